This is an optimization exercise on Yosys and OpenROAD, whose aim is small area, a short achievable clock period and few clock cycles, not a production implementation.
In this exercise RTL edits were held to simulation tests only and were not proved equivalent to the original.
Runs are listed by start time; runs that overlapped did not see each other's results, and the first one shown may already differ from the original design.
Not every run is shown, and edits may drop behaviour that the tests do not exercise.
Power is estimated from default activity; no workload was simulated.

==> flow/design.v <==
module gc_controller_param #(
    parameter int BLK_W         = 8,
    parameter int PAGES_PER_BLK = 64,
    parameter int FREE_HIGH     = 8,
    parameter int FREE_LOW      = 2
) (
    input  logic             CLK,
    input  logic             nRST,
    input  logic             gc_ini,
    input  logic             gc_start,
    input  logic             invalid_flag,
    input  logic [BLK_W-1:0] invalid_blk_num,
    input  logic             new_active_request,
    input  logic             move_done_flag,
    output logic             gc_request,
    output logic             gc_interrupt,
    output logic             req_done,
    output logic [BLK_W-1:0] erase_blk_num,
    output logic [BLK_W-1:0] active_blk_num,
    output logic             move_flag,
    output logic [BLK_W:0]   free_cnt,
    output logic             busy
);
    localparam int NUM_BLK = 1 << BLK_W;
    localparam int PC_W    = $clog2(PAGES_PER_BLK + 1);
    localparam int NSTEP   = (PC_W + 1) / 2;
    localparam logic [PC_W-1:0]  PC_MAX      = PC_W'(PAGES_PER_BLK);
    localparam logic [BLK_W-1:0] LAST_IDX    = BLK_W'(NUM_BLK - 1);
    localparam logic [BLK_W-1:0] ONE_BLK     = BLK_W'(1);
    localparam logic [BLK_W:0]   ONE_FC      = (BLK_W + 1)'(1);
    localparam logic [BLK_W:0]   FREE_HIGH_C = (BLK_W + 1)'(FREE_HIGH);
    localparam logic [BLK_W:0]   FREE_LOW_C  = (BLK_W + 1)'(FREE_LOW);
    typedef enum logic [2:0] {
        ST_UNINIT,
        ST_INIT,
        ST_READY,
        ST_SEARCH,
        ST_PICK,
        ST_MOVE,
        ST_DONE
    } state_t;
    state_t           state_q, state_d;
    logic [BLK_W-1:0] idx_q, idx_d;
    logic [BLK_W-1:0] rd_ptr_q, rd_ptr_d;
    logic [BLK_W-1:0] wr_ptr_q, wr_ptr_d;
    logic [BLK_W:0]   free_cnt_q, free_cnt_d;
    logic [BLK_W-1:0] active_q, active_d;
    logic [BLK_W-1:0] erase_blk_q, erase_blk_d;
    logic [PC_W-1:0]  max_q, max_d;
    logic             erase_q, erase_d;
    logic             gc_request_q, gc_request_d;
    logic             gc_interrupt_q, gc_interrupt_d;
    logic             req_done_q, req_done_d;
    logic             move_flag_q, move_flag_d;
    logic             busy_q, busy_d;
    logic [PC_W-1:0]  inv_cnt_q [NUM_BLK];
    logic             closed_q  [NUM_BLK];
    logic             closed_d  [NUM_BLK];
    logic [BLK_W-1:0] fifo_q    [NUM_BLK];
    logic [NUM_BLK-1:0] alive_q, alive_d;
    logic             inc_en;
    logic             clr_en;
    logic [BLK_W-1:0] clr_blk;
    logic             close_en;
    logic             push_en;
    logic [BLK_W-1:0] push_data;
    logic             pop_en;
    logic             live;
    logic             load_alive;
    logic [NUM_BLK-1:0] bit_hi, bit_lo, alive_mid, alive_nxt;
    logic               any_hi, any_lo;
    logic [BLK_W-1:0]   pick_blk;
    logic [1:0]         step_q, step_d;
    always_comb begin
        for (int i = 0; i < NUM_BLK; i++) begin
            bit_hi[i] = 1'b0;
            bit_lo[i] = 1'b0;
            for (int s = 0; s < NSTEP; s++) begin
                if (step_q == 2'(s)) begin
                    bit_hi[i] = inv_cnt_q[i][PC_W-1-2*s];
                    if (PC_W-2-2*s >= 0) bit_lo[i] = inv_cnt_q[i][(PC_W-2-2*s >= 0) ? PC_W-2-2*s : 0];
                end
            end
        end
        any_hi    = |(alive_q & bit_hi);
        alive_mid = alive_q & (bit_hi | {NUM_BLK{~any_hi}});
        any_lo    = |(alive_mid & bit_lo);
        alive_nxt = alive_mid & (bit_lo | {NUM_BLK{~any_lo}});
    end
    always_comb begin
        pick_blk = '0;
        for (int i = NUM_BLK - 1; i >= 0; i--) begin
            if (alive_q[i]) pick_blk = BLK_W'(i);
        end
    end
    always_comb begin
        state_d     = state_q;
        idx_d       = idx_q;
        step_d      = step_q;
        rd_ptr_d    = rd_ptr_q;
        wr_ptr_d    = wr_ptr_q;
        free_cnt_d  = free_cnt_q;
        active_d    = active_q;
        erase_blk_d = erase_blk_q;
        max_d       = max_q;
        erase_d     = erase_q;
        alive_d     = alive_q;
        load_alive  = 1'b0;
        clr_en    = 1'b0;
        clr_blk   = idx_q;
        push_en   = 1'b0;
        push_data = idx_q;
        pop_en    = 1'b0;
        live   = (state_q != ST_UNINIT) && (state_q != ST_INIT);
        inc_en = live && invalid_flag;
        if (gc_ini) begin
            state_d    = ST_INIT;
            idx_d      = '0;
            rd_ptr_d   = '0;
            wr_ptr_d   = '0;
            free_cnt_d = '0;
        end else begin
            case (state_q)
                ST_UNINIT: begin
                    state_d = ST_UNINIT;
                end
                ST_INIT: begin
                    clr_en  = 1'b1;
                    clr_blk = idx_q;
                    if (idx_q != '0) begin
                        push_en   = 1'b1;
                        push_data = idx_q;
                    end
                    idx_d = idx_q + ONE_BLK;
                    if (idx_q == LAST_IDX) begin
                        state_d  = ST_READY;
                        active_d = '0;
                    end
                end
                ST_READY: begin
                    if (gc_start && gc_request_q) begin
                        state_d    = ST_SEARCH;
                        step_d     = '0;
                        load_alive = 1'b1;
                    end
                end
                ST_SEARCH: begin
                    alive_d = alive_nxt;
                    max_d[PC_W-1-2*0] = max_q[PC_W-1-2*0];
                    for (int s = 0; s < NSTEP; s++) begin
                        if (step_q == 2'(s)) begin
                            max_d[PC_W-1-2*s] = any_hi;
                            if (PC_W-2-2*s >= 0) max_d[(PC_W-2-2*s >= 0) ? PC_W-2-2*s : 0] = any_lo;
                        end
                    end
                    step_d = step_q + 2'd1;
                    if (step_q == 2'(NSTEP - 1)) begin
                        state_d = ST_PICK;
                    end
                end
                ST_PICK: begin
                    erase_blk_d = pick_blk;
                    erase_d     = (max_q != '0);
                    if ((max_q == '0) || (max_q == PC_MAX)) begin
                        state_d = ST_DONE;
                    end else begin
                        state_d = ST_MOVE;
                    end
                end
                ST_MOVE: begin
                    if (move_done_flag) begin
                        state_d = ST_DONE;
                    end
                end
                ST_DONE: begin
                    if (erase_q) begin
                        clr_en    = 1'b1;
                        clr_blk   = erase_blk_q;
                        push_en   = 1'b1;
                        push_data = erase_blk_q;
                    end
                    state_d = ST_READY;
                end
                default: begin
                    state_d = ST_UNINIT;
                end
            endcase
            if (live && new_active_request && (free_cnt_q != '0)) begin
                pop_en = 1'b1;
            end
        end
        close_en = pop_en;
        if (pop_en) begin
            active_d = fifo_q[rd_ptr_q];
            rd_ptr_d = rd_ptr_q + ONE_BLK;
        end
        if (push_en) begin
            wr_ptr_d = wr_ptr_q + ONE_BLK;
        end
        if (push_en && !pop_en) begin
            free_cnt_d = free_cnt_q + ONE_FC;
        end else if (pop_en && !push_en) begin
            free_cnt_d = free_cnt_q - ONE_FC;
        end
        if (load_alive) begin
            for (int i = 0; i < NUM_BLK; i++) alive_d[i] = closed_d[i];
        end
        gc_request_d   = (state_d == ST_READY) && (free_cnt_d < FREE_HIGH_C);
        gc_interrupt_d = gc_request_d && (free_cnt_d <= FREE_LOW_C);
        req_done_d     = (state_d == ST_DONE);
        move_flag_d    = (state_d == ST_MOVE);
        busy_d         = (state_d != ST_UNINIT) && (state_d != ST_READY);
    end
    always_ff @(posedge CLK) begin
        if (!nRST) begin
            state_q        <= ST_UNINIT;
            idx_q          <= '0;
            step_q         <= '0;
            rd_ptr_q       <= '0;
            wr_ptr_q       <= '0;
            free_cnt_q     <= '0;
            active_q       <= '0;
            erase_blk_q    <= '0;
            max_q          <= '0;
            erase_q        <= 1'b0;
            gc_request_q   <= 1'b0;
            gc_interrupt_q <= 1'b0;
            req_done_q     <= 1'b0;
            move_flag_q    <= 1'b0;
            busy_q         <= 1'b0;
        end else begin
            state_q        <= state_d;
            idx_q          <= idx_d;
            step_q         <= step_d;
            rd_ptr_q       <= rd_ptr_d;
            wr_ptr_q       <= wr_ptr_d;
            free_cnt_q     <= free_cnt_d;
            active_q       <= active_d;
            erase_blk_q    <= erase_blk_d;
            max_q          <= max_d;
            erase_q        <= erase_d;
            gc_request_q   <= gc_request_d;
            gc_interrupt_q <= gc_interrupt_d;
            req_done_q     <= req_done_d;
            move_flag_q    <= move_flag_d;
            busy_q         <= busy_d;
        end
    end
    always_comb begin
        for (int i = 0; i < NUM_BLK; i++) begin
            closed_d[i] = closed_q[i];
            if (close_en && (active_q == BLK_W'(i))) closed_d[i] = 1'b1;
            if (clr_en && (clr_blk == BLK_W'(i)))   closed_d[i] = 1'b0;
        end
    end
    always_ff @(posedge CLK) begin
        for (int i = 0; i < NUM_BLK; i++) begin
            closed_q[i] <= closed_d[i];
            if (clr_en && (clr_blk == BLK_W'(i))) begin
                inv_cnt_q[i] <= '0;
            end else if (inc_en && (invalid_blk_num == BLK_W'(i)) &&
                         (inv_cnt_q[i] != PC_MAX)) begin
                inv_cnt_q[i] <= inv_cnt_q[i] + PC_W'(1);
            end
        end
        alive_q <= alive_d;
    end
    always_ff @(posedge CLK) begin
        if (push_en) begin
            fifo_q[wr_ptr_q] <= push_data;
        end
    end
    assign gc_request     = gc_request_q;
    assign gc_interrupt   = gc_interrupt_q;
    assign req_done       = req_done_q;
    assign erase_blk_num  = erase_blk_q;
    assign active_blk_num = active_q;
    assign move_flag      = move_flag_q;
    assign free_cnt       = free_cnt_q;
    assign busy           = busy_q;
endmodule
==> flow/run.sh <==
#!/bin/bash
# synth_recipe.tcl (not shown) runs the flow's synth.tcl, then flattens the netlist and writes it again
# the make line also repeats each setting of config.mk as NAME=value (left out here)
make -C /OpenROAD-flow-scripts/flow DESIGN_CONFIG=/design/flow/config.mk WORK_HOME=/design/flow/orfs CLKGATE_MAP_FILE= SYNTH_SCRIPT=/design/flow/synth_recipe.tcl finish
==> flow/config.mk <==
export PLATFORM = sky130hd
export DESIGN_NAME = gc_controller_param
export DESIGN_NICKNAME = gc_controller_param
export VERILOG_FILES = /design/flow/design.v
export SDC_FILE = /design/flow/constraint.sdc
export NUM_CORES = 4
export LEC_CHECK = 0
export CAP_MARGIN = 20
export CELL_PAD_IN_SITES_DETAIL_PLACEMENT = 1
export CELL_PAD_IN_SITES_GLOBAL_PLACEMENT = 2
export CORE_MARGIN = 2
export CORE_UTILIZATION = 25
export PLACE_DENSITY = 0.45
export SLEW_MARGIN = 20
==> flow/constraint.sdc <==
create_clock -name core_clock -period 10.0 [get_ports {CLK}]
set_input_delay 2.0000 -clock core_clock [delete_from_list [all_inputs] [get_ports {CLK}]]
set_output_delay 2.0000 -clock core_clock [all_outputs]
set_load 0.01 [all_outputs]
==> run notes, run 1 <==
The flow ran to the end and the layout has no timing, DRC or antenna violations. CTS saw 4427 sinks. For this design the top-level I/O count stands at 45. In this run, synthesis produced a sequential element count of 4427.

The detail-routed via count per cell is 5.098, and the number of max-cap violations is 0. STA puts the critical path data arrival time at 8.89 ns. The post-synthesis cell type count was 86.

Startpoint of the lowest-slack register-to-register path: step_q[1]. Of the cells placed in the final design, the portion with a size suffix greater than 1 is 12.14%. The critical path goes through inv_1 > ha_4 > buf_4 > buf_12 > and3b_1 > o311ai_1 > buf_4 > a21boi_0 > and4_1 > nand4_1 > nor4_1 > and4_1 > nor4_2 > nor3_4 > buf_4 > o221ai_1 > o21ai_0. The worst hold path terminates at closed_q[124]. In the routed design, unresolved DRC markers number 0. TritonCTS built the clock tree. The count of synthesis-stage warnings from yosys was 4; the proportion of register bits with asynchronous set or reset after synthesis was 0%. The number of gates resized after CTS was 0. Across all register-to-register paths, the minimum setup slack is 2.08 ns.

The final period demand of the worst path was 7.924 ns. Once the clock tree was built, the setup fixing pass inserted 0 buffers. The logs give 209300 um^2 for the mapped cell area and 844500 um^2 for the total die area.

The run gives 4 as the maximum clock path buffer count. Summed over all failing endpoints, the final setup total negative slack is 0 ns. The worst hold path passes through 2 cells. The layout has 92333 filler cells.

After Yosys synthesis, XOR and XNOR cells account for 6.508% of the synthesized area. The final count of pins violating max slew is 0. The number of failing hold endpoints at the final stage is 0. On the critical path, the stage with the largest delay is an instance of a21boi_0.

For the pin with the worst max-slew slack, the measured transition is 1.344 ns. The prevailing post-synth register cell is edfxtp_1. The die is 918.9 um wide. Setup repair after global routing left no endpoint under its margin. The antenna violation net count after detailed routing was 0; the total wire length was 1099 mm. The required time of the critical path was 10.97 ns.

The number of optimization iterations in the first detailed-route pass came out at 5. Entering global routing, the biggest net connects 138 pins. The worst pin sits at a relative slew slack of 10.19%. The number of nets produced by synthesis is 19896, and the worst stage delay on the critical path is 0.83 ns.

The worst register-to-register path has a depth of 17. The simple logic cell fraction of the synthesized area is 17.10%, and the compound-cell area share of the yosys netlist is 8.146%. The violation count after the first detailed-routing iteration is 13775, and the number of antenna violations at the first check in global routing is 186. Along the worst path, the maximum fanout reaches 64. Of the total synthesized cell area, the portion taken by full adders, half adders and majority gates is 3.139%. In this run, CTS created clock tree buffers numbering 585.

The run gives 161080 as the total number of vias. The ratio of final minimum period to clock period is 79.24%, and the half-perimeter wire length of the detailed placement result is 791.1 mm. The sequential-to-total area share from yosys stat was 53.37%.

After synthesis, the largest family of logic cells by area is simple AND/OR/NAND/NOR gates. For the final database, setup skew stands at 0.1059 ns. After detailed routing, the average wire length per cell comes to 34.77 um.

By instance count, the cell type seen most on the critical path is buf_4. A synthesized cell averages 10.81 um^2. At the end of routability-driven placement, the weighted congestion stood at 0.9633. The critical path start-end classification is flop to flop.

The endpoint class of the critical path is a flop. The synthesized design contains 2304 enable-type register cells. The worst setup path is launched from a flop.

The tools report the aggregate global routing overflow as 0. Die span in y: 918.9 um. Root buffer selected by CTS: clkbuf_16. The clock-pin slew reported for the worst setup and hold paths after clock tree synthesis works out to 0.06 ns. For this run, the total global-route usage over all layers was measured as 25.20%. Synthesis handed over a netlist of 19356 instances.

Type of the worst min-delay path: flop to flop. The core region is 835800 um^2. The first global-routing pass estimated 1477 mm of wire.

Multiplexer cells account for 8.595% of the synthesized area. After floorplanning, the core was divided into 336 placement rows. In this run the most critical hold path is launched from closed_q[124].

After clock tree synthesis, the flow added hold-fix buffers numbering 0. The number of I/O port buffers works out to 44. CTS built an H-tree with a depth of 6.

The capturing point of the worst reg2reg path is alive_q[177]. The logs give 20339 for the layout net count and 0 for the number of failing setup endpoints in the final timing report. Insertion delay to the later sink of the worst-skew pair: 1.17 ns. Derived from the worst setup path, the maximum achievable clock frequency is 126.2 MHz. The initial utilization of the core area, before any placement, comes to 25.04%. The layout overhead on the synthesized area is 17.87%. The via count of the first global-routing pass was 162543.
==> area by class of cell <==
cell class	instances	area [um^2]	share of cell area, %
clock buffer	853	16450	6.670
antenna	160	400.4	0.1623
inverter	774	2980	1.208
clock inverter	219	2382	0.9657
sequential	4427	111700	45.28
tap	11154	13960	5.657
multi-input combinational	13234	92210	37.38
timing repair buffer	777	6591	2.672
==> registers in the layout, indices dropped and copies added, names as in the netlist, named ones only <==
| signal | count |
|---|---|
| fifo_q | 2048 |
| inv_cnt_q | 1792 |
| alive_q | 256 |
| closed_q | 256 |
| free_cnt_q | 9 |
| active_q | 8 |
| erase_blk_q | 8 |
| idx_q | 8 |
| rd_ptr_q | 8 |
| wr_ptr_q | 8 |
| max_q | 7 |
| state_q | 3 |
| step_q | 2 |
| busy_q | 1 |
| erase_q | 1 |
| gc_interrupt_q | 1 |
| gc_request_q | 1 |
| move_flag_q | 1 |
| req_done_q | 1 |
==> metal layers <==
layer	GRT usage [%]	up-vias	share of wire (%)
met2	41.24	4370	46
li1	-	70893	-
met3	3.587	1376	4.8
met4	11.54	16	5.4
met1	33.01	84425	43
met5	0	-	0.0092
==> worst max-delay path by stage <==
stage	cells after the start	slack, ns	endpoint	startpoint
after CTS	16	2.28	alive_q[177]	step_q[1]
after detailed placement	13	2.07	alive_q[185]	gc_ini
after floorplan	7	0.63	alive_q[0]	gc_ini
after global routing	15	2.19	alive_q[177]	step_q[1]
final	17	2.08	alive_q[177]	step_q[1]
after global placement	15	1.77	alive_q[234]	step_q[0]
==> critical path: cells and delay by family (launching register included) <==
kind,cells,cell delay [ns]
AO/OA/AOI/OAI,4,1.58
adder cells (fa/ha/maj),1,0.73
buffers and inverters,5,2.05
flip-flops,1,0.38
AND/OR/NAND/NOR,7,2.73
==> placed cells by master, fill, tap and decap left out, types with 205 or more instances in the layout <==
master / instances
nor2_1: 3434
edfxtp_1: 2304
dfxtp_1: 2117
nand2_1: 1192
xnor2_1: 888
a21oi_1: 854
inv_1: 763
nand3_1: 746
mux4_2: 680
buf_4: 677
xor2_1: 667
clkbuf_16: 592
ha_1: 521
and3_1: 452
nand3b_1: 341
o21ai_0: 319
nor3_1: 272
mux2i_1: 262
nor4_1: 244
a22oi_1: 205
==> Yosys cell counts (all sizes together), types with 452 or more instances <==
cell type / number / area (um^2)
xor2: 667 / 5842
ha: 525 / 6569
nand2: 1219 / 4576
mux4: 680 / 15310
and3: 452 / 2828
xnor2: 888 / 7777
clkbuf: 628 / 2357
inv: 773 / 2902
nand3: 765 / 3829
a21oi: 855 / 4279
edfxtp: 2304 / 69190
nor2: 3481 / 13070
dfxtp: 2123 / 42500
==> stage by stage <==
stage	cells	cell area (um^2)	util (%)	worst slack [ns]	hold WS (ns)
6_report	31598	246700	29.52	2.076	0.4552
5_1_grt	31509	246500	29.49	2.186	0.4878
4_1_cts	31434	246200	29.46	2.283	0.4572
3_5_place_dp	30362	227400	27.21	2.074	0.4465
3_3_place_gp	30353	227200	27.18	1.771	0.4386
2_1_floorplan	19356	209300	-	0.6296	0.4238
==> kinds of logic after synthesis <==
| group | count (synthesis) |
|---|---|
| AND/OR/NAND/NOR | 7629 |
| AO/OA/AOI/OAI | 2578 |
| multiplexers | 947 |
| buffers and inverters | 1695 |
| adder cells (fa/ha/maj) | 525 |
| XOR/XNOR | 1555 |
| flip-flops | 4427 |
Testbench counts, summed over its fixed seeds: cycles 175,991.
Power of run 1 is not shown: the default activity estimate is doubtful for this run.
==> run 2: changes to the inputs <==
--- a/flow/design.v
+++ b/flow/design.v
@@ -35,7 +35,6 @@
         ST_INIT,
         ST_READY,
         ST_SEARCH,
-        ST_PICK,
         ST_MOVE,
         ST_DONE
     } state_t;
@@ -59,6 +58,11 @@
     logic [BLK_W-1:0] fifo_q    [NUM_BLK];
     logic [NUM_BLK-1:0] alive_q, alive_d;
     logic             inc_en;
+    logic             inc_v_q;
+    logic [BLK_W-1:0] inc_b_q;
+    logic             cnt_we;
+    logic [BLK_W-1:0] cnt_wa;
+    logic [PC_W-1:0]  cnt_rd, cnt_wd;
     logic             clr_en;
     logic [BLK_W-1:0] clr_blk;
     logic             close_en;
@@ -67,31 +71,36 @@
     logic             pop_en;
     logic             live;
     logic             load_alive;
-    logic [NUM_BLK-1:0] bit_hi, bit_lo, alive_mid, alive_nxt;
-    logic               any_hi, any_lo;
-    logic [BLK_W-1:0]   pick_blk;
-    logic [1:0]         step_q, step_d;
+    logic             low_d, crit_d;
+    logic [NUM_BLK-1:0] bit_hi, bit_lo, alive_nxt;
+    logic               any_hi, any_lo, any_lo_h, any_lo_l;
+    logic [BLK_W-1:0]   pick_a, pick_b, pick_blk;
+    logic [2:0]         step_q, step_d;
     always_comb begin
         for (int i = 0; i < NUM_BLK; i++) begin
             bit_hi[i] = 1'b0;
             bit_lo[i] = 1'b0;
             for (int s = 0; s < NSTEP; s++) begin
-                if (step_q == 2'(s)) begin
+                if (step_q == 3'(s)) begin
                     bit_hi[i] = inv_cnt_q[i][PC_W-1-2*s];
                     if (PC_W-2-2*s >= 0) bit_lo[i] = inv_cnt_q[i][(PC_W-2-2*s >= 0) ? PC_W-2-2*s : 0];
                 end
             end
         end
         any_hi    = |(alive_q & bit_hi);
-        alive_mid = alive_q & (bit_hi | {NUM_BLK{~any_hi}});
-        any_lo    = |(alive_mid & bit_lo);
-        alive_nxt = alive_mid & (bit_lo | {NUM_BLK{~any_lo}});
-    end
-    always_comb begin
-        pick_blk = '0;
+        any_lo_h  = |(alive_q & bit_hi & bit_lo);
+        any_lo_l  = |(alive_q & bit_lo);
+        any_lo    = any_hi ? any_lo_h : any_lo_l;
+        alive_nxt = alive_q & (bit_hi | {NUM_BLK{~any_hi}}) & (bit_lo | {NUM_BLK{~any_lo}});
+    end
+    always_comb begin
+        pick_a = '0;
+        pick_b = '0;
         for (int i = NUM_BLK - 1; i >= 0; i--) begin
-            if (alive_q[i]) pick_blk = BLK_W'(i);
-        end
+            if (alive_q[i]) pick_a = BLK_W'(i);
+            if (alive_q[i] && bit_hi[i]) pick_b = BLK_W'(i);
+        end
+        pick_blk = any_hi ? pick_b : pick_a;
     end
     always_comb begin
         state_d     = state_q;
@@ -113,6 +122,18 @@
         pop_en    = 1'b0;
         live   = (state_q != ST_UNINIT) && (state_q != ST_INIT);
         inc_en = live && invalid_flag;
+        close_en = live && new_active_request && (free_cnt_q != '0);
+        if (state_q == ST_INIT) begin
+            clr_en  = 1'b1;
+            clr_blk = idx_q;
+            push_en   = (idx_q != '0);
+            push_data = idx_q;
+        end else if ((state_q == ST_DONE) && erase_q) begin
+            clr_en    = 1'b1;
+            clr_blk   = erase_blk_q;
+            push_en   = 1'b1;
+            push_data = erase_blk_q;
+        end
         if (gc_ini) begin
             state_d    = ST_INIT;
             idx_d      = '0;
@@ -125,12 +146,6 @@
                     state_d = ST_UNINIT;
                 end
                 ST_INIT: begin
-                    clr_en  = 1'b1;
-                    clr_blk = idx_q;
-                    if (idx_q != '0) begin
-                        push_en   = 1'b1;
-                        push_data = idx_q;
-                    end
                     idx_d = idx_q + ONE_BLK;
                     if (idx_q == LAST_IDX) begin
                         state_d  = ST_READY;
@@ -145,27 +160,25 @@
                     end
                 end
                 ST_SEARCH: begin
+                  if (!inc_v_q) begin
                     alive_d = alive_nxt;
-                    max_d[PC_W-1-2*0] = max_q[PC_W-1-2*0];
                     for (int s = 0; s < NSTEP; s++) begin
-                        if (step_q == 2'(s)) begin
+                        if (step_q == 3'(s)) begin
                             max_d[PC_W-1-2*s] = any_hi;
                             if (PC_W-2-2*s >= 0) max_d[(PC_W-2-2*s >= 0) ? PC_W-2-2*s : 0] = any_lo;
                         end
                     end
-                    step_d = step_q + 2'd1;
-                    if (step_q == 2'(NSTEP - 1)) begin
-                        state_d = ST_PICK;
-                    end
-                end
-                ST_PICK: begin
-                    erase_blk_d = pick_blk;
-                    erase_d     = (max_q != '0);
-                    if ((max_q == '0) || (max_q == PC_MAX)) begin
-                        state_d = ST_DONE;
-                    end else begin
-                        state_d = ST_MOVE;
-                    end
+                    step_d = step_q + 3'd1;
+                    if (step_q == 3'(NSTEP - 1)) begin
+                        erase_blk_d = pick_blk;
+                        erase_d     = (max_d != '0);
+                        if ((max_d == '0) || (max_d == PC_MAX)) begin
+                            state_d = ST_DONE;
+                        end else begin
+                            state_d = ST_MOVE;
+                        end
+                    end
+                  end
                 end
                 ST_MOVE: begin
                     if (move_done_flag) begin
@@ -173,40 +186,43 @@
                     end
                 end
                 ST_DONE: begin
-                    if (erase_q) begin
-                        clr_en    = 1'b1;
-                        clr_blk   = erase_blk_q;
-                        push_en   = 1'b1;
-                        push_data = erase_blk_q;
-                    end
                     state_d = ST_READY;
                 end
                 default: begin
                     state_d = ST_UNINIT;
                 end
             endcase
-            if (live && new_active_request && (free_cnt_q != '0)) begin
-                pop_en = 1'b1;
-            end
-        end
-        close_en = pop_en;
+            pop_en = close_en;
+        end
         if (pop_en) begin
             active_d = fifo_q[rd_ptr_q];
             rd_ptr_d = rd_ptr_q + ONE_BLK;
         end
-        if (push_en) begin
+        if (push_en && !gc_ini) begin
             wr_ptr_d = wr_ptr_q + ONE_BLK;
         end
-        if (push_en && !pop_en) begin
-            free_cnt_d = free_cnt_q + ONE_FC;
-        end else if (pop_en && !push_en) begin
-            free_cnt_d = free_cnt_q - ONE_FC;
+        if (!gc_ini) begin
+            if (push_en && !pop_en) begin
+                free_cnt_d = free_cnt_q + ONE_FC;
+            end else if (pop_en && !push_en) begin
+                free_cnt_d = free_cnt_q - ONE_FC;
+            end
         end
         if (load_alive) begin
             for (int i = 0; i < NUM_BLK; i++) alive_d[i] = closed_d[i];
         end
-        gc_request_d   = (state_d == ST_READY) && (free_cnt_d < FREE_HIGH_C);
-        gc_interrupt_d = gc_request_d && (free_cnt_d <= FREE_LOW_C);
+        if (pop_en && !push_en) begin
+            low_d  = (free_cnt_q <= FREE_HIGH_C);
+            crit_d = (free_cnt_q <= FREE_LOW_C + ONE_FC);
+        end else if (push_en && !pop_en) begin
+            low_d  = (free_cnt_q < FREE_HIGH_C - ONE_FC);
+            crit_d = (free_cnt_q < FREE_LOW_C);
+        end else begin
+            low_d  = (free_cnt_q < FREE_HIGH_C);
+            crit_d = (free_cnt_q <= FREE_LOW_C);
+        end
+        gc_request_d   = (state_d == ST_READY) && low_d;
+        gc_interrupt_d = gc_request_d && crit_d;
         req_done_d     = (state_d == ST_DONE);
         move_flag_d    = (state_d == ST_MOVE);
         busy_d         = (state_d != ST_UNINIT) && (state_d != ST_READY);
@@ -254,13 +270,30 @@
         end
     end
     always_ff @(posedge CLK) begin
+        if (!nRST) begin
+            inc_v_q <= 1'b0;
+        end else begin
+            inc_v_q <= inc_en;
+        end
+        inc_b_q <= invalid_blk_num;
+    end
+    always_comb begin
+        cnt_rd = inv_cnt_q[inc_b_q];
+        cnt_we = clr_en || inc_v_q;
+        cnt_wa = clr_en ? clr_blk : inc_b_q;
+        if (clr_en) begin
+            cnt_wd = '0;
+        end else if (cnt_rd == PC_MAX) begin
+            cnt_wd = cnt_rd;
+        end else begin
+            cnt_wd = cnt_rd + PC_W'(1);
+        end
+    end
+    always_ff @(posedge CLK) begin
         for (int i = 0; i < NUM_BLK; i++) begin
             closed_q[i] <= closed_d[i];
-            if (clr_en && (clr_blk == BLK_W'(i))) begin
-                inv_cnt_q[i] <= '0;
-            end else if (inc_en && (invalid_blk_num == BLK_W'(i)) &&
-                         (inv_cnt_q[i] != PC_MAX)) begin
-                inv_cnt_q[i] <= inv_cnt_q[i] + PC_W'(1);
+            if (cnt_we && (cnt_wa == BLK_W'(i))) begin
+                inv_cnt_q[i] <= cnt_wd;
             end
         end
         alive_q <= alive_d;
--- a/flow/config.mk
+++ b/flow/config.mk
@@ -9,6 +9,7 @@
 export CELL_PAD_IN_SITES_DETAIL_PLACEMENT = 1
 export CELL_PAD_IN_SITES_GLOBAL_PLACEMENT = 2
 export CORE_MARGIN = 2
-export CORE_UTILIZATION = 25
-export PLACE_DENSITY = 0.45
+export CORE_UTILIZATION = 45
+export PLACE_DENSITY = 0.6
+export SETUP_SLACK_MARGIN = 5
 export SLEW_MARGIN = 20
==> run 2 against run 1 <==
  * The run now fails in 5_1_grt
  * Synthesized cell count decreased by 21%
  * Area after synthesis decreased by 3.7%
==> run notes, run 2 <==
The number of I/O port buffers is 44 (unchanged). The average footprint of a synthesized cell is 13.17 um^2 (+22%). Among all cell types in the netlist, the one instantiated most often is edfxtp_1. The tools report the sequential-to-total area share from yosys stat as 64.39% (+11 points). The most used flip-flop cell after synthesis is edfxtp_1.

The placer's final routability congestion estimate is 1.474 (+53%). After synthesis, the most frequently instantiated cells are edfxtp_1, nand2_1, nor2_1, a21oi_1, clkbuf_1. Root buffer selected by CTS: clkbuf_16. Level count of the clock H-tree: 5 (-1). The number of synthesized flops with an enable pin is 4096 (+78%), and the count of synthesis-stage warnings from yosys is 4 (unchanged). After synthesis, the cell types taking the most area are edfxtp_1, mux4_2, dfxtp_1. The number of core rows is 245 (-27%). Die span in y: 673.4 um (-27%). The run gives 1195 mm (+51%) as the half-perimeter wire length of the detailed placement result. The number of nets produced by synthesis is 15346 (-23%). Summed over all instances, the cell type with the most area after synthesis is edfxtp_1. The chip width is 673.4 um (-27%). The mapped cell area came out at 201600 um^2 (-3.7%). The synthesized instance count was 15312 (-21%); the maximum number of pins on one net before global-route repair was 189. The proportion of register bits with asynchronous set or reset after synthesis was 0% (unchanged).

Maximum clock path buffer count: 4 (unchanged). Global routing finished with a remaining overflow of 13943. For this run, the total global-route usage over all layers was measured as 91.16%. The flop and latch count out of synthesis was 4437 (+0.23%).

The run gives 230886 as the via count of the first global-routing pass. The tool reported: "[ERROR GRT-0116] Global routing finished with congestion. Check the congestion regions in the DRC Viewer". The share of the synthesized area in the top cell type was 61.00% (+28 points); the cell area reported after detailed placement was 215500 um^2 (-5.2%).

The flow stopped in 5_1_grt. The post-synthesis cell type count is 95 (+10%), and the clock net sink count is 4437 (+0.23%). The first-pass GRT wire length came out at 2759 mm. Starting density of the core: 45.24% (+20 points). The run gives 45 (unchanged) as the number of top-level design ports. The number of buffers added by the clock tree synthesis step is 467 (-20%).

The flow did not finish. The cell count after placement was 21121 (-30%).
run 2: cell count changes after synthesis, moves of 542 or more:
cell      previous run  this run
nor2_1            3479      1093
nand2_1           1219      1761
xnor2_1            888        13
xor2_1             667        20
dfxtp_1           2123       341
inv_1              771       180
edfxtp_1          2304      4096
run 2: stage by stage:
step / utilization, % / worst slack, ns
after floorplan: - / 4.113
after global placement: 48.14 / 0.4304
after detailed placement: 48.34 / 1.728
after CTS: 57.18 / 4.467
run 2: logic make-up after synthesis:
group,Yosys count,synth area share (%)
DFF,4437,64.39
buffers and inverters,1279,2.603
muxes,719,7.806
xor gates and xnor gates,33,0.1434
and+or+nand+nor,5128,12.29
AOI/OAI and AO/OA,3697,12.65
adders and majority gates,19,0.1179
run 2: how the worst min path moves through the flow:
stage | startpoint | endpoint | slack, ns | depth (start not counted)
global placement | max_q[1] | max_q[1] | 0.47 | 2
detailed placement | max_q[1] | max_q[1] | 0.48 | 2
floorplan | max_q[1] | max_q[1] | 0.45 | 2
CTS | max_q[1] | max_q[1] | 0.50 | 2
run 2: power groups by stage:
stage | Combinational (mW) | Sequential, mW | Clock [mW]
2_1_floorplan | 0.641 | 21.3 | 0
4_1_cts | 5.75 | 20.8 | 18.1
3_5_place_dp | 2.08 | 21.3 | 0
3_3_place_gp | 2.07 | 21.3 | 0
run 2: metal layers:
| metal | overflow | track usage (%) |
|---|---|---|
| met5 | 159 | 63.69 |
| met4 | 3307 | 87.95 |
| met3 | 1274 | 81.69 |
| met2 | 7647 | 102.3 |
| met1 | 1556 | 91.49 |
run 2: timing repair:
| action | 4_1_cts |
|---|---|
| gates cloned | 290 |
| pin swaps | 308 |
| resized for setup | 2088 |
| endpoints found under the setup margin | 5458 |
| setup buffers | 705 |
| hold buffers | 0 |
Testbench counts for the RTL of run 2, summed over its fixed seeds: cycles 173,992.
==> run 3: changes to the inputs <==
--- a/flow/design.v
+++ b/flow/design.v
@@ -40,6 +40,7 @@
     } state_t;
     state_t           state_q, state_d;
     logic [BLK_W-1:0] idx_q, idx_d;
+    logic [NSTEP-1:0] step_q, step_d;           
     logic [BLK_W-1:0] rd_ptr_q, rd_ptr_d;
     logic [BLK_W-1:0] wr_ptr_q, wr_ptr_d;
     logic [BLK_W:0]   free_cnt_q, free_cnt_d;
@@ -52,38 +53,39 @@
     logic             req_done_q, req_done_d;
     logic             move_flag_q, move_flag_d;
     logic             busy_q, busy_d;
+    logic             live_q, live_d;           
+    logic             pop_ok_q, pop_ok_d;       
+    logic             init_q, init_d;           
+    logic             clr_q, clr_d;             
+    logic             push_q, push_d;           
     logic [PC_W-1:0]  inv_cnt_q [NUM_BLK];
     logic             closed_q  [NUM_BLK];
     logic             closed_d  [NUM_BLK];
     logic [BLK_W-1:0] fifo_q    [NUM_BLK];
     logic [NUM_BLK-1:0] alive_q, alive_d;
-    logic             inc_en;
     logic             inc_v_q;
     logic [BLK_W-1:0] inc_b_q;
+    logic [PC_W-1:0]  inc_rd_q, inc_rd_d;
     logic             cnt_we;
     logic [BLK_W-1:0] cnt_wa;
-    logic [PC_W-1:0]  cnt_rd, cnt_wd;
-    logic             clr_en;
+    logic [PC_W-1:0]  cnt_wd;
     logic [BLK_W-1:0] clr_blk;
     logic             close_en;
-    logic             push_en;
-    logic [BLK_W-1:0] push_data;
     logic             pop_en;
-    logic             live;
     logic             load_alive;
-    logic             low_d, crit_d;
+    logic             low_d, crit_d, nz_d;
     logic [NUM_BLK-1:0] bit_hi, bit_lo, alive_nxt;
     logic               any_hi, any_lo, any_lo_h, any_lo_l;
     logic [BLK_W-1:0]   pick_a, pick_b, pick_blk;
-    logic [2:0]         step_q, step_d;
     always_comb begin
         for (int i = 0; i < NUM_BLK; i++) begin
             bit_hi[i] = 1'b0;
             bit_lo[i] = 1'b0;
             for (int s = 0; s < NSTEP; s++) begin
-                if (step_q == 3'(s)) begin
-                    bit_hi[i] = inv_cnt_q[i][PC_W-1-2*s];
-                    if (PC_W-2-2*s >= 0) bit_lo[i] = inv_cnt_q[i][(PC_W-2-2*s >= 0) ? PC_W-2-2*s : 0];
+                if (step_q[s]) begin
+                    bit_hi[i] = bit_hi[i] | inv_cnt_q[i][PC_W-1-2*s];
+                    if (PC_W-2-2*s >= 0)
+                        bit_lo[i] = bit_lo[i] | inv_cnt_q[i][(PC_W-2-2*s >= 0) ? PC_W-2-2*s : 0];
                 end
             end
         end
@@ -115,25 +117,9 @@
         erase_d     = erase_q;
         alive_d     = alive_q;
         load_alive  = 1'b0;
-        clr_en    = 1'b0;
-        clr_blk   = idx_q;
-        push_en   = 1'b0;
-        push_data = idx_q;
-        pop_en    = 1'b0;
-        live   = (state_q != ST_UNINIT) && (state_q != ST_INIT);
-        inc_en = live && invalid_flag;
-        close_en = live && new_active_request && (free_cnt_q != '0);
-        if (state_q == ST_INIT) begin
-            clr_en  = 1'b1;
-            clr_blk = idx_q;
-            push_en   = (idx_q != '0);
-            push_data = idx_q;
-        end else if ((state_q == ST_DONE) && erase_q) begin
-            clr_en    = 1'b1;
-            clr_blk   = erase_blk_q;
-            push_en   = 1'b1;
-            push_data = erase_blk_q;
-        end
+        close_en = pop_ok_q && new_active_request;
+        pop_en   = close_en && !gc_ini;
+        clr_blk  = init_q ? idx_q : erase_blk_q;
         if (gc_ini) begin
             state_d    = ST_INIT;
             idx_d      = '0;
@@ -155,30 +141,31 @@
                 ST_READY: begin
                     if (gc_start && gc_request_q) begin
                         state_d    = ST_SEARCH;
-                        step_d     = '0;
+                        step_d     = NSTEP'(1);
                         load_alive = 1'b1;
                     end
                 end
                 ST_SEARCH: begin
-                  if (!inc_v_q) begin
-                    alive_d = alive_nxt;
-                    for (int s = 0; s < NSTEP; s++) begin
-                        if (step_q == 3'(s)) begin
-                            max_d[PC_W-1-2*s] = any_hi;
-                            if (PC_W-2-2*s >= 0) max_d[(PC_W-2-2*s >= 0) ? PC_W-2-2*s : 0] = any_lo;
+                    if (!inc_v_q) begin
+                        alive_d = alive_nxt;
+                        for (int s = 0; s < NSTEP; s++) begin
+                            if (step_q[s]) begin
+                                max_d[PC_W-1-2*s] = any_hi;
+                                if (PC_W-2-2*s >= 0)
+                                    max_d[(PC_W-2-2*s >= 0) ? PC_W-2-2*s : 0] = any_lo;
+                            end
                         end
-                    end
-                    step_d = step_q + 3'd1;
-                    if (step_q == 3'(NSTEP - 1)) begin
-                        erase_blk_d = pick_blk;
-                        erase_d     = (max_d != '0);
-                        if ((max_d == '0) || (max_d == PC_MAX)) begin
-                            state_d = ST_DONE;
-                        end else begin
-                            state_d = ST_MOVE;
+                        step_d = {step_q[NSTEP-2:0], 1'b0};
+                        if (step_q[NSTEP-1]) begin
+                            erase_blk_d = pick_blk;
+                            erase_d     = (max_q[PC_W-1:1] != '0) || any_hi;
+                            if (max_q[PC_W-1] || ((max_q[PC_W-1:1] == '0) && !any_hi)) begin
+                                state_d = ST_DONE;
+                            end else begin
+                                state_d = ST_MOVE;
+                            end
                         end
                     end
-                  end
                 end
                 ST_MOVE: begin
                     if (move_done_flag) begin
@@ -192,40 +179,42 @@
                     state_d = ST_UNINIT;
                 end
             endcase
-            pop_en = close_en;
         end
         if (pop_en) begin
             active_d = fifo_q[rd_ptr_q];
             rd_ptr_d = rd_ptr_q + ONE_BLK;
         end
-        if (push_en && !gc_ini) begin
+        if (push_q && !gc_ini) begin
             wr_ptr_d = wr_ptr_q + ONE_BLK;
         end
-        if (!gc_ini) begin
-            if (push_en && !pop_en) begin
-                free_cnt_d = free_cnt_q + ONE_FC;
-            end else if (pop_en && !push_en) begin
-                free_cnt_d = free_cnt_q - ONE_FC;
-            end
-        end
-        if (load_alive) begin
-            for (int i = 0; i < NUM_BLK; i++) alive_d[i] = closed_d[i];
-        end
-        if (pop_en && !push_en) begin
+        if (pop_en && !push_q) begin
+            free_cnt_d = free_cnt_q - ONE_FC;
             low_d  = (free_cnt_q <= FREE_HIGH_C);
             crit_d = (free_cnt_q <= FREE_LOW_C + ONE_FC);
-        end else if (push_en && !pop_en) begin
+            nz_d   = (free_cnt_q != ONE_FC);
+        end else if (push_q && !pop_en) begin
             low_d  = (free_cnt_q < FREE_HIGH_C - ONE_FC);
             crit_d = (free_cnt_q < FREE_LOW_C);
+            nz_d   = 1'b1;
+            if (!gc_ini) free_cnt_d = free_cnt_q + ONE_FC;
         end else begin
             low_d  = (free_cnt_q < FREE_HIGH_C);
             crit_d = (free_cnt_q <= FREE_LOW_C);
+            nz_d   = (free_cnt_q != '0);
+        end
+        if (load_alive) begin
+            for (int i = 0; i < NUM_BLK; i++) alive_d[i] = closed_d[i];
         end
         gc_request_d   = (state_d == ST_READY) && low_d;
         gc_interrupt_d = gc_request_d && crit_d;
         req_done_d     = (state_d == ST_DONE);
         move_flag_d    = (state_d == ST_MOVE);
         busy_d         = (state_d != ST_UNINIT) && (state_d != ST_READY);
+        live_d   = (state_d != ST_UNINIT) && (state_d != ST_INIT);
+        pop_ok_d = live_d && nz_d;
+        init_d   = (state_d == ST_INIT);
+        clr_d    = init_d || ((state_d == ST_DONE) && erase_d);
+        push_d   = clr_d && !(init_d && (idx_d == '0));
     end
     always_ff @(posedge CLK) begin
         if (!nRST) begin
@@ -244,6 +233,12 @@
             req_done_q     <= 1'b0;
             move_flag_q    <= 1'b0;
             busy_q         <= 1'b0;
+            live_q         <= 1'b0;
+            pop_ok_q       <= 1'b0;
+            init_q         <= 1'b0;
+            clr_q          <= 1'b0;
+            push_q         <= 1'b0;
+            inc_v_q        <= 1'b0;
         end else begin
             state_q        <= state_d;
             idx_q          <= idx_d;
@@ -260,36 +255,40 @@
             req_done_q     <= req_done_d;
             move_flag_q    <= move_flag_d;
             busy_q         <= busy_d;
+            live_q         <= live_d;
+            pop_ok_q       <= pop_ok_d;
+            init_q         <= init_d;
+            clr_q          <= clr_d;
+            push_q         <= push_d;
+            inc_v_q        <= live_q && invalid_flag;
         end
     end
     always_comb begin
         for (int i = 0; i < NUM_BLK; i++) begin
             closed_d[i] = closed_q[i];
             if (close_en && (active_q == BLK_W'(i))) closed_d[i] = 1'b1;
-            if (clr_en && (clr_blk == BLK_W'(i)))   closed_d[i] = 1'b0;
-        end
-    end
-    always_ff @(posedge CLK) begin
-        if (!nRST) begin
-            inc_v_q <= 1'b0;
-        end else begin
-            inc_v_q <= inc_en;
+            if (clr_q && (clr_blk == BLK_W'(i)))    closed_d[i] = 1'b0;
         end
-        inc_b_q <= invalid_blk_num;
     end
     always_comb begin
-        cnt_rd = inv_cnt_q[inc_b_q];
-        cnt_we = clr_en || inc_v_q;
-        cnt_wa = clr_en ? clr_blk : inc_b_q;
-        if (clr_en) begin
+        cnt_we = clr_q || inc_v_q;
+        cnt_wa = clr_q ? clr_blk : inc_b_q;
+        if (clr_q) begin
             cnt_wd = '0;
-        end else if (cnt_rd == PC_MAX) begin
-            cnt_wd = cnt_rd;
+        end else if (inc_rd_q == PC_MAX) begin
+            cnt_wd = inc_rd_q;
+        end else begin
+            cnt_wd = inc_rd_q + PC_W'(1);
+        end
+        if (cnt_we && (cnt_wa == invalid_blk_num)) begin
+            inc_rd_d = cnt_wd;
         end else begin
-            cnt_wd = cnt_rd + PC_W'(1);
+            inc_rd_d = inv_cnt_q[invalid_blk_num];
         end
     end
     always_ff @(posedge CLK) begin
+        inc_b_q  <= invalid_blk_num;
+        inc_rd_q <= inc_rd_d;
         for (int i = 0; i < NUM_BLK; i++) begin
             closed_q[i] <= closed_d[i];
             if (cnt_we && (cnt_wa == BLK_W'(i))) begin
@@ -299,8 +298,8 @@
         alive_q <= alive_d;
     end
     always_ff @(posedge CLK) begin
-        if (push_en) begin
-            fifo_q[wr_ptr_q] <= push_data;
+        if (push_q) begin
+            fifo_q[wr_ptr_q] <= clr_blk;
         end
     end
     assign gc_request     = gc_request_q;
--- a/flow/config.mk
+++ b/flow/config.mk
@@ -9,7 +9,8 @@
 export CELL_PAD_IN_SITES_DETAIL_PLACEMENT = 1
 export CELL_PAD_IN_SITES_GLOBAL_PLACEMENT = 2
 export CORE_MARGIN = 2
-export CORE_UTILIZATION = 45
-export PLACE_DENSITY = 0.6
+export CORE_UTILIZATION = 25
+export PLACE_DENSITY = 0.45
 export SETUP_SLACK_MARGIN = 5
 export SLEW_MARGIN = 20
+export TNS_END_PERCENT = 20
==> run 3 against run 2 <==
  * Synthesized cell count decreased by 17%
  * Area after synthesis decreased by 4.8%
  * The layout now fails its checks (slew limit)
==> run notes, run 3 <==
The run finished, with violations left. The reasons given for failing layout checks are slew limit. The critical path is of the flop to flop type. Global routing used 48.86% of the available tracks. The data arrival time of the worst path was 7.34 ns; the required time of the critical path was 10.96 ns. The run gives 775000 um^2 as the total die area. Once detail routing completed, the nets flagged for antenna violations numbered 0. Using the TritonRoute via totals, the vias-per-cell ratio works out to 6.720.

fifo_q holds more flip-flops than any other register. The number of failing setup endpoints in the final timing report was 0. In this run the worst setup path begins at step_q[2]. The logs give 24 for the final count of pins violating max slew and 2304 mm for the first-pass GRT wire length. The simple logic cell fraction of the synthesized area is 6.945% (-5.3 points), and the compound-cell area share of the yosys netlist is 14.82% (+2.2 points). In this run the static leakage power is 76.39 nW.

IR analysis of the VDD net gives a maximum drop of 0.2120 mV. Setup repair after global routing could not meet its margin everywhere. The average footprint of a synthesized cell was 15.06 um^2 (+14%); the synthesized instance count was 12752 (-17%). In this run the worst path has a maximum fanout of 33. The number of I/O port buffers is 44 (unchanged), and the share of the synthesized area in the top cell type is 64.06% (+3.1 points). The chip width is 880.4 um (+31%). The mapped cell area was 192000 um^2 (-4.8%). Counting instances in the post-synthesis netlist gives the leading cell types as edfxtp_1, nor2_1, a22oi_1, mux4_2, a21oi_1. The number of synthesized flops with an enable pin was 4096 (unchanged). The final worst-path setup slack is 3.622 ns. After the last flow step, the layout net total stands at 14594. Proportion of register bits with asynchronous set or reset after synthesis: 0% (unchanged). The clock net sink count is 4449 (+0.27%), and the ratio of final minimum period to clock period is 63.78%.

The tool flagged a number of max-cap violations equal to 0. The logs give 0 ns for the setup TNS after final layout and 87 (-8.4%) for the post-synthesis cell type count. The starting density of the core is 25.11% (-20 points). The startpoint of the lowest-slack register-to-register path is step_q[2]. The most common library cell in the layout ignoring fill and taps was edfxtp_1.

Leading cell type by number of instances after synthesis: edfxtp_1. Number of failing hold endpoints at the final stage: 0. The die span in y is 880.4 um (+31%), and the maximum clock path buffer count is 4 (unchanged). The placer's final routability congestion estimate is 1.192 (-19%). For the total number of vias, the log shows 172447. The maximum clock skew at final layout is 0.1820 ns, and the number of flip-flops under the largest register name is 2048. The run gives 245800 um^2 as the summed area of non-filler cells in the final layout. The violation count after the first detailed-routing iteration came out at 34042. STA classifies the critical path startpoint as a flop. The number of core rows came out at 321 (+31%). The startpoint identified for the worst hold timing path is closed_q[241]. The cell area reported after detailed placement is 216600 um^2 (+0.54%), and the number of optimization iterations in the first detailed-route pass is 8.

The most used flip-flop cell after synthesis is edfxtp_1. The sequential-to-total area share from yosys stat was 67.74% (+3.4 points). The root buffer selected by CTS is clkbuf_16. The core region is 764700 um^2. Layout overhead on the synthesized area: 28.01%. Maximum number of pins on one net before global-route repair: 166. The area share of xor/xnor cells in the synthesized design was 0.1825% (+0.039 points); the number of nets produced by synthesis was 12779 (-17%).

The path class of the tightest hold or removal check is flop to flop. The library cells used most frequently in the layout, excluding fill and tap cells, are edfxtp_1, buf_4, nor2_1, mux4_2, a21oi_1. Total wire length: 1962 mm.

The largest registers in the layout are fifo_q x2048, inv_cnt_q x1792. The half-perimeter wire length of the detailed placement result came out at 1550 mm (+30%). edfxtp_1 takes more of the synthesized area than any other cell. The tools report the via count of the first global-routing pass as 152693. The aggregate global routing overflow came out at 0. TritonCTS built the clock tree. After synthesis, the largest family of logic cells by area is compound AO/OA/AOI/OAI gates. Static timing analysis puts the maximum clock frequency at 156.8 MHz. The number of buffers inserted for hold repair after clock tree synthesis was 0 (unchanged); the insertion delay to the later sink of the worst-skew pair was 1.23 ns. In the routed design, unresolved DRC markers number 0. In the post-synthesis netlist, the biggest area contributors are edfxtp_1, mux4_2, dfxtp_1. The power density over cell area was 177.7 nW/um^2; the relative max-transition margin was -3.881%. The count of synthesis-stage warnings from yosys came out at 4 (unchanged). The share of cell area taken by muxes after synthesis came out at 8.142% (+0.34 points). Clock-pin slew was measured on the worst setup and hold paths at 0.07 ns.

For the pin with the worst max-slew slack, the measured transition is 1.558 ns. The flop and latch count out of synthesis is 4449 (+0.27%), and the number of buffers added by the clock tree synthesis step is 542 (+16%). The number of top-level design ports was 45 (unchanged). The run gives 547 as the number of antenna violations at the first check in global routing. For the level count of the clock H-tree, the log shows 6 (+1). Subtracting the final worst setup slack from the clock period gives 6.378 ns. The post-synthesis adder-cell area fraction is 0.07820% (-0.040 points), and the per-cell routed wire length is 76.47 um.

Cells with a size suffix above 1 make up 30.08% of the layout. The tools report the endpoint class of the critical path as a flop. The logs give 1.168 ns (-0.5607 ns) for the worst setup timing slack at the placement stage and 79182 for the total of fill cells in the finished design.
-- run 3: changes by cell type after synthesis, sizes merged, moves of 163 or more --
cell and change:
a222oi +219, a32oi -244, a21o +166, a22o +379, nor2b -247, nand3 -395, a21oi -234, nand2 -1176
nand3b -190, o21ai -256, o211ai -163, clkbuf -297, a22oi +345
-- run 3: path summary, 6_finish.rpt --
check / to / slack (ns) / depth (start not counted)
setup / recovery: alive_q[254] / 3.62 / 16
hold / removal: closed_q[241] / 0.47 / 1
setup reg to reg: alive_q[254] / 3.62 / 16
hold reg to reg: closed_q[241] / 0.47 / 1
-- run 3: cell families (layout without fill, tap and decap cells) --
family,after synthesis,count (layout)
muxes,704,705
DFF,4449,4449
and+or+nand+nor,2821,2822
other,0,490
buffers and inverters,928,3171
AOI/OAI and AO/OA,3798,3798
xor gates and xnor gates,40,40
adders and majority gates,12,12
-- run 3: metal layers --
metal	vias up	global-route usage (%)	share of wire, %
li1	57268	-	-
met1	93211	54.91	35
met2	16734	67.22	40
met3	5080	22.31	12
met4	154	47.80	12
met5	-	1.710	0.12
-- run 3: cell type report --
class                      count  area (um^2)  area share (%)
sequential                  4449       130100           52.94
multi-input combinational   7377        63800           25.96
timing repair buffer        1948        19080           7.763
clock buffer                 677        14510           5.904
tap                        10174        12730           5.179
clock inverter               297         3309           1.347
antenna                      490         1226          0.4989
inverter                     249         1015          0.4129
-- run 3: worst max-delay path, stage by stage, from the launching register on --
cell and delay, ns:
dfxtp_4 0.43, buf_16 0.22, buf_12 0.23, a222oi_1 1.06, buf_4 0.36, o22ai_4 0.25
nor3_4 0.44, nand4_1 0.62, nor4_4 0.64, nand4_1 0.15, buf_4 0.18, mux2_8 0.41
buf_12 0.18, clkbuf_16 0.18, buf_8 0.14, a211oi_4 0.23, a21o_1 0.12
-- run 3: what timing repair did --
action	in CTS	in global routing
setup endpoints to repair	868	1219
cloned	41	13
gates resized for setup	816	274
setup buffers	257	90
pin swaps	211	139
-- run 3: power by group --
group | switching, mW | leakage (nW) | internal (mW)
Sequential | 0.0588 | 37.7 | 20.8
Combinational | 2.01 | 30.0 | 0.250
Clock | 9.07 | 8.63 | 11.5
Total | 11.1 | 76.4 | 32.5
-- run 3: through the flow --
stage | util (%) | hold slack [ns] | std cells | total power [mW]
after floorplan | - | 0.4350 | 12752 | 21.79
after global placement | 28.18 | 0.4633 | 23702 | 23.29
after detailed placement | 28.33 | 0.4623 | 23778 | 23.30
after CTS | 31.62 | 0.4752 | 25050 | 43.56
after global routing | 32.04 | 0.4952 | 25367 | 44.12
final | 32.14 | 0.4730 | 25661 | 43.67
Testbench counts for the RTL of run 3, summed over its fixed seeds: cycles 173,992.
==> run 4: changes to the inputs <==
--- a/flow/design.v
+++ b/flow/design.v
@@ -56,8 +56,10 @@
     logic             live_q, live_d;           
     logic             pop_ok_q, pop_ok_d;       
     logic             init_q, init_d;           
-    logic             clr_q, clr_d;             
-    logic             push_q, push_d;           
+    logic             idxnz_q, idxnz_d;         
+    logic             done_q, done_d;           
+    logic             clr_q;                    
+    logic             push_q;                   
     logic [PC_W-1:0]  inv_cnt_q [NUM_BLK];
     logic             closed_q  [NUM_BLK];
     logic             closed_d  [NUM_BLK];
@@ -104,6 +106,13 @@
         end
         pick_blk = any_hi ? pick_b : pick_a;
     end
+    logic [BLK_W-1:0] fifo_head;
+    always_comb begin
+        fifo_head = '0;
+        for (int i = 0; i < NUM_BLK; i++) begin
+            fifo_head = fifo_head | ({BLK_W{rd_ptr_q == BLK_W'(i)}} & fifo_q[i]);
+        end
+    end
     always_comb begin
         state_d     = state_q;
         idx_d       = idx_q;
@@ -116,7 +125,7 @@
         max_d       = max_q;
         erase_d     = erase_q;
         alive_d     = alive_q;
-        load_alive  = 1'b0;
+        load_alive  = (state_q != ST_SEARCH);
         close_en = pop_ok_q && new_active_request;
         pop_en   = close_en && !gc_ini;
         clr_blk  = init_q ? idx_q : erase_blk_q;
@@ -140,9 +149,14 @@
                 end
                 ST_READY: begin
                     if (gc_start && gc_request_q) begin
-                        state_d    = ST_SEARCH;
-                        step_d     = NSTEP'(1);
-                        load_alive = 1'b1;
+                        state_d = ST_SEARCH;
+                        if (!inc_v_q && !invalid_flag && !close_en) begin
+                            load_alive            = 1'b0;
+                            alive_d               = alive_nxt;
+                            max_d[PC_W-1]         = any_hi;
+                            max_d[PC_W-2]         = any_lo;
+                            step_d                = NSTEP'(2);
+                        end
                     end
                 end
                 ST_SEARCH: begin
@@ -157,6 +171,7 @@
                         end
                         step_d = {step_q[NSTEP-2:0], 1'b0};
                         if (step_q[NSTEP-1]) begin
+                            step_d = NSTEP'(1);
                             erase_blk_d = pick_blk;
                             erase_d     = (max_q[PC_W-1:1] != '0) || any_hi;
                             if (max_q[PC_W-1] || ((max_q[PC_W-1:1] == '0) && !any_hi)) begin
@@ -181,7 +196,7 @@
             endcase
         end
         if (pop_en) begin
-            active_d = fifo_q[rd_ptr_q];
+            active_d = fifo_head;
             rd_ptr_d = rd_ptr_q + ONE_BLK;
         end
         if (push_q && !gc_ini) begin
@@ -213,14 +228,14 @@
         live_d   = (state_d != ST_UNINIT) && (state_d != ST_INIT);
         pop_ok_d = live_d && nz_d;
         init_d   = (state_d == ST_INIT);
-        clr_d    = init_d || ((state_d == ST_DONE) && erase_d);
-        push_d   = clr_d && !(init_d && (idx_d == '0));
+        idxnz_d  = (idx_d != '0);
+        done_d   = (state_d == ST_DONE);
     end
     always_ff @(posedge CLK) begin
         if (!nRST) begin
             state_q        <= ST_UNINIT;
             idx_q          <= '0;
-            step_q         <= '0;
+            step_q         <= NSTEP'(1);
             rd_ptr_q       <= '0;
             wr_ptr_q       <= '0;
             free_cnt_q     <= '0;
@@ -236,8 +251,8 @@
             live_q         <= 1'b0;
             pop_ok_q       <= 1'b0;
             init_q         <= 1'b0;
-            clr_q          <= 1'b0;
-            push_q         <= 1'b0;
+            idxnz_q        <= 1'b0;
+            done_q         <= 1'b0;
             inc_v_q        <= 1'b0;
         end else begin
             state_q        <= state_d;
@@ -258,16 +273,18 @@
             live_q         <= live_d;
             pop_ok_q       <= pop_ok_d;
             init_q         <= init_d;
-            clr_q          <= clr_d;
-            push_q         <= push_d;
+            idxnz_q        <= idxnz_d;
+            done_q         <= done_d;
             inc_v_q        <= live_q && invalid_flag;
         end
     end
+    assign clr_q  = init_q || (done_q && erase_q);
+    assign push_q = (init_q && idxnz_q) || (done_q && erase_q);
     always_comb begin
         for (int i = 0; i < NUM_BLK; i++) begin
             closed_d[i] = closed_q[i];
             if (close_en && (active_q == BLK_W'(i))) closed_d[i] = 1'b1;
-            if (clr_q && (clr_blk == BLK_W'(i)))    closed_d[i] = 1'b0;
+            if (clr_q && (cnt_wa == BLK_W'(i)))     closed_d[i] = 1'b0;   
         end
     end
     always_comb begin
==> run 4 against run 3 <==
  * The run now fails in 5_1_grt
  * Synthesized cell count rose by 10%
  * Area after synthesis shrank 2.4%
==> run notes, run 4 <==
The clock net sink count came out at 4440 (-0.20%). The share of the synthesized area in the top cell type is 65.67% (+1.6 points), and the die span in y is 869.6 um (-1.2%). The share of cell area taken by muxes after synthesis is 0.1717% (-8.0 points). The simple logic cell fraction of the synthesized area was 9.668% (+2.7 points); the number of buffers inserted for hold repair after clock tree synthesis was 0 (unchanged).

The proportion of register bits with asynchronous set or reset after synthesis was 0% (unchanged); the number of top-level design ports was 45 (unchanged). Entering global routing, the biggest net connects 126 pins. The first global-routing pass estimated 3171 mm of wire.

The run gives 549 (+1.3%) as the number of buffers added by the clock tree synthesis step. The run gives 1814 mm (+17%) as the half-perimeter wire length of the detailed placement result. The synthesized design spends more area on one cell type than any other, namely edfxtp_1. Sorting the synthesized cells by how often they occur yields edfxtp_1, nand2_1, a22oi_1, nor2_1, a21oi_1.

The run gives 209687 as the via count of the first global-routing pass. The level count of the clock H-tree was 6 (unchanged); the compound-cell area share of the yosys netlist was 18.41% (+3.6 points). The largest family of logic cells by synthesized area is compound AO/OA/AOI/OAI gates. Post-synthesis cell type count: 90 (+3.4%). Area share of xor/xnor cells in the synthesized design: 0.1637% (-0.019 points). The post-synthesis adder-cell area fraction is 0.1002% (+0.022 points).

The maximum clock path buffer count is 4 (unchanged). The tools report the number of nets produced by synthesis as 14070 (+10%). The cell sitting at the root of the clock tree is a clkbuf_16. The flop and latch count out of synthesis came out at 4440 (-0.20%).

The starting density of the core is 25.11% (about the same), and the chip width is 869.6 um (-1.2%). The tools report the count of synthesis-stage warnings from yosys as 4 (unchanged). The step where the flow halted is 5_1_grt.

Sequential-to-total area share from yosys stat: 69.34% (+1.6 points). The average footprint of a synthesized cell works out to 13.34 um^2 (-11%). The tools report the placer's final routability congestion estimate as 1.249 (+4.7%). Yosys attributes the largest share of cell area to edfxtp_1, a22oi_1, dfxtp_1.

By instance count, the leading cell after synthesis is edfxtp_1. The tools report the aggregate global routing overflow as 656. For this run, the leading register cell type out of synthesis is edfxtp_1. The run gives 14040 (+10%) as the synthesized instance count.

The tool reported: "[ERROR GRT-0116] Global routing finished with congestion. Check the congestion regions in the DRC Viewer". The flow did not finish. The number of synthesized flops with an enable pin came out at 4096 (unchanged).

The overall global routing resource usage is 66.09%, and the mapped cell area is 187300 um^2 (-2.4%). The number of core rows was 317 (-1.2%); the number of I/O port buffers was 44 (unchanged).
## run 4: changes by cell type after synthesis, moves of 192 or more
| cell | delta |
|---|---|
| nand2_1 | +856 |
| a22oi_1 | +660 |
| a221oi_1 | +265 |
| mux4_2 | -682 |
| o21ai_0 | -192 |
| nor2_1 | +258 |
## run 4: cell families after synthesis
group	after synthesis
AND/OR/NAND/NOR	4021
XOR/XNOR	35
buffers and inverters	924
adder cells (fa/ha/maj)	15
multiplexers	26
flip-flops	4440
AO/OA/AOI/OAI	4579
## run 4: timing repair
item / in CTS
setup buffers: 410
setup endpoints to repair: 1477
gates cloned: 84
pin swaps: 293
resized for setup: 1240
## run 4: power by group through the flow
stage               clock network [mW]  logic [mW]  registers (mW)
floorplan                            0       0.587            21.4
global placement                     0        2.37            21.3
detailed placement                   0        2.37            21.3
CTS                               20.7        2.57            20.9
## run 4: how the worst max path moves through the flow
stage / startpoint / to / slack [ns] / cells after the start
2_1_floorplan: init_q / inv_cnt_q[0][4] / 4.00 / 5
3_3_place_gp: invalid_blk_num[4] / inc_rd_q[1] / -0.11 / 16
3_5_place_dp: invalid_blk_num[4] / inc_rd_q[6] / 1.27 / 18
4_1_cts: step_q[0] / alive_q[63] / 4.57 / 17
## run 4: stage by stage
stage          worst slack (ns)  power (mW)  cells  hold slack [ns]  instance area (um^2)
2_1_floorplan             3.997       21.96  14040           0.4367                187300
3_3_place_gp            -0.1139       23.67  25320           0.4917                215400
3_5_place_dp              1.266       23.66  25528           0.4755                218600
4_1_cts                   4.568       44.17  27017           0.5065                249500
## run 4: metal layers
layer,global-route usage [%],GRT overflow
met4,66.48,274
met3,47.68,2
met1,67.89,1
met2,82.38,379
met5,21.16,0
Testbench counts for the RTL of run 4, summed over its fixed seeds: cycles 171,993.
==> run 5: changes to the inputs <==
--- a/flow/design.v
+++ b/flow/design.v
@@ -106,13 +106,6 @@
         end
         pick_blk = any_hi ? pick_b : pick_a;
     end
-    logic [BLK_W-1:0] fifo_head;
-    always_comb begin
-        fifo_head = '0;
-        for (int i = 0; i < NUM_BLK; i++) begin
-            fifo_head = fifo_head | ({BLK_W{rd_ptr_q == BLK_W'(i)}} & fifo_q[i]);
-        end
-    end
     always_comb begin
         state_d     = state_q;
         idx_d       = idx_q;
@@ -196,7 +189,7 @@
             endcase
         end
         if (pop_en) begin
-            active_d = fifo_head;
+            active_d = fifo_q[rd_ptr_q];
             rd_ptr_d = rd_ptr_q + ONE_BLK;
         end
         if (push_q && !gc_ini) begin
--- a/flow/config.mk
+++ b/flow/config.mk
@@ -9,8 +9,8 @@
 export CELL_PAD_IN_SITES_DETAIL_PLACEMENT = 1
 export CELL_PAD_IN_SITES_GLOBAL_PLACEMENT = 2
 export CORE_MARGIN = 2
-export CORE_UTILIZATION = 25
-export PLACE_DENSITY = 0.45
+export CORE_UTILIZATION = 22
+export PLACE_DENSITY = 0.4
 export SETUP_SLACK_MARGIN = 5
 export SLEW_MARGIN = 20
 export TNS_END_PERCENT = 20
==> run 5 against run 4 <==
  * Synthesized cell count down 8.0%
  * The run now finishes clean
  * Area after synthesis up 2.8%
==> run notes, run 5 <==
The DRC violation count after routing was 0. Most used cell along the critical path: buf_12. The number of flip-flops under the largest register name came out at 2048. The first routing iteration left 35325 violations.

STA puts the critical path data arrival time at 7.21 ns. By count the netlist is led by edfxtp_1, nor2_1, a22oi_1, a21oi_1, mux4_2. The number of I/O port buffers is 44 (unchanged), and the internal power of the cells is 33.34 mW.

Largest register by flop count: fifo_q. Chip width: 939.5 um (+8.0%). The capturing point of the worst reg2reg path was alive_q[214].

The number of failing hold endpoints at the final stage was 0; the maximum clock path buffer count was 4 (unchanged). Summed over all layers, the global routing overflow is 0. In the post-synthesis netlist, the biggest area contributors are edfxtp_1, mux4_2, dfxtp_1. Net switching is 26.29% of the power.

Dividing the detail-routed wire length by the instance count gives 77.20 um. CTS placed an instance of clkbuf_16 at the clock tree root. In this run the static leakage power is 80.96 nW. Number of antenna violations at the first check in global routing: 521.

The first global-routing pass estimated 2446 mm of wire. For the relative max-transition margin, the log shows 6.541%. Sequential cells burn 46.2% of the power. The combinational cell fraction of total power was 6.3%; the die span in y was 939.5 um (+8.0%). Setup repair after global routing could not meet its margin everywhere.

The leading cell type by number of instances after synthesis is edfxtp_1. In this run the standard cell core region covers 872100 um^2. The number of buffers added by the clock tree synthesis step came out at 565 (+2.9%). The proportion of register bits with asynchronous set or reset after synthesis is 0% (unchanged). The largest registers in the layout are fifo_q x2048, inv_cnt_q x1792. For the number of core rows, the log shows 343 (+8.2%). The startpoint of the lowest-slack register-to-register path is step_q[1].

The detail-routed via count per cell was 6.354; the antenna violation net count after detailed routing was 0. For the number of max-cap violations, the log shows 0. The prevailing post-synth register cell is edfxtp_1. On the critical path the largest part of the delay comes from simple AND/OR/NAND/NOR gates.

For the pin with the worst max-slew slack, the measured transition is 1.397 ns. The overall global routing resource usage is 45.62%. The clock net sink count came out at 4448 (+0.18%). Entering global routing, the biggest net connects 140 pins. The ratio of final minimum period to clock period is 61.44%, and the largest voltage drop on the vdd net is 0.1782 mV. Power spread over the standard cell area amounts to 180.3 nW/um^2.

Summed over all instances, the cell type with the most area after synthesis is edfxtp_1. The share of the synthesized area in the top cell type was 63.89% (-1.8 points); the number of failing setup endpoints in the final timing report was 0. Average footprint of a synthesized cell: 14.91 um^2 (+12%). Overall power after layout: 45.24 mW. The depth of the worst register-to-register path is 20, and the worst stage delay on the critical path is 0.64 ns.

The number of buffer and inverter stages on the critical path is 11, and the number of nets produced by synthesis is 12942 (-8.0%). Relative to the synthesized area, the layout overhead comes to 30.29%. The share of post-route cells with drive strength above 1 was 31.04%; the insertion delay to the later sink of the worst-skew pair was 1.21 ns. The min-delay analysis places its worst path in the category flop to flop.

Clock-pin slew was measured on the worst setup and hold paths at 0.06 ns. The tools report the via count of the first global-routing pass as 154953. The library cell used most frequently in the layout, excluding fill and tap cells, is edfxtp_1. The cell area reported after detailed placement was 219500 um^2 (+0.42%). The critical path crosses 20 cells after its start point. The level count of the clock H-tree was 6 (unchanged); the mapped cell area was 192500 um^2 (+2.8%). The register-to-register path setup slack was 3.86 ns; the placer's final routability congestion estimate was 1.142 (-8.5%). The tools report the endpoint class of the critical path as a flop.

The run gives 67.55% (-1.8 points) as the sequential-to-total area share from yosys stat. Traced cell by cell, the critical path runs through buf_12 > buf_12 > buf_12 > a222oi_1 > buf_4 > clkinvlp_4 > buf_12 > a22oi_1 > nand4_1 > nor4_4 > nand4_1 > nor3_2 > a21oi_4 > buf_12 > buf_12 > buf_16 > buf_16 > a311oi_4 > buf_6 > a21o_1. The tools report the summed area of non-filler cells in the final layout as 250800 um^2. The post-synthesis cell type count is 95 (+5.6%), and the half-perimeter wire length of the detailed placement result is 1649 mm (-9.1%). The flow ran to the end and the layout has no timing, DRC or antenna violations.

Number of buffers inserted for hold repair after clock tree synthesis: 0 (unchanged). TritonCTS built the clock tree. The tools report the net switching power as 11.89 mW. The most critical setup path has its startpoint at step_q[1].

The slowest stage of the critical path is the nand4_1 cell. The floorplan step defined a die boundary enclosing 882600 um^2. The peak clock frequency supported by timing came out at 162.8 MHz.

The final count of pins violating max slew came out at 0. The worst path needs 6.144 ns of the cycle, external delays included. In this run the worst path has a maximum fanout of 27. Maximum clock skew at final layout: 0.1330 ns. The number of top-level design ports came out at 45 (unchanged).

The run gives 0.4636 ns as the worst hold slack. The total wire length is 2087 mm, and the total number of vias is 171741. The synthesized instance count is 12915 (-8.0%).

The count of synthesis-stage warnings from yosys came out at 4 (unchanged). Starting density of the core: 22.08% (-3.0 points). The kind of start point of the critical path is a flop. Number of synthesized flops with an enable pin: 4096 (unchanged). The flop and latch count out of synthesis was 4448 (+0.18%); the relative contribution of the clock network to total power was 47.5%. The required time of the critical path came out at 11.06 ns. The worst setup path is of the flop to flop kind. The layout net count was 14711. Leaving out fill and tap cells, the most frequent cells in the layout are edfxtp_1, buf_4, nor2_1, mux4_2, a21oi_1.

The endpoint of the worst setup timing path is alive_q[214]. The run gives 8 as the number of optimization iterations in the first detailed-route pass.
-- run 5: cell count changes after synthesis, moves of 228 or more --
cell,before,now
a22oi_1,1416,763
nor2_1,1352,1053
mux4_2,4,680
a221oi_1,493,87
a22o_1,561,333
nand2_1,1441,448
-- run 5: cells by family after synthesis --
group	synth area share, %
mux	8.176
simple gates	6.517
compound gates	15.14
buf+inv	2.366
fa+ha+maj	0.07799
flops	67.55
xor+xnor	0.1774
-- run 5: worst min-delay path by stage --
| stage | startpoint | end | slack (ns) | cells after the start |
|---|---|---|---|---|
| after floorplan | max_q[3] | max_q[3] | 0.44 | 2 |
| after global placement | max_q[3] | max_q[3] | 0.45 | 2 |
| after detailed placement | live_q | inc_v_q | 0.46 | 1 |
| after CTS | live_q | inc_v_q | 0.47 | 1 |
| after global routing | live_q | inc_v_q | 0.48 | 1 |
| final | live_q | inc_v_q | 0.46 | 1 |
-- run 5: per-stage QoR --
stage                     instances  setup slack (ns)  TNS, ns  utilization, %
final                         27028             3.856        0           28.76
after global routing          26784             4.187        0           28.69
after CTS                     26650             4.259        0           28.53
after detailed placement      25306             1.625        0           25.17
after global placement        25217            -1.569   -1.569           25.01
after floorplan               12915             4.001        0               -
-- run 5: power groups by stage --
stage	registers, mW	clock network, mW	logic [mW]
6_report	20.9	21.5	2.85
5_1_grt	20.9	22.2	2.69
4_1_cts	20.9	21.6	2.68
3_5_place_dp	21.3	0	2.36
3_3_place_gp	21.3	0	2.36
2_1_floorplan	21.3	0	0.594
-- run 5: worst reg2reg max path, cell delays in order, from the launching register on --
cell and delay, ns:
dfxtp_4 0.42, buf_12 0.23, buf_12 0.32, buf_12 0.21, a222oi_1 0.34, buf_4 0.33, clkinvlp_4 0.24, buf_12 0.17
a22oi_1 0.16, nand4_1 0.64, nor4_4 0.60, nand4_1 0.62, nor3_2 0.42, a21oi_4 0.06, buf_12 0.16, buf_12 0.14
buf_16 0.16, buf_16 0.17, a311oi_4 0.35, buf_6 0.18, a21o_1 0.09
-- run 5: metal layers --
| metal | vias to the layer above | share of wire, % | GRT usage [%] |
|---|---|---|---|
| li1 | 57720 | - | - |
| met2 | 15597 | 40 | 63.08 |
| met4 | 90 | 12 | 44.76 |
| met5 | - | 0.058 | 0.7407 |
| met1 | 94099 | 37 | 53.48 |
| met3 | 4235 | 11 | 16.95 |
-- run 5: what timing repair did --
| item | CTS | global route |
|---|---|---|
| cloned | 57 | 4 |
| endpoints found under the setup margin | 1534 | 918 |
| gates resized for setup | 1232 | 107 |
| pin swaps | 363 | 36 |
| setup buffers | 260 | 34 |
-- run 5: cell type report --
type	instances	area (um^2)
timing repair buffer	1986	20080
antenna	327	818.3
clock inverter	319	3871
fill	91348	621200
clock buffer	708	15130
multi-input combinational	7359	65170
inverter	324	1224
tap	11557	14460
sequential	4448	130100
Testbench counts for the RTL of run 5, summed over its fixed seeds: cycles 171,993.

static timing again, ports no longer ideal:
No port has a modelled driver above. Below, the same layouts with a new extraction and two added sets of constraints.
Step 1: set_driving_cell puts a clkbuf_16 on CLK and a buf_2 on each other input, an assumption about the parent block.
Step 2 times the ports against the registers' clock, not the clock port: input delays grow and output delays shrink by t, the midpoint of the rising clock arrivals with the driver on.
a / b / c = ideal ports / drivers / drivers and shift; a / b = the first two.
run | t (ns) | setup slack, ns | worst data-port slew with drivers (ns)
run 1 | 1.256 | 2.076 / 2.076 / 2.063 | 0.16
run 3 | 1.279 | 3.622 / 3.622 / 3.047 | 0.11
run 5 | 1.292 | 3.856 / 3.856 / 3.233 | 0.19
For run 5, which loses most, drivers alone change the setup slack by 0.000 ns; drivers and shift together by -0.623 ns.
